This design comes from an exercise in tuning for small area on the open sky130 flow, not from production work.
Only simulation tests tie the RTL to the original design; equivalence was not proved.
Runs are listed by start time; runs that overlapped did not see each other's results, and the first one shown may already differ from the original design.
Not every run is shown, and edits may drop behaviour that the tests do not exercise.
Power figures rest on the tool's default switching activity, not on a simulated workload.

`design/flow/design.v`:
```
`timescale 1ns/1ns
`default_nettype none
package capture_pkg;
   typedef logic [96-1:0] chan_word_t;    
   typedef logic [128-1:0] word_t;         
   typedef logic [6-1:0] ring_addr_t;
   typedef logic [6:0] phase_cnt_t;
   typedef logic [31:0] ctrl_reg_t;
   typedef logic [16-1:0] trig_vec_t;    
   typedef logic [31:0] count32_t;    
   typedef enum logic [1:0] {
      FILL,       
      ARMED,      
      READOUT,    
      POST        
   } capture_state_t;
endpackage
`default_nettype wire
`timescale 1ns/1ns
`default_nettype none
module trig_sync (
   input  wire            clk_1_8,
   input  wire            rst_i,
   input  capture_pkg::trig_vec_t ext_trig_vector_i,
   input  wire            trigout_i,
   input  wire            trigout_mcu_i,
   input  wire            trigout_oen_mcu_i,
   input  capture_pkg::ctrl_reg_t ctrl_reg_i,
   output capture_pkg::trig_vec_t      ext_trig_vector_o,
   output logic           ext_trig_o,
   output logic           stream_trig_o,
   output logic           trigout_o,
   output logic           trigout_mcu_o,
   output logic           trigout_oen_o,
   output capture_pkg::ctrl_reg_t      ctrl_sync_o
);
   capture_pkg::trig_vec_t vec_d1;
   capture_pkg::trig_vec_t vec_d2;
   capture_pkg::trig_vec_t rise_now;     
   capture_pkg::trig_vec_t rise_det;
   logic      trigout_s1;
   logic      trigout_mcu_s1;
   logic      trigout_oen_s1;
   capture_pkg::ctrl_reg_t ctrl_s1;
   capture_pkg::ctrl_reg_t ctrl_s2;
   always_ff @(posedge clk_1_8) begin
      vec_d1            <= ext_trig_vector_i;
      vec_d2            <= vec_d1;
      ext_trig_vector_o <= vec_d2;    
   end
   assign rise_now = ext_trig_vector_i &
                     ~{ext_trig_vector_i[16-2:0], vec_d1[16-1]};
   always_ff @(posedge clk_1_8) begin
      if (rst_i) begin
         rise_det   <= '0;
         ext_trig_o <= 1'b0;
      end else begin
         rise_det   <= rise_now;
         ext_trig_o <= |rise_det;
      end
   end
   always_ff @(posedge clk_1_8) begin
      trigout_s1     <= trigout_i;
      trigout_mcu_s1 <= trigout_mcu_i;
      trigout_oen_s1 <= trigout_oen_mcu_i;
      trigout_mcu_o  <= trigout_s1;        
      trigout_o      <= trigout_mcu_s1;
      trigout_oen_o  <= trigout_oen_s1;
      ctrl_s1        <= ctrl_reg_i;
      ctrl_s2        <= ctrl_s1;
      ctrl_sync_o    <= ctrl_s2;
   end
   assign stream_trig_o = trigout_mcu_s1;
endmodule
`default_nettype wire
`timescale 1ns/1ns
`default_nettype none
module source_mux (
   input  wire             clk_1_8,
   input  wire             rst_i,
   input  capture_pkg::ctrl_reg_t  ctrl_i,
   input  capture_pkg::chan_word_t data_a_i,
   input  wire             data_valid_i,
   input  wire             ext_trig_i,
   input  wire             stream_trig_i,
   output capture_pkg::word_t           src_word_o,
   output logic            src_valid_o
);
   localparam int NUM_SAMPLES = 96 / 12;
   capture_pkg::count32_t timecount;
   capture_pkg::count32_t datacount;
   logic     stream_mode;
   logic     pattern_mode;
   logic     stream_valid;
   capture_pkg::word_t    stream_word;
   capture_pkg::word_t    pattern_word;
   assign stream_mode  = ctrl_i[1];
   assign pattern_mode = ctrl_i[2];
   assign stream_valid = ctrl_i[3] ? ext_trig_i : stream_trig_i;
   assign stream_word = {16'h0007, 16'h0006, 16'h0005, 16'h0004,
                         timecount[31:16], timecount[15:0],
                         datacount[31:16], datacount[15:0]};
   always_comb begin
      pattern_word = '0;
      for (int k = 0; k < NUM_SAMPLES; k++) begin
         pattern_word[k*12 +: 12] = 12'(k);
      end
   end
   always_ff @(posedge clk_1_8) begin
      if (stream_mode)
         src_word_o <= stream_word;
      else if (pattern_mode)
         src_word_o <= pattern_word;
      else
         src_word_o <= capture_pkg::word_t'(data_a_i);    
   end
   always_ff @(posedge clk_1_8) begin
      if (rst_i) begin
         src_valid_o <= 1'b0;
         timecount   <= '0;
         datacount   <= '0;
      end else begin
         if (stream_mode)
            src_valid_o <= stream_valid;
         else if (pattern_mode)
            src_valid_o <= 1'b1;
         else
            src_valid_o <= data_valid_i;
         if (data_valid_i) timecount <= timecount + 1'b1;
         if (!stream_mode)
            datacount <= '0;                  
         else if (stream_valid)
            datacount <= datacount + 1'b1;
      end
   end
endmodule
`default_nettype wire
`timescale 1ns/1ns
`default_nettype none
module ring_counter (
   input  wire        clk_1_8,
   input  wire        rst_i,
   input  wire        wr_en_i,
   input  wire        rd_en_i,
   input  wire        clear_i,       
   output capture_pkg::ring_addr_t wr_addr_o,
   output capture_pkg::ring_addr_t rd_addr_o,
   output logic       fill_full_o,
   output logic       phase_done_o   
);
   capture_pkg::ring_addr_t wr_ptr;
   capture_pkg::ring_addr_t rd_ptr;
   capture_pkg::phase_cnt_t fill_cnt;
   capture_pkg::phase_cnt_t phase_cnt;
   logic       post_phase;    
   always_ff @(posedge clk_1_8) begin
      if (rst_i || clear_i) begin
         wr_ptr     <= '0;
         rd_ptr     <= '0;
         fill_cnt   <= '0;
         phase_cnt  <= '0;
         post_phase <= 1'b0;
      end else begin
         if (wr_en_i) wr_ptr <= wr_ptr + 1'b1;
         if (rd_en_i)
            rd_ptr <= rd_ptr + 1'b1;
         else if (wr_en_i)
            rd_ptr <= wr_ptr + 1'b1;
         if (wr_en_i && !fill_full_o) fill_cnt <= fill_cnt + 1'b1;
         if (phase_done_o) begin
            phase_cnt  <= '0;
            post_phase <= 1'b1;
         end else if (rd_en_i || (post_phase && wr_en_i)) begin
            phase_cnt  <= phase_cnt + 1'b1;
         end
      end
   end
   assign wr_addr_o    = wr_ptr;
   assign rd_addr_o    = rd_ptr;
   assign fill_full_o  = (fill_cnt == capture_pkg::phase_cnt_t'(64));
   assign phase_done_o = post_phase ? (phase_cnt == capture_pkg::phase_cnt_t'(64))
                                    : (phase_cnt == capture_pkg::phase_cnt_t'(64));
endmodule
`default_nettype wire
`timescale 1ns/1ns
`default_nettype none
module ring_buffer (
   input  wire             clk_1_8,
   input  capture_pkg::word_t      wr_word_i,
   input  wire             wr_en_i,
   input  wire             rd_en_i,
   input  capture_pkg::ring_addr_t wr_addr_i,
   input  capture_pkg::ring_addr_t rd_addr_i,
   output capture_pkg::word_t           rd_word_o     
);
   capture_pkg::word_t mem [64];
   always_ff @(posedge clk_1_8) begin
      if (wr_en_i) begin
         mem[wr_addr_i] <= wr_word_i;
      end
   end
   always_ff @(posedge clk_1_8) begin
      if (rd_en_i) begin
         rd_word_o <= mem[rd_addr_i];
      end
   end
endmodule
`default_nettype wire
`timescale 1ns/1ns
`default_nettype none
module capture_fsm (
   input  wire        clk_1_8,
   input  wire        rst_i,
   input  capture_pkg::word_t src_word_i,
   input  wire        src_valid_i,
   input  wire        ext_trig_i,
   input  wire        fill_full_i,
   input  wire        phase_done_i,
   input  capture_pkg::word_t rd_word_i,       
   output logic       wr_en_o,
   output logic       rd_en_o,
   output logic       clear_o,         
   output capture_pkg::word_t      data_o,
   output logic       data_valid_o
);
   capture_pkg::capture_state_t state;
   capture_pkg::capture_state_t state_nxt;
   logic           rd_en_d;      
   logic           post_pass;    
   always_ff @(posedge clk_1_8) begin
      if (rst_i)
         state <= capture_pkg::FILL;
      else
         state <= state_nxt;
   end
   always_comb begin
      state_nxt = state;
      case (state)
         capture_pkg::FILL:    if (fill_full_i)  state_nxt = capture_pkg::ARMED;
         capture_pkg::ARMED:   if (ext_trig_i)   state_nxt = capture_pkg::READOUT;    
         capture_pkg::READOUT: if (phase_done_i) state_nxt = capture_pkg::POST;
         capture_pkg::POST:    if (phase_done_i) state_nxt = capture_pkg::FILL;
         default: state_nxt = capture_pkg::FILL;
      endcase
   end
   assign wr_en_o = src_valid_i &&
                    (state == capture_pkg::FILL || state == capture_pkg::ARMED ||
                     (state == capture_pkg::POST && !phase_done_i));
   assign rd_en_o = (state == capture_pkg::READOUT) && !phase_done_i;
   assign clear_o = (state == capture_pkg::POST) && phase_done_i;
   assign post_pass = (state == capture_pkg::POST) && src_valid_i && !phase_done_i;
   always_ff @(posedge clk_1_8) begin
      if (rd_en_d)
         data_o <= rd_word_i;
      else if (post_pass)
         data_o <= src_word_i;
   end
   always_ff @(posedge clk_1_8) begin
      if (rst_i) begin
         rd_en_d      <= 1'b0;
         data_valid_o <= 1'b0;
      end else begin
         rd_en_d      <= rd_en_o;
         data_valid_o <= rd_en_d || post_pass;
      end
   end
endmodule
`default_nettype wire
`timescale 1ns/1ns
`default_nettype none
module capture_top (
   input  wire             clk_1_8,
   input  wire             rst_i,
   input  capture_pkg::chan_word_t data_a_i,
   input  wire             data_valid_i,
   input  capture_pkg::ctrl_reg_t  ctrl_reg_i,
   input  capture_pkg::trig_vec_t  ext_trig_vector_i,
   input  wire             trigout_i,
   input  wire             trigout_mcu_i,
   input  wire             trigout_oen_mcu_i,
   output capture_pkg::word_t           data_o,
   output logic            data_valid_o,
   output capture_pkg::trig_vec_t       ext_trig_vector_o,
   output logic            trigout_o,
   output logic            trigout_mcu_o,
   output logic            trigout_oen_o
);
   logic      ext_trig;
   logic      stream_trig;
   capture_pkg::ctrl_reg_t ctrl_sync;
   capture_pkg::word_t     src_word;
   logic      src_valid;
   logic       wr_en;
   logic       rd_en;
   logic       clear;
   capture_pkg::ring_addr_t wr_addr;
   capture_pkg::ring_addr_t rd_addr;
   logic       fill_full;
   logic       phase_done;
   capture_pkg::word_t      rd_word;
   trig_sync u_trig_sync (
      .clk_1_8           (clk_1_8),
      .rst_i             (rst_i),
      .ext_trig_vector_i (ext_trig_vector_i),
      .trigout_i         (trigout_i),
      .trigout_mcu_i     (trigout_mcu_i),
      .trigout_oen_mcu_i (trigout_oen_mcu_i),
      .ctrl_reg_i        (ctrl_reg_i),
      .ext_trig_vector_o (ext_trig_vector_o),
      .ext_trig_o        (ext_trig),
      .stream_trig_o     (stream_trig),
      .trigout_o         (trigout_o),
      .trigout_mcu_o     (trigout_mcu_o),
      .trigout_oen_o     (trigout_oen_o),
      .ctrl_sync_o       (ctrl_sync)
   );
   source_mux u_source_mux (
      .clk_1_8       (clk_1_8),
      .rst_i         (rst_i),
      .ctrl_i        (ctrl_sync),
      .data_a_i      (data_a_i),
      .data_valid_i  (data_valid_i),
      .ext_trig_i    (ext_trig),
      .stream_trig_i (stream_trig),
      .src_word_o    (src_word),
      .src_valid_o   (src_valid)
   );
   ring_counter u_ring_counter (
      .clk_1_8 (clk_1_8),
      .rst_i   (rst_i),
      .wr_en_i      (wr_en),
      .rd_en_i      (rd_en),
      .clear_i      (clear),
      .wr_addr_o    (wr_addr),
      .rd_addr_o    (rd_addr),
      .fill_full_o  (fill_full),
      .phase_done_o (phase_done)
   );
   ring_buffer u_ring_buffer (
      .clk_1_8   (clk_1_8),
      .wr_word_i (src_word),
      .wr_en_i   (wr_en),
      .rd_en_i   (rd_en),
      .wr_addr_i (wr_addr),
      .rd_addr_i (rd_addr),
      .rd_word_o (rd_word)
   );
   capture_fsm u_capture_fsm (
      .clk_1_8      (clk_1_8),
      .rst_i        (rst_i),
      .src_word_i   (src_word),
      .src_valid_i  (src_valid),
      .ext_trig_i   (ext_trig),
      .fill_full_i  (fill_full),
      .phase_done_i (phase_done),
      .rd_word_i    (rd_word),
      .wr_en_o      (wr_en),
      .rd_en_o      (rd_en),
      .clear_o      (clear),
      .data_o       (data_o),
      .data_valid_o (data_valid_o)
   );
endmodule
`default_nettype wire
```
`design/flow/run.sh`:
```
#!/bin/bash
# synth_recipe.tcl (not shown) runs the flow's synth.tcl, then flattens the netlist and writes it again
# the make line also repeats each setting of config.mk as NAME=value (left out here)
make -C /OpenROAD-flow-scripts/flow DESIGN_CONFIG=/design/flow/config.mk WORK_HOME=/design/flow/orfs CLKGATE_MAP_FILE= SYNTH_SCRIPT=/design/flow/synth_recipe.tcl finish
```
`design/flow/config.mk`:
```
export PLATFORM = sky130hd
export DESIGN_NAME = capture_top
export DESIGN_NICKNAME = capture_top
export VERILOG_FILES = /design/flow/design.v
export SDC_FILE = /design/flow/constraint.sdc
export NUM_CORES = 4
export LEC_CHECK = 0
export CAP_MARGIN = 20
export CORE_MARGIN = 2
export CORE_UTILIZATION = 30
export PLACE_DENSITY = 0.55
export SLEW_MARGIN = 20
export SYNTH_MEMORY_MAX_BITS = 16384
```
`design/flow/constraint.sdc`:
```
create_clock -name core_clock -period 8.0 [get_ports {clk_1_8}]
set_input_delay 1.6000 -clock core_clock [delete_from_list [all_inputs] [get_ports {clk_1_8}]]
set_output_delay 1.6000 -clock core_clock [all_outputs]
set_load 0.01 [all_outputs]
```
==> impl_metrics.csv, run 1 <==
group,metric,value,unit
run,max_cap_viol_count,0,
clock_tree,ctsResizeCount,0,
die,start_util,30.1,%
power_and_ir_drop,power_density,257,nW/µm²
sta,skew,0.156,ns
clock_tree,cts_num_sinks,6675,
power_and_ir_drop,irDropWorstVdd,239,µV
logic_synthesis,yosys-top-cells-count,"6402 x edfxtp_1, 1258 x mux4_2, 850 x mux2i_1",
logic_synthesis,synth_top_flop_cell,"edfxtp_1",
global_routing,grt_overflow,0,
logic_synthesis,synth_top_area_share,76.1,%
place,place_ws,3.06,ns
place,dp.cells,22800,
logic_synthesis,syn_area,252000,µm²
clock_tree,cts-root-buf,"clkbuf_16",
sta,slew_viol_final,0,
global_routing,grt_pass1_wl,1060000,µm
cells_and_area,finalNetCount,12500,
die,io_pins,298,
clock_tree,numCtsBuffers,688,
routing,vias,127000,
logic_synthesis,yosysTopAreaCell,"edfxtp_1",
place,dp_hpwl,395000,µm
cells_and_area,drive_gt1_share,22.9,%
logic_synthesis,ys_types,64,
cells_and_area,instances_no_fill,24200,
clock_tree,path_clk_slew,0.06,ns
sta,rsz0062_at_grt,"no",
setup_path,crit_path_max_fanout,28,
global_routing,grt_max_degree,122,
logic_synthesis,yosysWarnings,5,
setup_path,crit_type,"flip-flop to flip-flop",
routing,avgRoutedWirePerCell,32.5,µm
die,core_area,838000,µm²
place,place_area,270000,µm²
routing,route.detailed.drc,0,
clock_tree,clkLatencyLatePin,1.19,ns
global_routing,antenna_found_initial,74,
global_routing,grt_pass1_vias,125000,
routing,via_per_inst,5.26,
logic_synthesis,ys_ff_latch,6675,
die,die_h,921,µm
cells_and_area,multi_input_area,52000,µm²
routing,drt-total-wl,786000,µm
logic_synthesis,postSynthAreaPerCell,21.7,µm²
setup_path,reg2reg_depth,9,
setup_path,crit_required,8.68,ns
sta,finalSetupViolations,0,
routing,drtIter0Drc,17800,
clock_tree,cts_htree_levels,6,
cells_and_area,seq_area,198000,µm²
place,gp_congestion,0.763,
cells_and_area,post-route-util,34.9,%
setup_path,arrival,5.75,ns
power_and_ir_drop,p_leak,92.1,nW
hold_path,min_path_cells,0,
hold_path,hold_path.class,"flip-flop to flip-flop",
status,status,"complete, no violations",
clock_tree,clock_path_buffers,4,
logic_synthesis,yosysMostFrequentCell,"edfxtp_1",
clock_tree,cts_setup_buffers,0,
logic_synthesis,synth_area_leaders,"edfxtp_1 76%, mux4_2 11%, mux2i_1 3.4%",
logic_synthesis,synth_edf_count,6402,
sta,finalCriticalPeriod,5.07,ns
sta,max_freq,197,MHz
sta,worst_slack,2.93,ns
setup_path,start_kind,"flip-flop",
die,die_w,921,µm
routing,drtAntennaViolNets,0,
place,port_buffers,241,
power_and_ir_drop,total_power,75.3,mW
logic_synthesis,seq_area_frac_synth,78.3,%
die,die_area,849000,µm²
cells_and_area,area_growth,15.9,%
sta,final-hold-violation-count,0,
sta,worst_pin_slew,1.31,ns
logic_synthesis,syn_inst,11600,
die,core.rowCount,336,
setup_path,cp-end-kind,"flip-flop",
clock_tree,cts_hold_buf,0,
clock_tree,cts_tree,"built",
cells_and_area,n_fill_cell,77400,
sta,period_share,63.4,%
global_routing,grt.total_usage,17.8,%
logic_synthesis,async_flop_share,0,%
sta,slew_headroom,11.8,%
cells_and_area,design_area,293000,µm²
routing,drtPass1Iterations,5,
## sequential cells by signal (all words and copies together) (netlist names), 2 cells and up
| signal | cells |
|---|---|
| u_ring_buffer.mem | 6208 |
| u_capture_fsm.data_o | 97 |
| u_ring_buffer.rd_word_o | 97 |
| u_source_mux.src_word_o | 97 |
| u_source_mux.datacount | 32 |
| u_source_mux.timecount | 32 |
| u_trig_sync.ext_trig_vector_o | 16 |
| u_trig_sync.rise_det | 16 |
| u_trig_sync.vec_d1 | 16 |
| u_trig_sync.vec_d2 | 16 |
| u_ring_counter.fill_cnt | 7 |
| u_ring_counter.phase_cnt | 7 |
| u_ring_counter.rd_ptr | 6 |
| u_ring_counter.wr_ptr | 6 |
| u_trig_sync.ctrl_s1 | 3 |
| u_trig_sync.ctrl_s2 | 3 |
| u_trig_sync.ctrl_sync_o | 3 |
| u_capture_fsm.state | 2 |
## report_power, final
group	internal (mW)	switching, mW	total, mW
Combinational	2.34	3.00	5.34
Sequential	38.4	0.194	38.6
Clock	17.4	13.9	31.3
Total	58.2	17.1	75.3
## routing by layer
layer	share of wire, %	up-vias	routed length [µm]	track usage, %
met5	0.044	-	345	0
met4	2.5	22	19900	4.29
met3	8.3	1071	65500	3.19
met2	48	6077	374000	29.0
met1	41	69400	326000	24.9
li1	-	50400	-	-
## cells in the final DEF, fill, tap and decap left out, types with 24 or more instances in the layout
cell type        instances
a41oi_1                 33
conb_1                  27
xnor2_1                 29
a21oi_1                174
o211ai_1                26
mux2i_1                850
clkbuf_1               202
nand2_1                182
o221ai_1               165
nor2b_1                 24
buf_4                  296
o22ai_1                126
nand2b_1                25
a221oi_1                54
dfxtp_1                169
a211oi_1               112
nor2_4                  65
dfxtp_4                 30
mux2_2                 176
a22oi_1                 97
mux4_2                1258
dfxtp_2                 74
bufinv_16               30
nand4_1                 29
clkdlybuf4s50_1        240
o21ai_0                148
xor2_1                  44
nand3_1                 39
and2_1                  40
a2111oi_0               47
clkbuf_8                25
nor2_1                 204
edfxtp_1              6402
diode_2                135
clkbuf_16              701
clkinv_2                94
buf_12                  91
clkinv_1               144
a22o_1                  65
## final timing paths
| kind | startpoint | end | slack, ns |
|---|---|---|---|
| max | u_ring_counter.phase_cnt[0] | u_ring_buffer.mem[21][36] | 2.93 |
| min | u_trig_sync.vec_d2[11] | u_trig_sync.ext_trig_vector_o[11] | 0.32 |
| max reg2reg | u_ring_counter.phase_cnt[0] | u_ring_buffer.mem[21][36] | 2.93 |
| min reg2reg | u_trig_sync.vec_d2[11] | u_trig_sync.ext_trig_vector_o[11] | 0.32 |
## logic make-up (layout without fill, tap and decap cells)
group	count (synthesis)	in the layout	synth area share, %
AND/OR/NAND/NOR	735	735	1.38
buffers and inverters	716	1921	1.39
adder cells (fa/ha/maj)	12	12	0.0595
XOR/XNOR	73	73	0.253
AO/OA/AOI/OAI	1140	1140	3.22
other	1	162	0.00149
multiplexers	2284	2284	15.4
flip-flops	6675	6675	78.3
## metrics by stage
step / hold WS [ns] / setup TNS [ns]
finish: 0.324 / 0
global placement: 0.310 / 0
global route: 0.330 / 0
CTS: 0.318 / 0
floorplan: 0.310 / -193.23
detailed placement: 0.312 / 0
## cell type report
cell class / instances / area share, %
clock inverters: 341 / 1.09
multi-input cells: 4271 / 17.8
diodes: 135 / 0.115
repair buffers: 631 / 2.23
well taps: 11200 / 4.77
flip-flops and latches: 6675 / 67.6
clock buffers: 928 / 6.37
inverters: 21 / 0.0295
## critical path, cell delays in order (launching register included)
cell and delay (ns):
dfxtp_1 0.35, inv_1 0.08, ha_1 0.20, nor2b_1 0.14
a41oi_1 0.50, o21a_1 0.72, nand3_1 0.87, nor2_4 0.36
buf_4 0.51, buf_4 0.82
==> run 2, diff against run 1 <==
==> design/flow/design.v (replaced) <==
`timescale 1ns/1ns
`default_nettype none
package capture_pkg;
   typedef logic [96-1:0] chan_word_t;    
   typedef logic [128-1:0] word_t;         
   typedef logic [6-1:0] ring_addr_t;
   typedef logic [6:0] phase_cnt_t;
   typedef logic [31:0] ctrl_reg_t;
   typedef logic [16-1:0] trig_vec_t;    
   typedef logic [31:0] count32_t;    
   typedef enum logic [1:0] {
      FILL,       
      ARMED,      
      READOUT,    
      POST        
   } capture_state_t;
endpackage
`default_nettype wire
`timescale 1ns/1ns
`default_nettype none
module trig_sync (
   input  wire            clk_1_8,
   input  wire            rst_i,
   input  capture_pkg::trig_vec_t ext_trig_vector_i,
   input  wire            trigout_i,
   input  wire            trigout_mcu_i,
   input  wire            trigout_oen_mcu_i,
   input  capture_pkg::ctrl_reg_t ctrl_reg_i,
   output capture_pkg::trig_vec_t      ext_trig_vector_o,
   output logic           ext_trig_o,
   output logic           stream_trig_o,
   output logic           trigout_o,
   output logic           trigout_mcu_o,
   output logic           trigout_oen_o,
   output logic [3:1]     ctrl_sync_o     
);
   capture_pkg::trig_vec_t vec_d1;
   capture_pkg::trig_vec_t vec_d2;
   capture_pkg::trig_vec_t rise_now;     
   logic      rise_any;                  
   logic      trigout_s1;
   logic      trigout_mcu_s1;
   logic      trigout_oen_s1;
   logic [3:1] ctrl_s1;
   logic [3:1] ctrl_s2;
   always_ff @(posedge clk_1_8) begin
      vec_d1            <= ext_trig_vector_i;
      vec_d2            <= vec_d1;
      ext_trig_vector_o <= vec_d2;    
   end
   assign rise_now = ext_trig_vector_i &
                     ~{ext_trig_vector_i[16-2:0], vec_d1[16-1]};
   always_ff @(posedge clk_1_8) begin
      if (rst_i) begin
         rise_any   <= 1'b0;
         ext_trig_o <= 1'b0;
      end else begin
         rise_any   <= |rise_now;
         ext_trig_o <= rise_any;
      end
   end
   always_ff @(posedge clk_1_8) begin
      trigout_s1     <= trigout_i;
      trigout_mcu_s1 <= trigout_mcu_i;
      trigout_oen_s1 <= trigout_oen_mcu_i;
      trigout_mcu_o  <= trigout_s1;        
      trigout_o      <= trigout_mcu_s1;
      trigout_oen_o  <= trigout_oen_s1;
      ctrl_s1        <= ctrl_reg_i[3:1];
      ctrl_s2        <= ctrl_s1;
      ctrl_sync_o    <= ctrl_s2;
   end
   assign stream_trig_o = trigout_mcu_s1;
endmodule
`default_nettype wire
`timescale 1ns/1ns
`default_nettype none
module source_mux (
   input  wire             clk_1_8,
   input  wire             rst_i,
   input  wire [3:1]       ctrl_i,
   input  capture_pkg::chan_word_t data_a_i,
   input  wire             data_valid_i,
   input  wire             ext_trig_i,
   input  wire             stream_trig_i,
   output logic [96:0] src_word_nxt_o,   
   output logic            src_valid_nxt_o,       
   output logic            src_valid_o
);
   localparam int NUM_SAMPLES = 96 / 12;
   capture_pkg::count32_t timecount;
   capture_pkg::count32_t datacount;
   logic     stream_mode;
   logic     pattern_mode;
   logic     stream_valid;
   logic [96-1:0] stream_low;
   logic [96-1:0] pattern_word;
   assign stream_mode  = ctrl_i[1];
   assign pattern_mode = ctrl_i[2];
   assign stream_valid = ctrl_i[3] ? ext_trig_i : stream_trig_i;
   assign stream_low = {16'h0005, 16'h0004, timecount, datacount};
   always_comb begin
      pattern_word = '0;
      for (int k = 0; k < NUM_SAMPLES; k++) begin
         pattern_word[k*12 +: 12] = 12'(k);
      end
   end
   always_comb begin
      if (stream_mode)
         src_word_nxt_o = {1'b1, stream_low};
      else if (pattern_mode)
         src_word_nxt_o = {1'b0, pattern_word};
      else
         src_word_nxt_o = {1'b0, data_a_i};
   end
   always_comb begin
      if (stream_mode)
         src_valid_nxt_o = stream_valid;
      else if (pattern_mode)
         src_valid_nxt_o = 1'b1;
      else
         src_valid_nxt_o = data_valid_i;
   end
   always_ff @(posedge clk_1_8) begin
      if (rst_i) begin
         src_valid_o <= 1'b0;
         timecount   <= '0;
         datacount   <= '0;
      end else begin
         src_valid_o <= src_valid_nxt_o;
         if (data_valid_i) timecount <= timecount + 1'b1;
         if (!stream_mode)
            datacount <= '0;                  
         else if (stream_valid)
            datacount <= datacount + 1'b1;
      end
   end
endmodule
`default_nettype wire
`timescale 1ns/1ns
`default_nettype none
module ring_counter (
   input  wire        clk_1_8,
   input  wire        rst_i,
   input  capture_pkg::capture_state_t state_i,
   input  wire        src_valid_i,
   output capture_pkg::phase_cnt_t cnt_o,
   output logic       done_o         
);
   always_ff @(posedge clk_1_8) begin
      if (rst_i || done_o || state_i == capture_pkg::ARMED)
         cnt_o <= '0;
      else if (src_valid_i || state_i == capture_pkg::READOUT)
         cnt_o <= cnt_o + 1'b1;
   end
   assign done_o = cnt_o[6];
endmodule
`default_nettype wire
`timescale 1ns/1ns
`default_nettype none
module ring_buffer (
   input  wire                   clk_1_8,
   input  wire [96:0]   wr_word_i,    
   input  wire                   shift_i,      
   input  wire                   post_i,       
   output capture_pkg::word_t    rd_word_o     
);
   logic [64-1:0][96:0] sr;
   always_ff @(posedge clk_1_8) begin
      if (shift_i) begin
         sr[0] <= wr_word_i;
         for (int k = 1; k < 64-1; k++) sr[k] <= sr[k-1];
      end
      if (post_i)
         sr[64-1] <= sr[0];
      else if (shift_i)
         sr[64-1] <= sr[64-2];
   end
   assign rd_word_o = {sr[64-1][96] ? 32'h0007_0006 : 32'h0,
                       sr[64-1][96-1:0]};
endmodule
`default_nettype wire
`timescale 1ns/1ns
`default_nettype none
module capture_fsm (
   input  wire        clk_1_8,
   input  wire        rst_i,
   input  wire        src_valid_nxt_i,
   input  wire        src_valid_i,
   input  wire        ext_trig_i,
   input  capture_pkg::phase_cnt_t cnt_i,
   input  wire        done_i,
   output capture_pkg::capture_state_t state_o,
   output logic       shift_o,
   output logic       post_o,
   output logic       data_valid_o
);
   capture_pkg::capture_state_t state_nxt;
   logic           rd_shift;
   logic           rd_valid;
   logic           post_pass;
   always_ff @(posedge clk_1_8) begin
      if (rst_i)
         state_o <= capture_pkg::FILL;
      else
         state_o <= state_nxt;
   end
   always_comb begin
      state_nxt = state_o;
      case (state_o)
         capture_pkg::FILL:    if (done_i)     state_nxt = capture_pkg::ARMED;
         capture_pkg::ARMED:   if (ext_trig_i) state_nxt = capture_pkg::READOUT;    
         capture_pkg::READOUT: if (done_i)     state_nxt = capture_pkg::POST;
         capture_pkg::POST:    if (done_i)     state_nxt = capture_pkg::FILL;
         default: state_nxt = capture_pkg::FILL;
      endcase
   end
   assign rd_valid = (state_o == capture_pkg::READOUT) && (cnt_i != '0);
   assign rd_shift = (state_o == capture_pkg::READOUT) && (cnt_i[6:1] != '0);
   assign post_o    = (state_o == capture_pkg::POST);
   assign post_pass = post_o && src_valid_i && !done_i;
   assign shift_o = rd_shift || (!rst_i &&
                    ((src_valid_nxt_i && (state_nxt == capture_pkg::FILL ||
                                          state_nxt == capture_pkg::ARMED)) ||
                     state_nxt == capture_pkg::POST));
   always_ff @(posedge clk_1_8) begin
      if (rst_i)
         data_valid_o <= 1'b0;
      else
         data_valid_o <= rd_valid || post_pass;
   end
endmodule
`default_nettype wire
`timescale 1ns/1ns
`default_nettype none
module capture_top (
   input  wire             clk_1_8,
   input  wire             rst_i,
   input  capture_pkg::chan_word_t data_a_i,
   input  wire             data_valid_i,
   input  capture_pkg::ctrl_reg_t  ctrl_reg_i,
   input  capture_pkg::trig_vec_t  ext_trig_vector_i,
   input  wire             trigout_i,
   input  wire             trigout_mcu_i,
   input  wire             trigout_oen_mcu_i,
   output capture_pkg::word_t           data_o,
   output logic            data_valid_o,
   output capture_pkg::trig_vec_t       ext_trig_vector_o,
   output logic            trigout_o,
   output logic            trigout_mcu_o,
   output logic            trigout_oen_o
);
   logic      ext_trig;
   logic      stream_trig;
   logic [3:1] ctrl_sync;
   logic [96:0] src_word_nxt;
   logic      src_valid_nxt;
   logic      src_valid;
   capture_pkg::capture_state_t state;
   capture_pkg::phase_cnt_t     cnt;
   logic       done;
   logic       shift;
   logic       post;
   trig_sync u_trig_sync (
      .clk_1_8           (clk_1_8),
      .rst_i             (rst_i),
      .ext_trig_vector_i (ext_trig_vector_i),
      .trigout_i         (trigout_i),
      .trigout_mcu_i     (trigout_mcu_i),
      .trigout_oen_mcu_i (trigout_oen_mcu_i),
      .ctrl_reg_i        (ctrl_reg_i),
      .ext_trig_vector_o (ext_trig_vector_o),
      .ext_trig_o        (ext_trig),
      .stream_trig_o     (stream_trig),
      .trigout_o         (trigout_o),
      .trigout_mcu_o     (trigout_mcu_o),
      .trigout_oen_o     (trigout_oen_o),
      .ctrl_sync_o       (ctrl_sync)
   );
   source_mux u_source_mux (
      .clk_1_8         (clk_1_8),
      .rst_i           (rst_i),
      .ctrl_i          (ctrl_sync),
      .data_a_i        (data_a_i),
      .data_valid_i    (data_valid_i),
      .ext_trig_i      (ext_trig),
      .stream_trig_i   (stream_trig),
      .src_word_nxt_o  (src_word_nxt),
      .src_valid_nxt_o (src_valid_nxt),
      .src_valid_o     (src_valid)
   );
   ring_counter u_ring_counter (
      .clk_1_8     (clk_1_8),
      .rst_i       (rst_i),
      .state_i     (state),
      .src_valid_i (src_valid),
      .cnt_o       (cnt),
      .done_o      (done)
   );
   ring_buffer u_ring_buffer (
      .clk_1_8   (clk_1_8),
      .wr_word_i (src_word_nxt),
      .shift_i   (shift),
      .post_i    (post),
      .rd_word_o (data_o)
   );
   capture_fsm u_capture_fsm (
      .clk_1_8         (clk_1_8),
      .rst_i           (rst_i),
      .src_valid_nxt_i (src_valid_nxt),
      .src_valid_i     (src_valid),
      .ext_trig_i      (ext_trig),
      .cnt_i           (cnt),
      .done_i          (done),
      .state_o         (state),
      .shift_o         (shift),
      .post_o          (post),
      .data_valid_o    (data_valid_o)
   );
endmodule
`default_nettype wire
==> run 2 against run 1 <==
  * Flip-flop and latch count decreased by 327
  * Count of clock-buffer cells in the layout decreased by 131
  * Routed wire length decreased by 64%
  * Register-to-register slack improved by 1.0 ns
  * Maximum frequency up 12%
  * Synthesized cell count down 39%
  * Highest routed layer is now met4
==> impl_metrics.csv, run 2 <==
group,metric,value,unit
hold_path,hold_path.class,"flip-flop to flip-flop",
cells_and_area,drive_gt1_share,12.9,%
logic_synthesis,synth_top_area_share,95.9,%
sta,fin_tns_setup,0,ns
power_and_ir_drop,pwr-share-comb,1.9,%
logic_synthesis,yosysTopAreaCell,"edfxtp_1",
setup_path,critPathSlowestCell,"clkdlybuf4s50_1",
place,dp.cells,15900,
setup_path,worst-r2r-setup-slack,3.97,ns
routing,vias,68100,
place,dp_hpwl,139000,µm
cells_and_area,seq_area,189000,µm²
setup_path,reg2reg_from,"u_ring_counter.cnt_o[2]",
global_routing,grt_overflow,0,
logic_synthesis,syn_area,194000,µm²
die,die_area,654000,µm²
sta,whs,0.305,ns
logic_synthesis,postSynthAreaPerCell,27.4,µm²
clock_tree,cts_tree,"built",
setup_path,crit_required,8.73,ns
place,gp_congestion,0.743,
routing,via_per_inst,3.99,
setup_path,arrival,5.27,ns
clock_tree,cts_setup_buffers,0,
global_routing,grt_max_degree,213,
hold_path,worstHoldStart,"u_trig_sync.vec_d2[12]",
cells_and_area,regMostFlops,"u_ring_buffer.sr",
die,die_h,809,µm
setup_path,start_kind,"input pin",
sta,slew_headroom,27.8,%
die,core.rowCount,295,
power_and_ir_drop,power_density,303,nW/µm²
sta,rsz0062_at_grt,"no",
cells_and_area,largest_reg_flops,6208,
power_and_ir_drop,switching_power,13.9,mW
clock_tree,cts_hold_buf,0,
die,start_util,30.1,%
sta,skew,0.0783,ns
routing,route.detailed.drc,0,
die,die_w,809,µm
hold_path,min_to,"u_trig_sync.ext_trig_vector_o[12]",
cells_and_area,final_cell_mix,"6208 x edfxtp_1, 637 x clkbuf_16, 240 x clkdlybuf4s50_1, 157 x clkbuf_1, 138 x dfxtp_1",
routing,drtIter0Drc,7015,
logic_synthesis,yosysMostFrequentCell,"edfxtp_1",
cells_and_area,reg_top3,"u_ring_buffer.sr x6208, u_source_mux.datacount x32, u_source_mux.timecount x32",
global_routing,grt_pass1_vias,67500,
cells_and_area,multi_input_area,4140,µm²
die,core_area,646000,µm²
setup_path,worstPathCellList,"clkdlybuf4s50_1, nor3_4, a211oi_2, o221ai_2, nand2_8, buf_12, buf_16, buf_4",
clock_tree,clock_path_buffers,4,
routing,drtPass1Iterations,5,
power_and_ir_drop,switching_share,20.1,%
power_and_ir_drop,irDropWorstVdd,248,µV
power_and_ir_drop,internal-power,55.3,mW
routing,drtAntennaViolNets,0,
logic_synthesis,seq_area_frac_synth,97.3,%
sta,worst_pin_slew,1.08,ns
power_and_ir_drop,seqPwrFrac,57.2,%
routing,drt-total-wl,283000,µm
sta,finalSetupViolations,0,
power_and_ir_drop,p_leak,72.8,nW
sta,period_share,56.7,%
clock_tree,path_clk_slew,0.06,ns
global_routing,grt.total_usage,8.13,%
clock_tree,numCtsBuffers,632,
clock_tree,ctsResizeCount,0,
status,status,"complete, no violations",
logic_synthesis,ys_types,47,
setup_path,crit_path_max_incr_delay,0.99,ns
routing,avgRoutedWirePerCell,16.6,µm
logic_synthesis,yosys-top-cells-count,"6208 x edfxtp_1, 140 x dfxtp_1, 128 x buf_4",
sta,slew_viol_final,0,
logic_synthesis,synth_top_flop_cell,"edfxtp_1",
setup_path,reg2reg_depth,6,
setup_path,cp-end-kind,"flip-flop",
power_and_ir_drop,clkPwrFrac,41.0,%
logic_synthesis,synth_edf_count,6208,
clock_tree,clkLatencyLatePin,1.04,ns
sta,max_freq,221,MHz
clock_tree,cts-root-buf,"clkbuf_16",
global_routing,antenna_found_initial,31,
die,io_pins,298,
cells_and_area,instances_no_fill,17100,
place,port_buffers,241,
logic_synthesis,ys_ff_latch,6348,
cells_and_area,n_fill_cell,58200,
logic_synthesis,synth_area_leaders,"edfxtp_1 96%, dfxtp_1 1.4%, mux2_2 0.58%",
setup_path,crit_type,"input pin to flip-flop",
sta,final-hold-violation-count,0,
cells_and_area,area_growth,17.4,%
clock_tree,cts_num_sinks,6348,
setup_path,crit_path_max_fanout,114,
run,max_cap_viol_count,0,
logic_synthesis,async_flop_share,0,%
cells_and_area,final_common_cell,"edfxtp_1",
global_routing,grt_pass1_wl,422000,µm
sta,finalCriticalPeriod,4.53,ns
logic_synthesis,yosysWarnings,5,
clock_tree,cts_htree_levels,6,
hold_path,min_path_cells,0,
setup_path,r2r-end,"u_ring_buffer.sr[5451]",
logic_synthesis,syn_inst,7094,
cells_and_area,finalNetCount,8084,
-- run 2: stage by stage --
step           setup slack, ns  total power [mW]  area, µm²  util, %
2_1_floorplan           -18.85              43.4     195000        -
3_3_place_gp              2.51              41.5     208000     32.2
3_5_place_dp              2.42              41.6     208000     32.2
4_1_cts                   3.56              70.4     228000     35.3
5_1_grt                   3.32              71.9     228000     35.3
6_report                  3.47              69.2     228000     35.3
-- run 2: layout make-up --
type | count | area share [%]
Sequential cell | 6348 | 82.9
Clock buffer | 797 | 7.26
Tap cell | 8613 | 4.72
Multi-Input combinational cell | 575 | 1.81
Timing Repair Buffer | 355 | 1.69
Clock inverter | 342 | 1.53
Inverter | 18 | 0.0296
Antenna cell | 7 | 0.00768
-- run 2: cell families after synthesis --
group                    Yosys count  synth area share (%)
adder cells (fa/ha/maj)            4                0.0257
other                              1               0.00193
AO/OA/AOI/OAI                    171                 0.611
multiplexers                     106                 0.610
flip-flops                      6348                  97.3
buffers and inverters            197                 0.633
AND/OR/NAND/NOR                  246                 0.692
XOR/XNOR                          21                0.0946
-- run 2: worst max-delay path: cells and delay by family --
kind / cells / cell delay (ns)
simple gates: 2 / 0.82
buf+inv: 4 / 2.24
compound gates: 2 / 0.43
-- run 2: worst max-delay path by stage --
| stage | depth (start not counted) | endpoint | start | slack [ns] |
|---|---|---|---|---|
| floorplan | 5 | u_ring_buffer.sr[0] | data_valid_i | -18.85 |
| global route | 8 | u_ring_buffer.sr[5742] | data_valid_i | 3.32 |
| finish | 8 | u_ring_buffer.sr[5451] | data_valid_i | 3.47 |
| detailed placement | 7 | u_ring_buffer.sr[3065] | data_valid_i | 2.42 |
| CTS | 7 | u_ring_buffer.sr[1222] | data_valid_i | 3.56 |
| global placement | 7 | u_ring_buffer.sr[2095] | data_valid_i | 2.51 |
-- run 2: layer usage --
layer,up-vias,GRT usage (%),routed length [µm]
met5,-,0,0
met4,0,2.80,8450
met3,616,1.81,16300
met2,1644,11.3,118000
met1,35600,12.5,141000
li1,30300,-,-
-- run 2: power by group through the flow --
stage / clock network, mW / logic (mW) / registers, mW
floorplan: 0 / 0.778 / 42.6
CTS: 29.5 / 1.33 / 39.6
detailed placement: 0 / 1.34 / 40.2
finish: 28.3 / 1.28 / 39.6
global placement: 0 / 1.27 / 40.2
global route: 30.7 / 1.42 / 39.7
==> run 3, diff against run 2 <==
--- a/design/flow/design.v
+++ b/design/flow/design.v
@@ -162,22 +162,18 @@
    input  wire                   clk_1_8,
    input  wire [96:0]   wr_word_i,    
    input  wire                   shift_i,      
-   input  wire                   post_i,       
+   input  wire                   rot_i,        
    output capture_pkg::word_t    rd_word_o     
 );
    logic [64-1:0][96:0] sr;
    always_ff @(posedge clk_1_8) begin
       if (shift_i) begin
-         sr[0] <= wr_word_i;
-         for (int k = 1; k < 64-1; k++) sr[k] <= sr[k-1];
+         sr[0] <= rot_i ? sr[64-1] : wr_word_i;
+         for (int k = 1; k < 64; k++) sr[k] <= sr[k-1];
       end
-      if (post_i)
-         sr[64-1] <= sr[0];
-      else if (shift_i)
-         sr[64-1] <= sr[64-2];
    end
-   assign rd_word_o = {sr[64-1][96] ? 32'h0007_0006 : 32'h0,
-                       sr[64-1][96-1:0]};
+   assign rd_word_o = {sr[1][96] ? 32'h0007_0006 : 32'h0,
+                       sr[1][96-1:0]};
 endmodule
 `default_nettype wire
 `timescale 1ns/1ns
@@ -192,11 +188,10 @@
    input  wire        done_i,
    output capture_pkg::capture_state_t state_o,
    output logic       shift_o,
-   output logic       post_o,
+   output logic       rot_o,
    output logic       data_valid_o
 );
    capture_pkg::capture_state_t state_nxt;
-   logic           rd_shift;
    logic           rd_valid;
    logic           post_pass;
    always_ff @(posedge clk_1_8) begin
@@ -216,10 +211,9 @@
       endcase
    end
    assign rd_valid = (state_o == capture_pkg::READOUT) && (cnt_i != '0);
-   assign rd_shift = (state_o == capture_pkg::READOUT) && (cnt_i[6:1] != '0);
-   assign post_o    = (state_o == capture_pkg::POST);
-   assign post_pass = post_o && src_valid_i && !done_i;
-   assign shift_o = rd_shift || (!rst_i &&
+   assign rot_o    = (state_o == capture_pkg::READOUT) && !done_i;
+   assign post_pass = (state_o == capture_pkg::POST) && src_valid_i && !done_i;
+   assign shift_o = (state_o == capture_pkg::READOUT) || (!rst_i &&
                     ((src_valid_nxt_i && (state_nxt == capture_pkg::FILL ||
                                           state_nxt == capture_pkg::ARMED)) ||
                      state_nxt == capture_pkg::POST));
@@ -260,7 +254,7 @@
    capture_pkg::phase_cnt_t     cnt;
    logic       done;
    logic       shift;
-   logic       post;
+   logic       rot;
    trig_sync u_trig_sync (
       .clk_1_8           (clk_1_8),
       .rst_i             (rst_i),
@@ -301,7 +295,7 @@
       .clk_1_8   (clk_1_8),
       .wr_word_i (src_word_nxt),
       .shift_i   (shift),
-      .post_i    (post),
+      .rot_i     (rot),
       .rd_word_o (data_o)
    );
    capture_fsm u_capture_fsm (
@@ -314,7 +308,7 @@
       .done_i          (done),
       .state_o         (state),
       .shift_o         (shift),
-      .post_o          (post),
+      .rot_o           (rot),
       .data_valid_o    (data_valid_o)
    );
 endmodule
--- a/design/flow/config.mk
+++ b/design/flow/config.mk
@@ -7,7 +7,9 @@
 export LEC_CHECK = 0
 export CAP_MARGIN = 20
 export CORE_MARGIN = 2
-export CORE_UTILIZATION = 30
-export PLACE_DENSITY = 0.55
+export CORE_UTILIZATION = 60
+export CTS_BUF_LIST = sky130_fd_sc_hd__clkbuf_16
+export CTS_CLUSTER_DIAMETER = 100
+export CTS_CLUSTER_SIZE = 30
+export PLACE_DENSITY = 0.68
 export SLEW_MARGIN = 20
-export SYNTH_MEMORY_MAX_BITS = 16384
==> run 3 against run 2 <==
  * Global-route usage rose by 6.1 points
  * Die area shrank 50%
  * Cell count shrank 29%
  * Flip-flop and latch count is the same
  * Count of clock-buffer cells in the layout down 558
  * Area after synthesis shrank 0.21%
  * Critical path type unchanged
  * Largest cell class unchanged
  * Highest routed layer unchanged
==> impl_metrics.csv, run 3 <==
group,metric,value,unit
status,status,"complete, no violations",
clock_tree,cts_setup_buffers,0,
clock_tree,cts_htree_levels,4,
place,dp_hpwl,124000,µm
clock_tree,clock_path_buffers,4,
setup_path,r2r-end,"u_ring_buffer.sr[191]",
logic_synthesis,synth_edf_count,6208,
clock_tree,cts_num_sinks,6348,
routing,drt-total-wl,243000,µm
clock_tree,clkLatencyLatePin,0.96,ns
cells_and_area,area_growth,7.85,%
die,core.rowCount,208,
hold_path,min_to,"u_trig_sync.trigout_oen_o",
clock_tree,cts-root-buf,"clkbuf_16",
setup_path,start_kind,"input pin",
cells_and_area,final_cell_mix,"6208 x edfxtp_1, 240 x clkdlybuf4s50_1, 239 x clkbuf_16, 152 x nand2_1, 139 x dfxtp_1",
power_and_ir_drop,pwr-share-comb,2.3,%
routing,drtAntennaViolNets,0,
cells_and_area,instances_no_fill,12000,
routing,drtPass1Iterations,9,
logic_synthesis,synth_top_flop_cell,"edfxtp_1",
setup_path,reg2reg_from,"u_trig_sync.ctrl_sync_o[2]",
die,io_pins,298,
logic_synthesis,yosysTopAreaCell,"edfxtp_1",
place,port_buffers,241,
routing,avgRoutedWirePerCell,20.2,µm
setup_path,critPathLaunch,"data_valid_i",
run,max_cap_viol_count,0,
global_routing,grt_pass1_wl,360000,µm
setup_path,reg2reg_depth,8,
power_and_ir_drop,total_power,55.0,mW
global_routing,antenna_found_initial,13,
routing,route.detailed.drc,0,
logic_synthesis,postSynthAreaPerCell,27.0,µm²
place,place_ws,2.41,ns
clock_tree,cts_tree,"built",
setup_path,crit_path_max_fanout,156,
setup_path,crit_required,8.58,ns
logic_synthesis,syn_area,194000,µm²
hold_path,hold_path.class,"flip-flop to flip-flop",
setup_path,worst-r2r-setup-slack,4.52,ns
sta,worst_pin_slew,1.19,ns
die,start_util,60.4,%
sta,period_share,53.3,%
setup_path,arrival,4.84,ns
setup_path,crit_type,"input pin to flip-flop",
logic_synthesis,yosysWarnings,5,
sta,finalSetupViolations,0,
global_routing,grt_overflow,0,
cells_and_area,drive_gt1_share,5.60,%
place,dp.cells,11700,
sta,rsz0062_at_grt,"no",
clock_tree,cts_hold_buf,0,
power_and_ir_drop,p_leak,66.2,nW
cells_and_area,post-route-util,65.1,%
sta,skew,0.0677,ns
routing,vias,64500,
cells_and_area,design_area,209000,µm²
sta,whs,0.330,ns
global_routing,grt_max_degree,157,
clock_tree,ctsResizeCount,0,
die,die_h,573,µm
place,gp_congestion,0.784,
die,die_area,328000,µm²
power_and_ir_drop,internal-power,44.6,mW
die,die_w,573,µm
logic_synthesis,async_flop_share,0,%
hold_path,worstHoldStart,"u_trig_sync.trigout_oen_s1",
logic_synthesis,seq_area_frac_synth,97.5,%
cells_and_area,final_common_cell,"edfxtp_1",
logic_synthesis,yosysMostFrequentCell,"edfxtp_1",
logic_synthesis,yosys-top-cells-count,"6208 x edfxtp_1, 152 x nand2_1, 140 x dfxtp_1",
cells_and_area,reg_top3,"u_ring_buffer.sr x6208, u_source_mux.datacount x32, u_source_mux.timecount x32",
power_and_ir_drop,irDropWorstVdd,260,µV
global_routing,grt.total_usage,14.2,%
sta,max_freq,235,MHz
routing,drtIter0Drc,6867,
logic_synthesis,synth_top_area_share,96.1,%
setup_path,cp-end-kind,"flip-flop",
sta,worst_slack,3.74,ns
die,core_area,321000,µm²
power_and_ir_drop,switching_power,10.3,mW
global_routing,grt_pass1_vias,60400,
cells_and_area,regMostFlops,"u_ring_buffer.sr",
power_and_ir_drop,clkPwrFrac,25.9,%
power_and_ir_drop,power_density,263,nW/µm²
logic_synthesis,ys_ff_latch,6348,
sta,slew_headroom,20.8,%
place,place_area,203000,µm²
power_and_ir_drop,seqPwrFrac,71.8,%
power_and_ir_drop,switching_share,18.8,%
routing,via_per_inst,5.36,
sta,finalCriticalPeriod,4.26,ns
clock_tree,path_clk_slew,0.10,ns
sta,slew_viol_final,0,
cells_and_area,largest_reg_flops,6208,
logic_synthesis,ys_types,45,
cells_and_area,finalNetCount,7811,
clock_tree,numCtsBuffers,236,
sta,final-hold-violation-count,0,
hold_path,min_path_cells,0,
logic_synthesis,synth_area_leaders,"edfxtp_1 96%, dfxtp_1 1.4%, buf_4 0.52%",
sta,fin_tns_setup,0,ns
logic_synthesis,syn_inst,7174,
-- run 3: cell families after synthesis --
group,share of synthesized area [%]
AO/OA/AOI/OAI,0.815
XOR/XNOR,0.108
adder cells (fa/ha/maj),0.0258
buffers and inverters,0.649
flip-flops,97.5
multiplexers,0.0471
other,0.00193
AND/OR/NAND/NOR,0.812
-- run 3: layout make-up --
cell class	instances	area (µm²)
inverter	15	56.3
clock inverter	56	430
fill	20000	112000
clock buffer	239	5980
multi-input combinational	653	3640
antenna	16	40.0
tap	4305	5390
sequential	6348	189000
timing repair buffer	403	4470
-- run 3: routing by layer --
layer  track usage [%]  share of wire [%]  vias up
met5                 0                  0        -
met4              4.38                3.0        0
met3              2.09                3.8      362
met2              20.0                 43     1101
met1              23.5                 50    33800
li1                  -                  -    29300
-- run 3: worst max path at each step --
stage / endpoint / slack (ns) / cells past startpoint
floorplan: u_ring_buffer.sr[0] / -97.15 / 1
global placement: u_ring_buffer.sr[65] / 2.42 / 7
detailed placement: u_ring_buffer.sr[76] / 2.41 / 7
CTS: u_ring_buffer.sr[176] / 3.51 / 7
global route: u_ring_buffer.sr[6078] / 3.66 / 8
finish: u_ring_buffer.sr[191] / 3.74 / 8
-- run 3: worst max-delay path, cell delays in order --
cell             delay (ns)
clkdlybuf4s50_1        0.77
nor3_1                 0.13
a211oi_1               0.36
o21ai_0                0.24
a21oi_4                0.49
buf_16                 0.23
buf_4                  0.28
buf_12                 0.54
-- run 3: power by group through the flow --
| stage | Sequential, mW | Combinational [mW] | Clock [mW] |
|---|---|---|---|
| 2_1_floorplan | 44.7 | 0.555 | 0 |
| 3_3_place_gp | 40.2 | 1.24 | 0 |
| 3_5_place_dp | 40.2 | 1.31 | 0 |
| 4_1_cts | 39.5 | 1.29 | 14.9 |
| 5_1_grt | 39.7 | 1.40 | 15.9 |
| 6_report | 39.5 | 1.26 | 14.2 |
==> run 4, diff against run 3 <==
--- a/design/flow/config.mk
+++ b/design/flow/config.mk
@@ -7,9 +7,10 @@
 export LEC_CHECK = 0
 export CAP_MARGIN = 20
 export CORE_MARGIN = 2
-export CORE_UTILIZATION = 60
+export CORE_UTILIZATION = 55
 export CTS_BUF_LIST = sky130_fd_sc_hd__clkbuf_16
-export CTS_CLUSTER_DIAMETER = 100
-export CTS_CLUSTER_SIZE = 30
-export PLACE_DENSITY = 0.68
+export CTS_CLUSTER_DIAMETER = 80
+export CTS_CLUSTER_SIZE = 28
+export PLACE_DENSITY = 0.65
 export SLEW_MARGIN = 20
+export SYNTH_MEMORY_MAX_BITS = 16384
==> run 4 against run 3 <==
  * Worst hold slack improved by 0.0038 ns
  * Area after synthesis stayed put
  * Flip-flop and latch count unchanged
  * Critical path type unchanged
  * Critical path depth did not move
  * Via count grew 0.67%
  * Design area is 0.66% higher
  * Routed wire length increased by 1.4%
  * Sequential share of layout area shrank 0.59 points
  * Cell count rose by 3.3%
  * Register-to-register slack lost 0.46 ns
  * Largest cell class unchanged
  * Count of clock-buffer cells in the layout rose by 44
==> impl_metrics.csv, run 4 <==
group,metric,value,unit
status,status,"complete, no violations",
clock_tree,ctsResizeCount,0,
cells_and_area,instances_no_fill,12400,
die,start_util,55.1,%
cells_and_area,area_growth,8.56,%
clock_tree,numCtsBuffers,271,
routing,vias,65000,
global_routing,grt_pass1_wl,368000,µm
clock_tree,cts_hold_buf,0,
die,die_h,598,µm
setup_path,start_kind,"input pin",
power_and_ir_drop,p_leak,66.8,nW
global_routing,grt_overflow,0,
power_and_ir_drop,power_density,268,nW/µm²
sta,period_share,59.6,%
sta,fin_tns_setup,0,ns
logic_synthesis,async_flop_share,0,%
power_and_ir_drop,total_power,56.4,mW
cells_and_area,regMostFlops,"u_ring_buffer.sr",
clock_tree,cts_num_sinks,6348,
routing,drtIter0Drc,7151,
logic_synthesis,synth_area_leaders,"edfxtp_1 96%, dfxtp_1 1.4%, buf_4 0.52%",
routing,avgRoutedWirePerCell,19.8,µm
clock_tree,clock_path_buffers,4,
routing,via_per_inst,5.22,
place,port_buffers,241,
sta,worst_pin_slew,1.13,ns
logic_synthesis,ys_ff_latch,6348,
logic_synthesis,seq_area_frac_synth,97.5,%
place,dp_hpwl,125000,µm
global_routing,grt_pass1_vias,61300,
sta,worst_slack,3.24,ns
routing,route.detailed.drc,0,
die,core_area,352000,µm²
clock_tree,cts-root-buf,"clkbuf_16",
die,die_area,357000,µm²
cells_and_area,finalNetCount,7811,
clock_tree,cts_htree_levels,5,
sta,slew_headroom,24.3,%
setup_path,crit_path_max_incr_delay,0.85,ns
logic_synthesis,synth_edf_count,6208,
sta,slew_viol_final,0,
setup_path,crit_required,8.51,ns
cells_and_area,drive_gt1_share,5.87,%
setup_path,crit_family,"buffers and inverters",
place,dp.cells,12000,
setup_path,crit_type,"input pin to flip-flop",
logic_synthesis,yosysMostFrequentCell,"edfxtp_1",
setup_path,critPathSlowestCell,"a21oi_4",
cells_and_area,largest_reg_flops,6208,
cells_and_area,final_common_cell,"edfxtp_1",
sta,rsz0062_at_grt,"no",
logic_synthesis,synth_top_area_share,96.1,%
sta,max_freq,210,MHz
logic_synthesis,postSynthAreaPerCell,27.0,µm²
sta,skew,0.0736,ns
routing,drtPass1Iterations,5,
setup_path,path_buf_inv,4,
setup_path,worstPathCellList,"clkdlybuf4s50_1, nor3_1, a211oi_1, o21ai_0, a21oi_4, buf_12, buf_12, buf_12",
run,max_cap_viol_count,0,
sta,finalSetupViolations,0,
clock_tree,path_clk_slew,0.10,ns
logic_synthesis,yosys-top-cells-count,"6208 x edfxtp_1, 152 x nand2_1, 140 x dfxtp_1",
routing,drtAntennaViolNets,0,
die,die_w,598,µm
clock_tree,cts_tree,"built",
sta,final-hold-violation-count,0,
setup_path,worst_path_most_repeated_cell,"buf_12",
logic_synthesis,yosysTopAreaCell,"edfxtp_1",
setup_path,cp-end-kind,"flip-flop",
die,core.rowCount,218,
logic_synthesis,syn_inst,7174,
global_routing,grt.total_usage,13.3,%
logic_synthesis,synth_top_flop_cell,"edfxtp_1",
routing,drt-total-wl,246000,µm
logic_synthesis,yosysWarnings,5,
cells_and_area,final_cell_mix,"6208 x edfxtp_1, 283 x clkbuf_16, 240 x clkdlybuf4s50_1, 152 x nand2_1, 139 x dfxtp_1",
power_and_ir_drop,irDropWorstVdd,219,µV
sta,finalCriticalPeriod,4.76,ns
logic_synthesis,syn_area,194000,µm²
global_routing,antenna_found_initial,17,
hold_path,hold_path.class,"flip-flop to flip-flop",
setup_path,arrival,5.27,ns
place,gp_congestion,0.772,
setup_path,crit_path_max_fanout,133,
die,io_pins,298,
clock_tree,cts_setup_buffers,0,
clock_tree,clkLatencyLatePin,0.92,ns
global_routing,grt_max_degree,218,
logic_synthesis,ys_types,45,
cells_and_area,reg_top3,"u_ring_buffer.sr x6208, u_source_mux.datacount x32, u_source_mux.timecount x32",
place,place_ws,2.36,ns
run 4: cell counts after synthesis:
Identical to the previous run, type by type.
run 4: area by class of cell:
class	count	area, µm²
sequential	6348	189000
fill	23700	141000
clock buffer	283	7080
tap	4620	5780
timing repair buffer	368	3990
multi-input combinational	653	3630
clock inverter	104	717
antenna	44	110
inverter	15	56.3
run 4: where the power goes:
group	leakage, nW	internal (mW)	switching [mW]
Combinational	2.71	0.236	0.976
Clock	4.07	6.61	9.09
Sequential	60.0	38.9	0.611
run 4: path summary, 6_finish.rpt:
path                                           end  slack (ns)                       start  depth (start not counted)
setup reg to reg             u_ring_buffer.sr[464]        4.06  u_trig_sync.ctrl_sync_o[1]                          7
hold reg to reg   u_trig_sync.ext_trig_vector_o[3]        0.33       u_trig_sync.vec_d2[3]                          0
hold / removal    u_trig_sync.ext_trig_vector_o[3]        0.33       u_trig_sync.vec_d2[3]                          0
setup / recovery             u_ring_buffer.sr[464]        3.24                data_valid_i                          8
run 4: layer usage:
metal  track usage [%]  part of all wire, %  vias up  routed length, µm
met5                 0                    0        -                  0
met4              5.11                  3.7        0               9130
met3              1.79                  3.7      408               9170
met2              18.4                   42     1102             104000
met1              21.7                   50    34000             123000
li1                  -                    -    29400                  -
run 4: logic make-up (layout without fill, tap and decap cells):
family,Yosys count,count (layout),share of synthesized area (%)
flops,6348,6348,97.5
simple gates,325,325,0.812
compound gates,265,265,0.815
buf+inv,199,770,0.649
xor+xnor,24,24,0.108
mux,8,8,0.0471
fa+ha+maj,4,4,0.0258
other cells,1,71,0.00193
run 4: stage by stage:
stage	util, %	hold WS [ns]	area (µm²)
after floorplan	-	0.310	194000
after global placement	57.6	0.310	203000
after detailed placement	57.6	0.312	203000
after CTS	59.8	0.336	210000
after global routing	59.9	0.339	211000
final	59.9	0.334	211000
==> run 5, diff against run 4 <==
==> design/flow/flow/run.sh (new file) <==
#!/bin/bash
# The standard layout, with the smallest buffer on the ports instead of the
# delay buffer buffer_ports picks by default. Every other step is unchanged.
set -euo pipefail
export BUFFER_PORTS_ARGS="-buffer_cell sky130_fd_sc_hd__buf_1"
bash standard.sh > standard_flow.log 2>&1
==> design/flow/standard.sh (new file) <==
#!/bin/bash
# synth_recipe.tcl (not shown) runs the flow's synth.tcl, then flattens the netlist and writes it again
# the make line also repeats each setting of config.mk as NAME=value (left out here)
make -C /OpenROAD-flow-scripts/flow DESIGN_CONFIG=/design/flow/config.mk WORK_HOME=/design/flow/orfs CLKGATE_MAP_FILE= SYNTH_SCRIPT=/design/flow/synth_recipe.tcl "${@:-finish}"
--- a/design/flow/config.mk
+++ b/design/flow/config.mk
@@ -9,8 +9,8 @@
 export CORE_MARGIN = 2
 export CORE_UTILIZATION = 55
 export CTS_BUF_LIST = sky130_fd_sc_hd__clkbuf_16
-export CTS_CLUSTER_DIAMETER = 80
-export CTS_CLUSTER_SIZE = 28
+export CTS_CLUSTER_DIAMETER = 60
+export CTS_CLUSTER_SIZE = 24
 export PLACE_DENSITY = 0.65
 export SLEW_MARGIN = 20
 export SYNTH_MEMORY_MAX_BITS = 16384
removed: design/flow/run.sh
==> run 5 against run 4 <==
  * Still clean
  * Die area unchanged
  * Routed wire length is 2.4% higher
  * First-iteration DRC count down 3.3%
  * Count of clock-buffer cells in the layout up 114
  * Sequential share of layout area shrank 1.8 points
  * Worst setup slack improved by 0.44 ns
  * Maximum frequency up 10%
  * Largest cell class unchanged
  * Highest routed layer unchanged
==> impl_metrics.csv, run 5 <==
group,metric,value,unit
logic_synthesis,yosysMostFrequentCell,"edfxtp_1",
logic_synthesis,synth_top_area_share,96.1,%
routing,drtAntennaViolNets,0,
die,die_area,357000,µm²
routing,wl_met3,9910,µm
sta,final-hold-violation-count,0,
logic_synthesis,postSynthAreaPerCell,27.0,µm²
place,port_buffers,241,
sta,worst_pin_slew,1.07,ns
cells_and_area,drive_gt1_share,10.1,%
logic_synthesis,syn_inst,7174,
routing,via_per_inst,5.19,
clock_tree,cts_setup_buffers,0,
sta,slew_viol_final,0,
hold_path,hold_path.class,"flip-flop to flip-flop",
global_routing,grt.total_usage,13.6,%
power_and_ir_drop,irDropWorstVdd,219,µV
power_and_ir_drop,power_density,289,nW/µm²
setup_path,reg2reg_from,"u_trig_sync.ctrl_sync_o[1]",
cells_and_area,largest_reg_flops,6208,
cells_and_area,post-route-util,61.1,%
logic_synthesis,yosys-top-cells-count,"6208 x edfxtp_1, 152 x nand2_1, 140 x dfxtp_1",
routing,wl_met2,109000,µm
die,die_h,598,µm
cells_and_area,reg_top3,"u_ring_buffer.sr x6208, u_source_mux.datacount x32, u_source_mux.timecount x32",
run,max_cap_viol_count,0,
setup_path,start_kind,"flip-flop",
routing,drt-total-wl,252000,µm
die,core_area,352000,µm²
sta,finalCriticalPeriod,4.32,ns
global_routing,grt_pass1_wl,377000,µm
routing,drtIter0Drc,6917,
setup_path,critPathSlowestCell,"dfxtp_4",
sta,slew_headroom,28.7,%
cells_and_area,area_growth,10.8,%
logic_synthesis,ys_types,45,
die,start_util,55.1,%
clock_tree,cts_htree_levels,5,
sta,worst_slack,3.68,ns
clock_tree,cts_tree,"built",
logic_synthesis,synth_edf_count,6208,
logic_synthesis,async_flop_share,0,%
clock_tree,cts-root-buf,"clkbuf_16",
setup_path,cp-endpoint,"u_ring_buffer.sr[3566]",
clock_tree,clock_path_buffers,4,
setup_path,crit_required,8.54,ns
setup_path,crit_path_max_fanout,159,
routing,vias,66200,
global_routing,grt_overflow,0,
setup_path,r2r-end,"u_ring_buffer.sr[3566]",
routing,drtPass1Iterations,5,
die,core.rowCount,218,
place,place_ws,2.92,ns
place,dp.cells,12000,
setup_path,crit_path_max_incr_delay,0.72,ns
setup_path,worstPathCellList,"buf_4, nor3_1, a211oi_1, o21ai_0, a21oi_4, buf_16, buf_12, buf_12",
status,status,"complete, no violations",
place,dp_hpwl,126000,µm
sta,whs,0.333,ns
setup_path,worst_path_most_repeated_cell,"buf_12",
clock_tree,clkLatencyLatePin,0.95,ns
sta,max_freq,231,MHz
clock_tree,numCtsBuffers,392,
place,place_area,201000,µm²
clock_tree,path_clk_slew,0.09,ns
clock_tree,ctsResizeCount,0,
global_routing,antenna_found_initial,16,
global_routing,grt_max_degree,160,
logic_synthesis,syn_area,194000,µm²
clock_tree,cts_hold_buf,0,
sta,fin_tns_setup,0,ns
routing,avgRoutedWirePerCell,19.7,µm
routing,top_layer,"met4",
logic_synthesis,synth_top_flop_cell,"edfxtp_1",
setup_path,reg2reg_depth,8,
setup_path,cp-end-kind,"flip-flop",
sta,finalSetupViolations,0,
place,gp_congestion,0.786,
logic_synthesis,synth_area_leaders,"edfxtp_1 96%, dfxtp_1 1.4%, buf_4 0.52%",
sta,skew,0.0550,ns
setup_path,critPathLaunch,"u_trig_sync.ctrl_sync_o[1]",
power_and_ir_drop,total_power,62.2,mW
cells_and_area,design_area,215000,µm²
logic_synthesis,yosysTopAreaCell,"edfxtp_1",
routing,met1_length,124000,µm
sta,rsz0062_at_grt,"no",
cells_and_area,regMostFlops,"u_ring_buffer.sr",
cells_and_area,finalNetCount,7936,
clock_tree,cts_num_sinks,6348,
setup_path,crit_type,"flip-flop to flip-flop",
die,io_pins,298,
die,die_w,598,µm
sta,period_share,54.0,%
power_and_ir_drop,p_leak,68.7,nW
logic_synthesis,seq_area_frac_synth,97.5,%
setup_path,worst-r2r-setup-slack,3.68,ns
cells_and_area,final_cell_mix,"6208 x edfxtp_1, 397 x clkbuf_16, 240 x buf_1, 152 x nand2_1, 139 x dfxtp_1",
cells_and_area,n_fill_cell,23300,
setup_path,arrival,4.86,ns
routing,route.detailed.drc,0,
logic_synthesis,yosysWarnings,5,
cells_and_area,final_common_cell,"edfxtp_1",
cells_and_area,instances_no_fill,12800,
global_routing,grt_pass1_vias,62900,
logic_synthesis,ys_ff_latch,6348,
run 5: cell types whose count changed in the layout (fill, tap and decap cells not counted), moves of 16 or more:
cell             previous run  this run
clkinvlp_4                  1        26
clkinv_4                    3        21
buf_1                       0       240
inv_8                       1        64
inv_6                       9        71
clkbuf_16                 283       397
inv_1                      84        42
bufinv_16                   3        19
clkdlybuf4s50_1           240         0
clkinv_8                    5        38
run 5: kinds of logic after synthesis:
family,synth area share [%]
AO/OA/AOI/OAI,0.815
XOR/XNOR,0.108
adder cells (fa/ha/maj),0.0258
buffers and inverters,0.649
flip-flops,97.5
multiplexers,0.0471
other,0.00193
AND/OR/NAND/NOR,0.812
run 5: final cells by class:
class | instances | area, µm² | area share (%)
inverter | 15 | 56.3 | 0.0262
antenna | 37 | 92.6 | 0.0431
clock inverter | 315 | 3610 | 1.68
timing repair buffer | 372 | 2520 | 1.17
multi-input combinational | 653 | 3630 | 1.69
clock buffer | 397 | 9930 | 4.62
tap | 4620 | 5780 | 2.69
sequential | 6348 | 189000 | 88.1
run 5: per-layer routing:
| layer | GRT usage (%) | vias up |
|---|---|---|
| met5 | 0 | - |
| met4 | 5.17 | 0 |
| met3 | 2.15 | 462 |
| met2 | 18.9 | 1212 |
| met1 | 22.0 | 34600 |
| li1 | - | 29900 |
run 5: critical path: cells and delay by family, from the launching register on:
| kind | cells | cell delay, ns |
|---|---|---|
| buf+inv | 4 | 1.58 |
| flops | 1 | 0.72 |
| simple gates | 1 | 0.18 |
| compound gates | 3 | 1.11 |
run 5: report_power, final:
part	switching (mW)	total, mW	internal (mW)	leakage (nW)
sequential	0.627	39.5	38.9	60.0
clock	11.2	21.5	10.3	6.66
combinational	0.977	1.13	0.158	2.08
run 5: worst min path at each step:
stage                           start                           endpoint  slack [ns]  cells past startpoint
6_report       u_trig_sync.vec_d2[14]  u_trig_sync.ext_trig_vector_o[14]        0.33                      0
5_1_grt        u_trig_sync.vec_d2[14]  u_trig_sync.ext_trig_vector_o[14]        0.34                      0
2_1_floorplan  u_trig_sync.ctrl_s1[1]             u_trig_sync.ctrl_s2[1]        0.31                      0
3_5_place_dp   u_trig_sync.vec_d2[11]  u_trig_sync.ext_trig_vector_o[11]        0.31                      0
3_3_place_gp   u_trig_sync.trigout_s1          u_trig_sync.trigout_mcu_o        0.31                      0
4_1_cts         u_trig_sync.vec_d2[5]   u_trig_sync.ext_trig_vector_o[5]        0.33                      0
==> run 6, diff against run 5 <==
--- a/design/flow/config.mk
+++ b/design/flow/config.mk
@@ -9,8 +9,8 @@
 export CORE_MARGIN = 2
 export CORE_UTILIZATION = 55
 export CTS_BUF_LIST = sky130_fd_sc_hd__clkbuf_16
-export CTS_CLUSTER_DIAMETER = 60
-export CTS_CLUSTER_SIZE = 24
+export CTS_CLUSTER_DIAMETER = 80
+export CTS_CLUSTER_SIZE = 28
 export PLACE_DENSITY = 0.65
 export SLEW_MARGIN = 20
 export SYNTH_MEMORY_MAX_BITS = 16384
==> run 6 against run 5 <==
  * Still clean
  * Core utilization fell by 1.6 points
  * Power down 9.1%
  * Combinational power hardly changed
  * Register-to-register slack gained 0.03 ns
  * Worst hold slack improved by 0.00097 ns
  * Largest cell class unchanged
  * Largest power group unchanged
==> impl_metrics.csv, run 6 <==
group,metric,value,unit
status,status,"complete, no violations",
power_and_ir_drop,p_leak,66.2,nW
clock_tree,ctsResizeCount,0,
logic_synthesis,yosys-top-cells-count,"6208 x edfxtp_1, 152 x nand2_1, 140 x dfxtp_1",
sta,slew_viol_final,0,
logic_synthesis,ys_types,45,
place,place_ws,2.92,ns
power_and_ir_drop,irDropWorstVdd,244,µV
setup_path,crit_required,8.54,ns
setup_path,r2r-end,"u_ring_buffer.sr[4057]",
routing,drtAntennaViolNets,0,
cells_and_area,design_area,209000,µm²
clock_tree,cts_htree_levels,5,
routing,route.detailed.drc,0,
clock_tree,cts-root-buf,"clkbuf_16",
clock_tree,cts_setup_buffers,0,
logic_synthesis,synth_edf_count,6208,
die,die_area,357000,µm²
die,die_w,598,µm
clock_tree,path_clk_slew,0.10,ns
setup_path,crit_path_max_fanout,143,
sta,finalCriticalPeriod,4.29,ns
setup_path,cp-end-kind,"flip-flop",
sta,slew_headroom,30.6,%
logic_synthesis,synth_comb_area_leader,"compound AO/OA/AOI/OAI gates",
routing,drt-total-wl,247000,µm
global_routing,antenna_found_initial,17,
logic_synthesis,syn_inst,7174,
global_routing,grt_max_degree,160,
setup_path,start_kind,"flip-flop",
die,io_pins,298,
cells_and_area,finalNetCount,7816,
clock_tree,clkLatencyLatePin,0.93,ns
logic_synthesis,synthSimpleGateAreaFrac,0.812,%
setup_path,cp-endpoint,"u_ring_buffer.sr[4057]",
cells_and_area,largest_reg_flops,6208,
run,max_cap_viol_count,0,
setup_path,arrival,4.83,ns
logic_synthesis,synth_compound_area_share,0.815,%
place,gp_congestion,0.786,
cells_and_area,final_common_cell,"edfxtp_1",
cells_and_area,area_growth,7.82,%
global_routing,grt_pass1_wl,369000,µm
power_and_ir_drop,total_power,56.5,mW
logic_synthesis,async_flop_share,0,%
sta,rsz0062_at_grt,"no",
cells_and_area,drive_gt1_share,5.93,%
cells_and_area,instances_no_fill,12400,
routing,drtPass1Iterations,5,
logic_synthesis,yosysTopAreaCell,"edfxtp_1",
die,core_area,352000,µm²
cells_and_area,reg_top3,"u_ring_buffer.sr x6208, u_source_mux.datacount x32, u_source_mux.timecount x32",
sta,fin_tns_setup,0,ns
power_and_ir_drop,switching_share,19.0,%
logic_synthesis,ys_ff_latch,6348,
place,port_buffers,241,
place,dp_hpwl,126000,µm
global_routing,grt_overflow,0,
sta,finalSetupViolations,0,
sta,skew,0.0520,ns
routing,via_per_inst,5.23,
place,dp.cells,12000,
sta,period_share,53.6,%
routing,avgRoutedWirePerCell,19.9,µm
logic_synthesis,yosysMostFrequentCell,"edfxtp_1",
logic_synthesis,synth_top_area_share,96.1,%
power_and_ir_drop,power_density,270,nW/µm²
routing,drtIter0Drc,6688,
sta,worst_pin_slew,1.04,ns
logic_synthesis,synth.area.mux_share,0.0471,%
cells_and_area,regMostFlops,"u_ring_buffer.sr",
sta,final-hold-violation-count,0,
power_and_ir_drop,internal-power,45.7,mW
power_and_ir_drop,seqPwrFrac,69.9,%
clock_tree,cts_hold_buf,0,
global_routing,grt.total_usage,13.3,%
global_routing,grt_pass1_vias,61200,
logic_synthesis,yosysWarnings,5,
logic_synthesis,postSynthAreaPerCell,27.0,µm²
power_and_ir_drop,switching_power,10.7,mW
logic_synthesis,syn_area,194000,µm²
die,core.rowCount,218,
logic_synthesis,seq_area_frac_synth,97.5,%
sta,max_freq,233,MHz
power_and_ir_drop,clkPwrFrac,28.1,%
logic_synthesis,synth_adder_area_share,0.0258,%
power_and_ir_drop,pwr-share-comb,2.0,%
place,place_area,201000,µm²
logic_synthesis,synth-xor-area-share,0.108,%
routing,vias,64900,
hold_path,hold_path.class,"flip-flop to flip-flop",
clock_tree,clock_path_buffers,4,
cells_and_area,post-route-util,59.4,%
clock_tree,cts_num_sinks,6348,
logic_synthesis,synth_area_leaders,"edfxtp_1 96%, dfxtp_1 1.4%, buf_4 0.52%",
logic_synthesis,synth_top_flop_cell,"edfxtp_1",
setup_path,worst-r2r-setup-slack,3.71,ns
die,die_h,598,µm
cells_and_area,final_cell_mix,"6208 x edfxtp_1, 284 x clkbuf_16, 240 x buf_1, 152 x nand2_1, 139 x dfxtp_1",
die,start_util,55.1,%
setup_path,crit_type,"flip-flop to flip-flop",
setup_path,reg2reg_from,"u_trig_sync.ctrl_sync_o[1]",
sta,whs,0.334,ns
setup_path,critPathLaunch,"u_trig_sync.ctrl_sync_o[1]",
clock_tree,cts_tree,"built",
sta,worst_slack,3.71,ns
setup_path,reg2reg_depth,8,
clock_tree,numCtsBuffers,272,
-- run 6: changes by cell type in the layout (fill, tap and decap cells not counted), moves of 8 or more --
cell,change
bufinv_16,-14
clkbuf_16,-113
clkinv_2,-12
clkinv_4,-21
clkinv_8,-34
clkinvlp_4,-26
diode_2,-20
inv_1,+37
inv_12,-8
inv_6,-61
inv_8,-62
-- run 6: cell families after synthesis --
group / after synthesis
simple gates: 325
xor+xnor: 24
buf+inv: 199
compound gates: 265
mux: 8
flops: 6348
fa+ha+maj: 4
other cells: 1
-- run 6: metal layers --
metal  vias up  part of all wire (%)  GRT usage, %
li1      29400                     -             -
met1     34000                    50          21.6
met2      1092                    43          18.8
met3       393                   3.8          2.00
met4         0                   3.1          4.47
met5         -                     0             0
-- run 6: worst min-delay path by stage --
| stage | endpoint | cells after the start | slack, ns | startpoint |
|---|---|---|---|---|
| floorplan | u_trig_sync.ctrl_s2[1] | 0 | 0.31 | u_trig_sync.ctrl_s1[1] |
| global placement | u_trig_sync.trigout_mcu_o | 0 | 0.31 | u_trig_sync.trigout_s1 |
| detailed placement | u_trig_sync.ext_trig_vector_o[11] | 0 | 0.31 | u_trig_sync.vec_d2[11] |
| CTS | u_trig_sync.ctrl_sync_o[2] | 0 | 0.34 | u_trig_sync.ctrl_s2[2] |
| global route | u_trig_sync.ext_trig_vector_o[14] | 0 | 0.34 | u_trig_sync.vec_d2[14] |
| finish | u_trig_sync.vec_d2[6] | 0 | 0.33 | u_trig_sync.vec_d1[6] |
-- run 6: power groups by stage --
stage | registers, mW | clock network, mW | logic, mW
global route | 39.7 | 17.7 | 1.27
floorplan | 44.7 | 0 | 0.555
CTS | 39.5 | 16.6 | 1.17
global placement | 40.2 | 0 | 1.12
detailed placement | 40.2 | 0 | 1.18
finish | 39.5 | 15.9 | 1.13
-- run 6: cell type report --
type	instances	area [µm²]
sequential	6348	189000
fill	23800	143000
clock buffer	284	7110
tap	4620	5780
multi-input combinational	653	3630
timing repair buffer	372	2520
clock inverter	101	803
inverter	15	56.3
antenna	17	42.5
-- run 6: critical path, stage by stage (launching register included) --
cell and delay (ns):
dfxtp_4 0.71, buf_4 0.58, nor3_1 0.18, a211oi_1 0.40
o21ai_0 0.25, a21oi_4 0.48, buf_8 0.23, buf_4 0.33
buf_12 0.52
==> run 7, diff against run 6 <==
==> design/flow/flow/run.sh (replaced) <==
#!/bin/bash
# The standard layout, with the smallest buffer on the ports instead of the
# delay buffer buffer_ports picks by default, and no dummy loads in the clock
# tree. Every other step is unchanged.
set -euo pipefail
export BUFFER_PORTS_ARGS="-buffer_cell sky130_fd_sc_hd__buf_1"
export CTS_ARGS="-sink_clustering_enable -repair_clock_nets -sink_clustering_size 28 -sink_clustering_max_diameter 80 -buf_list sky130_fd_sc_hd__clkbuf_16 -dont_use_dummy_load"
bash standard.sh > standard_flow.log 2>&1
==> run 7 against run 6 <==
  * Area after synthesis is the same
  * Global-route usage is essentially flat
  * Largest cell class unchanged
  * Die area is the same
  * Design area shrank 0.50%
  * Highest routed layer unchanged
  * Via count shrank 0.35%
  * Cell count shrank 0.73%
  * Maximum frequency shrank 0.92%
  * Still clean
  * Sequential power is essentially flat
  * Largest power group unchanged
  * Synthesized cell count is the same
  * Non-clock buffer count is the same
==> impl_metrics.csv, run 7 <==
group,metric,value,unit
cells_and_area,area_growth,7.28,%
cells_and_area,post-route-util,59.1,%
cells_and_area,final_common_cell,"edfxtp_1",
logic_synthesis,ys_types,45,
logic_synthesis,synth_top_area_share,96.1,%
setup_path,crit_path_max_incr_delay,0.69,ns
global_routing,grt.total_usage,13.3,%
clock_tree,path_clk_slew,0.10,ns
logic_synthesis,syn_inst,7174,
clock_tree,cts_hold_buf,0,
logic_synthesis,yosysWarnings,5,
logic_synthesis,synth_area_leaders,"edfxtp_1 96%, dfxtp_1 1.4%, buf_4 0.52%",
routing,drt-total-wl,247000,µm
power_and_ir_drop,switching_power,10.4,mW
die,die_w,598,µm
die,core.rowCount,218,
clock_tree,numCtsBuffers,272,
die,core_area,352000,µm²
clock_tree,clkLatencyLatePin,0.93,ns
setup_path,crit_required,8.45,ns
routing,drtIter0Drc,6773,
die,die_h,598,µm
clock_tree,cts_setup_buffers,0,
cells_and_area,instances_no_fill,12300,
die,io_pins,298,
sta,max_freq,231,MHz
place,dp.cells,12000,
power_and_ir_drop,seqPwrFrac,71.1,%
setup_path,critPathSlowestCell,"dfxtp_4",
place,port_buffers,241,
sta,slew_headroom,29.6,%
logic_synthesis,syn_area,194000,µm²
place,gp_congestion,0.786,
logic_synthesis,postSynthAreaPerCell,27.0,µm²
power_and_ir_drop,p_leak,65.4,nW
cells_and_area,design_area,208000,µm²
clock_tree,clock_path_buffers,4,
die,start_util,55.1,%
power_and_ir_drop,internal-power,45.2,mW
logic_synthesis,yosys-top-cells-count,"6208 x edfxtp_1, 152 x nand2_1, 140 x dfxtp_1",
sta,finalSetupViolations,0,
routing,vias,64700,
power_and_ir_drop,power_density,267,nW/µm²
sta,period_share,54.1,%
clock_tree,cts_num_sinks,6348,
cells_and_area,final_cell_mix,"6208 x edfxtp_1, 272 x clkbuf_16, 240 x buf_1, 152 x nand2_1, 139 x dfxtp_1",
routing,drtPass1Iterations,6,
global_routing,antenna_found_initial,17,
routing,drtAntennaViolNets,0,
die,die_area,357000,µm²
setup_path,worst-r2r-setup-slack,3.67,ns
global_routing,grt_pass1_wl,368000,µm
power_and_ir_drop,switching_share,18.7,%
clock_tree,ctsResizeCount,0,
setup_path,worstPathCellList,"buf_4, nor3_1, a211oi_1, o21ai_0, a21oi_4, buf_16, buf_12, buf_12",
logic_synthesis,seq_area_frac_synth,97.5,%
logic_synthesis,async_flop_share,0,%
logic_synthesis,synth_top_flop_cell,"edfxtp_1",
global_routing,grt_overflow,0,
clock_tree,cts_htree_levels,5,
logic_synthesis,yosysMostFrequentCell,"edfxtp_1",
setup_path,start_kind,"flip-flop",
power_and_ir_drop,irDropWorstVdd,244,µV
global_routing,grt_max_degree,160,
sta,rsz0062_at_grt,"no",
place,dp_hpwl,126000,µm
logic_synthesis,ys_ff_latch,6348,
routing,via_per_inst,5.25,
routing,route.detailed.drc,0,
clock_tree,cts_tree,"built",
power_and_ir_drop,clkPwrFrac,26.8,%
sta,worst_pin_slew,1.06,ns
sta,finalCriticalPeriod,4.33,ns
run,max_cap_viol_count,0,
sta,skew,0.118,ns
place,place_area,201000,µm²
hold_path,hold_path.class,"flip-flop to flip-flop",
setup_path,worst_path_most_repeated_cell,"buf_12",
status,status,"complete, no violations",
setup_path,critPathLaunch,"u_trig_sync.ctrl_sync_o[1]",
setup_path,crit_path_max_fanout,101,
cells_and_area,finalNetCount,7816,
cells_and_area,regMostFlops,"u_ring_buffer.sr",
sta,fin_tns_setup,0,ns
setup_path,crit_type,"flip-flop to flip-flop",
power_and_ir_drop,pwr-share-comb,2.0,%
cells_and_area,largest_reg_flops,6208,
setup_path,cp-end-kind,"flip-flop",
hold_path,worstHoldStart,"u_trig_sync.ctrl_s2[2]",
setup_path,arrival,4.78,ns
sta,whs,0.333,ns
cells_and_area,drive_gt1_share,5.44,%
sta,slew_viol_final,0,
routing,avgRoutedWirePerCell,20.1,µm
setup_path,reg2reg_from,"u_trig_sync.ctrl_sync_o[1]",
logic_synthesis,yosysTopAreaCell,"edfxtp_1",
global_routing,grt_pass1_vias,61100,
sta,final-hold-violation-count,0,
cells_and_area,reg_top3,"u_ring_buffer.sr x6208, u_source_mux.datacount x32, u_source_mux.timecount x32",
clock_tree,cts-root-buf,"clkbuf_16",
logic_synthesis,synth_edf_count,6208,
==> run 7: stage by stage <==
stage,power [mW],worst slack [ns]
after detailed placement,41.4,2.92
after global routing,57.6,3.42
after CTS,56.4,3.59
after global placement,41.3,2.22
final,55.5,3.67
after floorplan,45.2,-97.15
==> run 7: cells by family after synthesis <==
logic type | count (synthesis) | synth area share (%)
compound gates | 265 | 0.815
xor+xnor | 24 | 0.108
fa+ha+maj | 4 | 0.0258
buf+inv | 199 | 0.649
flops | 6348 | 97.5
mux | 8 | 0.0471
other cells | 1 | 0.00193
simple gates | 325 | 0.812
==> run 7: power groups by stage <==
| stage | combinational (mW) | sequential [mW] | clock, mW |
|---|---|---|---|
| after CTS | 1.17 | 39.5 | 15.7 |
| after global routing | 1.27 | 39.7 | 16.7 |
| after global placement | 1.12 | 40.2 | 0 |
| final | 1.13 | 39.5 | 14.9 |
| after detailed placement | 1.18 | 40.2 | 0 |
| after floorplan | 0.555 | 44.7 | 0 |
==> run 7: final cells by class <==
class	count	area, µm²
timing repair buffer	372	2520
multi-input combinational	653	3630
tap	4620	5780
fill	23800	144000
sequential	6348	189000
clock buffer	272	6810
antenna	39	97.6
inverter	15	56.3
==> run 7: critical path, delay by kind of cell, from the launching register on <==
family | cells | cell delay, ns
flip-flops | 1 | 0.69
AND/OR/NAND/NOR | 1 | 0.18
buffers and inverters | 4 | 1.63
AO/OA/AOI/OAI | 3 | 1.12
==> run 7: path summary, 6_finish.rpt <==
path | endpoint | depth (start not counted)
worst min-delay path | u_trig_sync.ctrl_sync_o[2] | 0
worst min register to register | u_trig_sync.ctrl_sync_o[2] | 0
worst max-delay path | u_ring_buffer.sr[2791] | 8
worst max register to register | u_ring_buffer.sr[2791] | 8
==> run 7: per-layer routing <==
layer	wire length, µm	vias to the layer above	global-route usage (%)
met5	0	-	0
met4	7710	0	4.73
met3	9220	377	1.99
met2	107000	1019	18.7
met1	123000	34000	21.6
li1	-	29300	-

==> what the ideal ports hide <==
No port has a modelled driver above. Below, the same layouts with a new extraction and two added sets of constraints.
Step 1: set_driving_cell puts a clkbuf_16 on clk_1_8 and a buf_2 on each other input, an assumption about the parent block.
Step 2, shift: input delay + t, output delay - t, t = (earliest + latest rising clock arrival at the registers) / 2. This alone moves slack from input paths to output paths.
Three values: ideal, step 1, step 2; two values: the first two.
run | t (ns) | slack for setup (ns) | worst setup path at the end | latest minus earliest clock arrival (ns)
run 1 | 1.268 | 2.928 / 2.928 / 2.928 | register to register | 0.179 / 0.179
run 2 | 1.117 | 3.468 / 3.553 / 2.436 | input to register | 0.081 / 0.081
run 3 | 1.023 | 3.738 / 3.795 / 2.771 | input to register | 0.087 / 0.087
run 4 | 0.990 | 3.235 / 3.268 / 2.278 | input to register | 0.083 / 0.083
run 5 | 1.046 | 3.680 / 3.680 / 2.854 | input to register | 0.065 / 0.065
run 6 | 1.024 | 3.713 / 3.713 / 2.892 | input to register | 0.058 / 0.058
run 7 | 0.987 | 3.674 / 3.673 / 2.857 | input to register | 0.124 / 0.124
After both steps setup and hold are still met in every run listed. The setup slack of run 2, which loses most, moves by +0.085 ns with the drivers and by -1.032 ns with both steps.
